From an optimization exercise on the open Yosys and OpenROAD flow, aimed at small area; shortcuts taken in it are not production practice. Where RTL was checked, it was by simulation tests only, not by an equivalence proof against the original. Runs are listed by start time; runs that overlapped did not see each other's results, and the first one shown may already differ from the original design. Some runs may be left out. An edit can pass the tests and still lose a function that they never use. For runs 7 to 9, only the layout was checked, not whether the RTL still works. Power and IR drop assume default switching activity.

==> flow/design.v <==
package router_pkg;
  typedef logic [4-1:0] port_idx_t;
  typedef logic [16-1:0] port_vec_t;
endpackage
module router (
  input  logic                     clk_i,
  input  logic                     rst_n_i,
  input  logic [16-1:0] din_i,
  input  logic [16-1:0] frame_n_i,
  input  logic [16-1:0] valid_n_i,
  output logic [16-1:0] dout_o,
  output logic [16-1:0] frame_n_o,
  output logic [16-1:0] valid_n_o
);
  localparam int P = 16;
  localparam int W = 4;
  localparam logic [2:0] S_IDLE = 3'd0;
  localparam logic [2:0] S_A1   = 3'd1;
  localparam logic [2:0] S_A2   = 3'd2;
  localparam logic [2:0] S_A3   = 3'd3;
  localparam logic [2:0] S_PAY  = 3'd4;
  localparam logic [2:0] S_DISC = 3'd5;
  logic [2:0]   st_q [P];
  logic [P-1:0] b0_q, b1_q, b2_q;    
  logic [P-1:0] v0_q, v1_q;          
  logic [P-1:0] l0_q, l1_q;          
  logic [P-1:0] addr_done;
  logic [W-1:0] addr [P];
  for (genvar i = 0; i < P; i++) begin : g_in
    logic [2:0] st_d;
    logic       is_pay;
    logic       is_addr;
    assign is_pay  = (st_q[i] == S_PAY);
    assign is_addr = (st_q[i] == S_A1) || (st_q[i] == S_A2) || (st_q[i] == S_A3);
    assign addr_done[i] = (st_q[i] == S_A3) && !frame_n_i[i];
    assign addr[i]      = {din_i[i], b0_q[i], b1_q[i], b2_q[i]};
    always_comb begin
      if (frame_n_i[i]) begin
        st_d = is_addr ? S_DISC : S_IDLE;
      end else begin
        case (st_q[i])
          S_IDLE:  st_d = S_A1;
          S_A1:    st_d = S_A2;
          S_A2:    st_d = S_A3;
          S_A3:    st_d = S_PAY;
          S_DISC:  st_d = S_DISC;
          default: st_d = S_PAY;
        endcase
      end
    end
    always_ff @(posedge clk_i) begin
      if (!rst_n_i) begin
        st_q[i] <= S_IDLE;
      end else begin
        st_q[i] <= st_d;
      end
    end
    always_ff @(posedge clk_i) begin
      b0_q[i] <= din_i[i];
      b1_q[i] <= b0_q[i];
      b2_q[i] <= b1_q[i];
      v0_q[i] <= is_pay && !valid_n_i[i];
      v1_q[i] <= v0_q[i];
      l0_q[i] <= is_pay && frame_n_i[i];
      l1_q[i] <= l0_q[i];
    end
  end
  for (genvar d = 0; d < P; d++) begin : g_out
    logic [P-1:0] req;
    logic         busy_q;
    logic [W-1:0] idx_q;
    logic [W-1:0] pick;
    logic         sel_valid;
    logic         sel_bit;
    logic         sel_last;
    logic         frame_low;
    logic         nx_vn_q, nx_q_q;    
    logic         out_vn_q, out_q_q;  
    for (genvar i = 0; i < P; i++) begin : g_req
      assign req[i] = addr_done[i] && (addr[i] == W'(d));
    end
    always_comb begin
      pick = '0;
      for (int i = P - 1; i >= 0; i--) begin
        if (req[i]) begin
          pick = W'(i);
        end
      end
    end
    assign sel_valid = busy_q & v1_q[idx_q];
    assign sel_bit   = b1_q[idx_q];
    assign sel_last  = l1_q[idx_q];
    assign frame_low = busy_q & (sel_valid | ((nx_q_q | ~nx_vn_q) & ~sel_last));
    always_ff @(posedge clk_i) begin
      if (!rst_n_i) begin
        busy_q   <= 1'b0;
        nx_vn_q  <= 1'b1;
        nx_q_q   <= 1'b0;
        out_vn_q <= 1'b1;
        out_q_q  <= 1'b0;
      end else begin
        busy_q   <= busy_q ? ~sel_last : |req;
        nx_vn_q  <= ~sel_valid;
        nx_q_q   <= sel_valid ? sel_bit : frame_low;
        out_vn_q <= nx_vn_q;
        out_q_q  <= nx_q_q;
      end
    end
    always_ff @(posedge clk_i) begin
      if (!busy_q) begin
        idx_q <= pick;
      end
    end
    assign valid_n_o[d] = out_vn_q;
    assign dout_o[d]    = ~out_vn_q & out_q_q;
    assign frame_n_o[d] = out_vn_q & ~out_q_q;
  end
endmodule
==> flow/run.sh <==
#!/bin/bash
# synth_recipe.tcl (not shown) runs the flow's synth.tcl, then flattens the netlist and writes it again
# the make line also repeats each setting of config.mk as NAME=value (left out here)
make -C /OpenROAD-flow-scripts/flow DESIGN_CONFIG=/design/flow/config.mk WORK_HOME=/design/flow/orfs CLKGATE_MAP_FILE= SYNTH_SCRIPT=/design/flow/synth_recipe.tcl finish
==> flow/config.mk <==
export PLATFORM = sky130hd
export DESIGN_NAME = router
export DESIGN_NICKNAME = router
export VERILOG_FILES = /design/flow/design.v
export SDC_FILE = /design/flow/constraint.sdc
export NUM_CORES = 4
export LEC_CHECK = 0
export CAP_MARGIN = 20
export CORE_MARGIN = 2
export CORE_UTILIZATION = 40
export PLACE_DENSITY = 0.6
export SLEW_MARGIN = 20
==> flow/constraint.sdc <==
create_clock -name core_clock -period 5.0 [get_ports {clk_i}]
set_input_delay 1.0000 -clock core_clock [delete_from_list [all_inputs] [get_ports {clk_i}]]
set_output_delay 1.0000 -clock core_clock [all_outputs]
set_load 0.01 [all_outputs]
==> results of run 1 <==
## sequential cells by signal (all words and copies together) (netlist names)
register        flops
g_out.idx_q        64
st_q               48
b0_q               16
b1_q               16
b2_q               16
g_out.busy_q       16
g_out.nx_q_q       16
g_out.nx_vn_q      16
g_out.out_q_q      16
g_out.out_vn_q     16
l0_q               16
l1_q               16
v0_q               16
v1_q               16
## cells in the final DEF (no fill, tap or decap), drive strengths merged, types with 30 or more instances in the layout
master,Yosys,layout
a21oi,126,126
and2,30,30
buf,72,45
clkbuf,133,52
clkdlybuf4s50,0,96
dfxtp,240,240
edfxtp,64,64
inv,57,60
mux2i,45,45
mux4,210,210
nand2,206,206
nand2b,60,60
nand3,67,67
nor2,140,140
nor2b,101,101
nor3,89,89
o21ai,86,86
## layout make-up
cell class / instances / area, um2 / area share (%)
tap: 688 / 861 / 3.66
multi-input combinational: 1620 / 13200 / 56.1
antenna: 3 / 7.51 / 0.0319
clock buffer: 52 / 1070 / 4.56
clock inverter: 14 / 150 / 0.638
sequential: 304 / 6730 / 28.6
inverter: 57 / 214 / 0.909
timing repair buffer: 141 / 1300 / 5.52
## power by group through the flow
| stage | Sequential [W] | Clock [W] | Combinational [W] |
|---|---|---|---|
| finish | 0.00285 | 0.00273 | 0.000653 |
| global route | 0.00285 | 0.00287 | 0.000690 |
| CTS | 0.00283 | 0.00278 | 0.000640 |
| detailed placement | 0.00288 | 0 | 0.000638 |
| global placement | 0.00287 | 0 | 0.000622 |
| floorplan | 0.00271 | 0 | 0.000535 |
## worst register-to-register path, cell delays in order (launching register included)
cell and delay (ns):
dfxtp_1 1.07, nand2_1 0.29, nor3_1 0.81, a21oi_2 0.11, o21ai_0 0.16, a21oi_1 0.11
a2111oi_0 0.59, a211o_1 0.19
## per-layer routing
layer / routed length (um) / global-route usage, % / vias up
met5: 0 / 0 / -
met4: 4300 / 13.0 / 0
met3: 8740 / 7.48 / 272
met2: 38100 / 48.9 / 1255
met1: 35300 / 42.4 / 9226
li1: - / - / 8231
## kinds of logic after synthesis
group | Yosys count | synth area share [%]
AO/OA/AOI/OAI | 415 | 12.5
flip-flops | 304 | 32.0
buffers and inverters | 262 | 5.31
AND/OR/NAND/NOR | 907 | 23.5
XOR/XNOR | 16 | 0.666
multiplexers | 282 | 26.1
## synth_stat cells, types with 22 or more instances
master    instances  share of area (%)
nand2_1         206                3.7
nor2b_1         101                3.0
nor4_1           24               0.71
nor3_1           85                2.0
inv_1            57                1.0
clkbuf_1        131                2.3
mux4_2          210                 22
and2_1           30               0.89
dfxtp_1         240                 23
a211oi_1         28                1.0
buf_2            30               0.71
nand3b_1         22               0.79
mux2_2           27                1.4
nor4b_1          22               0.92
a21oi_1         125                3.0
a31oi_1          24               0.71
nand2b_1         60                1.8
o21ai_0          78                1.9
edfxtp_1         64                9.1
o22ai_1          28               0.83
nor2_1          140                2.5
nand3_1          67                1.6
mux2i_1          45                2.1
and3_1           22               0.65
## through the flow
step,instances,instance area [um2],util [%],hold slack [ns]
after global placement,2810,22300,42.7,0.312
after CTS,2876,23500,45.1,0.324
after floorplan,2186,21000,-,0.310
after global routing,2876,23500,45.1,0.329
final,2879,23500,45.1,0.320
after detailed placement,2810,22300,42.7,0.312
## worst max-delay path by stage
stage / start / slack [ns] / end / cells past startpoint
6_report: frame_n_i[8] / 1.23 / g_out[6].idx_q[0] / 8
5_1_grt: frame_n_i[7] / 1.07 / g_out[7].idx_q[0] / 8
4_1_cts: frame_n_i[8] / 1.29 / g_out[6].idx_q[0] / 8
3_5_place_dp: frame_n_i[8] / 0.70 / g_out[6].idx_q[0] / 8
3_3_place_gp: frame_n_i[8] / 0.80 / g_out[6].idx_q[0] / 8
2_1_floorplan: frame_n_i[14] / 2.02 / g_out[6].idx_q[0] / 10
==> flow_summary.ini, run 1 <==
[outcome]
status = no timing/DRC/antenna violations

[worst_setup_path]
reg2reg_slack_ns = 1.55
criticalPathCategory = input pin to flop
critPathRequiredTime_ns = 5.30
critPathBufInv = 1
timing.rr.start = b1_q[5]
timing.rr.end = g_out[7].idx_q[0]
crit_arrival_ns = 4.07
slowest_stage = nor4bb_1
cp_max_fo = 9
max_stage_delay_ns = 0.84
path_cells = clkdlybuf4s50_1 -> nor4bb_1 -> nand3_1 -> o22ai_1 -> a211oi_1 -> or4_1 -> a22oi_2 -> o21ai_1
cp_top_family = simple AND/OR/NAND/NOR gates
cp-end-kind = flop
r2r_cells = 7
start_kind = input pin

[synthesis]
yosys_warnings = 3
yosys.cell_types.count = 77
synth_seq_cells = 304
syn_area_um2 = 21000
syn-num-nets = 2236
synth_edf_count = 64
ys_seq_area_share_pct = 32.0
syn_inst = 2186
syn_area_per_cell_um2 = 9.62
synthArstFlopShare_pct = 0
ys.flop_type = dfxtp_1

[sta]
fin_crit_sh_pct = 75.4
fin_tns_setup_ns = 0
drv_slew = 0
finalHoldViolations = 0
fmax_mhz = 265
setup_viol = 0
finalClockSkew_ns = 0.0279
worst_slew_pin_slew_ns = 1.17
rsz0062_at_grt = false
worst_slew_margin_rel_pct = 21.9
finalWorstSetupSlack_ns = 1.23
min_period_ns = 3.77

[clock_tree]
cts_buffers = 37
clock_latency_ns = 0.56
clk_pin_slew_ns = 0.06
cts_hold_buf = 0
h-tree-depth = 2
post_cts_buffers = 0
cts_tree = built
cts.path.max_buffers = 3
cts_sinks = 304
ctsResizeCount = 0
cts-root-buf = clkbuf_16

[layout]
fill_cells = 4892
area_delta_synth_final_pct = 11.9
drive_gt1_share_pct = 17.1
nets = 2211

[power]
leakage_nw = 8.03
clock_power_share_pct = 43.8
seq_power_share_pct = 45.7
peakVddDrop_mv = 0.205
p_int_w = 0.00453
switching_share_pct = 27.2
power.switching_w = 0.00169
power.density_nw_per_um2 = 264
combPwrFrac_pct = 10.5
total_power_w = 0.00622

[routing]
drt_wl_total_mm = 86.4
post_drt_wl_per_cell_um = 30.0
drtIter0Drc = 2437
drt_pre_antenna_iters = 6
vias = 19000
via_per_inst = 6.59
antenna_left = 0
drc = 0

[worst_hold_path]
holdPathEnd = v1_q[2]
hp-class = flop to flop
hp-start = v0_q[2]
min_path_cells = 0

[grt]
grt_max_degree = 43
grt_pass1_vias = 17500
grt-ovfl-total = 0
grt_pass1_wl_mm = 123
antenna_found_initial = 0
grtUsageTotal_pct = 31.6

[job]
maxCapViolations = 0

[placed_design]
pre_cts_slack_ns = 0.699
place_hpwl_mm = 66.0
port_buffers = 97
gp_congestion = 1.02

[die]
io_pins = 98
fp.coreArea_um2 = 52200
dieArea_um2 = 54400
fp-row-count = 84
die_height_um = 233
die_x_um = 233
start_util_pct = 40.3
==> run 2, diff against run 1 <==
--- a/flow/config.mk
+++ b/flow/config.mk
@@ -5,6 +5,7 @@
 export SDC_FILE = /design/flow/constraint.sdc
 export NUM_CORES = 4
 export LEC_CHECK = 0
+export ABC_AREA = 1
 export CAP_MARGIN = 20
 export CORE_MARGIN = 2
 export CORE_UTILIZATION = 40
==> run 2 against run 1 <==
  * Register-to-register slack improved by 0.56 ns
  * Sequential power decreased by 5%
  * Routed wire length increased by 1.1%
  * Die area increased by 0.72%
  * Clock skew increased by 0.0033 ns
  * First-iteration DRC count increased by 42%
  * Critical path type unchanged
  * Critical endpoint is now g_out[2].busy_q
  * Largest power group is now the clock network
==> flow_summary.ini, run 2 <==
[outcome]
status = no timing/DRC/antenna violations

[worst_setup_path]
start_kind = input pin
cp-end-kind = flop
criticalPathCategory = input pin to flop
critPathRequiredTime_ns = 5.46
cp_max_fo = 17
max_stage_delay_ns = 0.83
slowest_stage = nor4_1
timing.rr.end = g_out[4].idx_q[2]
timing.rr.start = b1_q[5]
path_cells = clkdlybuf4s50_1 -> nor2_1 -> nand2_2 -> nor2_1 -> a21oi_1 -> nand3_1 -> nor4_1 -> nand4_1 -> nand3_1 -> nand2_1
r2r_cells = 7
reg2reg_slack_ns = 2.11
crit_arrival_ns = 3.61

[routing]
post_drt_wl_per_cell_um = 20.8
drc = 0
drt_pre_antenna_iters = 7
via_per_inst = 5.62
vias = 23600
drtIter0Drc = 3454
antenna_left = 0
drt_wl_total_mm = 87.4

[sta]
fin_hold_ws_ns = 0.324
worst_slew_pin_slew_ns = 1.35
rsz0062_at_grt = false
fmax_mhz = 318
drv_slew = 0
finalHoldViolations = 0
worst_slew_margin_rel_pct = 10.1
min_period_ns = 3.14
fin_tns_setup_ns = 0
setup_viol = 0
fin_crit_sh_pct = 62.9
finalClockSkew_ns = 0.0312

[clock_tree]
cts_buffers = 37
h-tree-depth = 2
cts_sinks = 304
clk_pin_slew_ns = 0.06
cts-root-buf = clkbuf_16
cts_tree = built
ctsResizeCount = 0
clock_latency_ns = 0.59
post_cts_buffers = 0
cts.path.max_buffers = 3
cts_hold_buf = 0

[grt]
antenna_found_initial = 0
grtUsageTotal_pct = 31.3
grt-ovfl-total = 0
grt_pass1_wl_mm = 128
grt_pass1_vias = 20400
grt_max_degree = 55

[synthesis]
ys_seq_area_share_pct = 31.7
yosysMostFrequentCell = nand2_1
syn_area_per_cell_um2 = 6.01
synthArstFlopShare_pct = 0
synth_commonest_cells = nand2_1, nor2_1, inv_1
yosys.cell_types.count = 46
syn-num-nets = 3575
synth_seq_cells = 304
syn_inst = 3525
ys.flop_type = dfxtp_1
synth_area_leaders = dfxtp_1, nand2_1, o21ai_0
syn_area_um2 = 21200
synth_edf_count = 64
yosys_warnings = 3
yosysTopAreaCellShare_pct = 22.7
yosysTopAreaCell = dfxtp_1

[worst_hold_path]
hp-start = v0_q[11]
min_path_cells = 0
hp-class = flop to flop
holdPathEnd = v1_q[11]

[die]
die_x_um = 234
die_height_um = 234
fp.coreArea_um2 = 52400
io_pins = 98
fp-row-count = 84
start_util_pct = 40.4
dieArea_um2 = 54800

[power]
total_power_w = 0.00628
leakage_nw = 10.1
power.density_nw_per_um2 = 265
peakVddDrop_mv = 0.217

[layout]
drive_gt1_share_pct = 4.32
nets = 3542
reg_top3 = g_out.idx_q (64), st_q (48)
num_antenna_cells = 0
largest_reg_flops = 64
area_delta_synth_final_pct = 12.0
fill_cells = 5568
stdcell_area_um2 = 23700
layout_commonest_cell = nand2_1
layout_common_cells = nand2_1, nor2_1, inv_1, o21ai_0, a21oi_1
top_register = g_out.idx_q
fin_util_pct = 45.3

[placed_design]
dpl-instance-area_um2 = 22400
port_buffers = 97
place_hpwl_mm = 62.0
gp_congestion = 1.08

[job]
maxCapViolations = 0
==> run 2: worst max path at each step <==
stage                  startpoint                 end  slack, ns  depth (start not counted)
floorplan           frame_n_i[14]   g_out[9].idx_q[0]       2.58                         19
global placement     frame_n_i[8]  g_out[14].idx_q[1]       1.37                         11
detailed placement   frame_n_i[8]  g_out[14].idx_q[1]       1.36                         11
CTS                  frame_n_i[8]  g_out[14].idx_q[1]       1.96                         11
global route        frame_n_i[14]  g_out[11].idx_q[0]       1.59                         19
finish              frame_n_i[15]     g_out[2].busy_q       1.86                         10
==> run 2: critical path, delay by kind of cell <==
kind                   cells  cell delay [ns]
AND/OR/NAND/NOR            8             1.86
buffers and inverters      1             0.56
AO/OA/AOI/OAI              1             0.17
==> run 2: power breakdown <==
group / switching [W] / leakage (nW) / internal [W]
clock: 0.00118 / 0.660 / 0.00176
combinational: 0.000441 / 6.71 / 0.000191
sequential: 0.000132 / 2.75 / 0.00258
==> run 2: area by class of cell <==
class | instances | area, um2 | area share, %
well taps | 688 | 861 | 3.63
multi-input cells | 2531 | 11800 | 49.6
repair buffers | 126 | 1190 | 5.03
clock buffers | 50 | 1090 | 4.60
clock inverters | 16 | 244 | 1.03
flip-flops and latches | 304 | 6730 | 28.3
inverters | 492 | 1850 | 7.78
==> run 2: cell families after synthesis <==
kind of cell	Yosys count	synth area share [%]
simple gates	1516	29.7
compound gates	1015	25.9
buf+inv	690	12.7
flops	304	31.7
==> run 2: stage by stage <==
step / cells / worst slack [ns]
after detailed placement: 4139 / 1.36
after CTS: 4205 / 1.96
final: 4207 / 1.86
after global routing: 4207 / 1.59
after global placement: 4139 / 1.37
after floorplan: 3525 / 2.58
==> run 2: per-layer routing <==
layer | global-route usage, % | vias to the layer above | share of wire [%]
met5 | 0 | - | 0
met4 | 15.9 | 0 | 5.9
met3 | 7.41 | 294 | 12
met2 | 45.9 | 1259 | 41
met1 | 42.8 | 10500 | 41
li1 | - | 11600 | -
==> run 3, diff against run 2 <==
--- a/flow/design.v
+++ b/flow/design.v
@@ -14,18 +14,19 @@
 );
   localparam int P = 16;
   localparam int W = 4;
-  localparam logic [2:0] S_IDLE = 3'd0;
-  localparam logic [2:0] S_A1   = 3'd1;
-  localparam logic [2:0] S_A2   = 3'd2;
-  localparam logic [2:0] S_A3   = 3'd3;
-  localparam logic [2:0] S_PAY  = 3'd4;
-  localparam logic [2:0] S_DISC = 3'd5;
+  localparam logic [2:0] S_IDLE = 3'b000;
+  localparam logic [2:0] S_A1   = 3'b100;
+  localparam logic [2:0] S_A2   = 3'b110;
+  localparam logic [2:0] S_A3   = 3'b111;
+  localparam logic [2:0] S_PAY  = 3'b011;
+  localparam logic [2:0] S_DISC = 3'b001;
   logic [2:0]   st_q [P];
   logic [P-1:0] b0_q, b1_q, b2_q;    
   logic [P-1:0] v0_q, v1_q;          
   logic [P-1:0] l0_q, l1_q;          
   logic [P-1:0] addr_done;
-  logic [W-1:0] addr [P];
+  logic [3:0]   addr_hi [P];        
+  logic [3:0]   addr_lo [P];        
   for (genvar i = 0; i < P; i++) begin : g_in
     logic [2:0] st_d;
     logic       is_pay;
@@ -33,7 +34,10 @@
     assign is_pay  = (st_q[i] == S_PAY);
     assign is_addr = (st_q[i] == S_A1) || (st_q[i] == S_A2) || (st_q[i] == S_A3);
     assign addr_done[i] = (st_q[i] == S_A3) && !frame_n_i[i];
-    assign addr[i]      = {din_i[i], b0_q[i], b1_q[i], b2_q[i]};
+    for (genvar k = 0; k < 4; k++) begin : g_dec
+      assign addr_hi[i][k] = addr_done[i] && ({din_i[i], b0_q[i]} == 2'(k));
+      assign addr_lo[i][k] = ({b1_q[i], b2_q[i]} == 2'(k));
+    end
     always_comb begin
       if (frame_n_i[i]) begin
         st_d = is_addr ? S_DISC : S_IDLE;
@@ -70,6 +74,7 @@
     logic         busy_q;
     logic [W-1:0] idx_q;
     logic [W-1:0] pick;
+    logic         any_req;
     logic         sel_valid;
     logic         sel_bit;
     logic         sel_last;
@@ -77,16 +82,28 @@
     logic         nx_vn_q, nx_q_q;    
     logic         out_vn_q, out_q_q;  
     for (genvar i = 0; i < P; i++) begin : g_req
-      assign req[i] = addr_done[i] && (addr[i] == W'(d));
+      assign req[i] = addr_hi[i][d / 4] & addr_lo[i][d % 4];
     end
-    always_comb begin
-      pick = '0;
-      for (int i = P - 1; i >= 0; i--) begin
-        if (req[i]) begin
-          pick = W'(i);
-        end
-      end
+    logic [7:0] o1;
+    logic       p1 [8];
+    logic [3:0] o2;
+    logic [1:0] p2 [4];
+    logic [1:0] o3;
+    logic [2:0] p3 [2];
+    for (genvar j = 0; j < 8; j++) begin : g_l1
+      assign o1[j] = req[2*j] | req[2*j+1];
+      assign p1[j] = ~req[2*j];
     end
+    for (genvar j = 0; j < 4; j++) begin : g_l2
+      assign o2[j] = o1[2*j] | o1[2*j+1];
+      assign p2[j] = o1[2*j] ? {1'b0, p1[2*j]} : {1'b1, p1[2*j+1]};
+    end
+    for (genvar j = 0; j < 2; j++) begin : g_l3
+      assign o3[j] = o2[2*j] | o2[2*j+1];
+      assign p3[j] = o2[2*j] ? {1'b0, p2[2*j]} : {1'b1, p2[2*j+1]};
+    end
+    assign any_req = o3[0] | o3[1];
+    assign pick    = o3[0] ? {1'b0, p3[0]} : {1'b1, p3[1]};
     assign sel_valid = busy_q & v1_q[idx_q];
     assign sel_bit   = b1_q[idx_q];
     assign sel_last  = l1_q[idx_q];
@@ -99,7 +116,7 @@
         out_vn_q <= 1'b1;
         out_q_q  <= 1'b0;
       end else begin
-        busy_q   <= busy_q ? ~sel_last : |req;
+        busy_q   <= busy_q ? ~sel_last : any_req;
         nx_vn_q  <= ~sel_valid;
         nx_q_q   <= sel_valid ? sel_bit : frame_low;
         out_vn_q <= nx_vn_q;
--- a/flow/config.mk
+++ b/flow/config.mk
@@ -5,7 +5,6 @@
 export SDC_FILE = /design/flow/constraint.sdc
 export NUM_CORES = 4
 export LEC_CHECK = 0
-export ABC_AREA = 1
 export CAP_MARGIN = 20
 export CORE_MARGIN = 2
 export CORE_UTILIZATION = 40
==> run 3 against run 2 <==
  * Global-route usage is 1.0 points lower
  * Count of clock-buffer cells in the layout is 1 lower
  * Power is 12% lower
  * Largest cell class unchanged
  * Still clean
  * Critical path type unchanged
  * Design area is 6.8% lower
==> flow_summary.ini, run 3 <==
[power]
leakage_nw = 8.10
power.density_nw_per_um2 = 251
peakVddDrop_mv = 0.166
total_power_w = 0.00555

[routing]
post_drt_wl_per_cell_um = 29.2
antenna_left = 0
vias = 17400
via_per_inst = 6.58
drtIter0Drc = 2445
drt_pre_antenna_iters = 6
drc = 0
drt_wl_total_mm = 77.2

[clock_tree]
h-tree-depth = 2
clk_pin_slew_ns = 0.06
cts_hold_buf = 0
post_cts_buffers = 0
cts_buffers = 35
cts.path.max_buffers = 3
ctsResizeCount = 0
cts_tree = built
clock_latency_ns = 0.57
cts_sinks = 304
cts-root-buf = clkbuf_16

[synthesis]
synth_area_leaders = dfxtp_1, mux4_2, edfxtp_1
yosysTopAreaCell = dfxtp_1
synth_seq_cells = 304
syn-num-nets = 2019
ys.flop_type = dfxtp_1
syn_area_um2 = 19800
synthArstFlopShare_pct = 0
yosys_warnings = 52
syn_area_per_cell_um2 = 10.1
syn_inst = 1969
yosys.cell_types.count = 79
yosysTopAreaCellShare_pct = 24.3
ys_seq_area_share_pct = 34.0
synth_edf_count = 64
synth_commonest_cells = dfxtp_1, mux4_2, nand2_1
yosysMostFrequentCell = dfxtp_1

[sta]
finalClockSkew_ns = 0.0267
fmax_mhz = 271
setup_viol = 0
fin_crit_sh_pct = 73.7
finalHoldViolations = 0
drv_slew = 0
worst_slew_margin_rel_pct = 21.1
rsz0062_at_grt = false
min_period_ns = 3.69
worst_slew_pin_slew_ns = 1.18
fin_tns_setup_ns = 0

[grt]
grt_pass1_vias = 16100
grt-ovfl-total = 0
grt_pass1_wl_mm = 112
antenna_found_initial = 6
grt_max_degree = 44
grtUsageTotal_pct = 30.3

[layout]
fin_util_pct = 45.3
top_register = g_out.idx_q
drive_gt1_share_pct = 17.8
final_cells = 2642
largest_reg_flops = 64
layout_commonest_cell = dfxtp_1
area_delta_synth_final_pct = 11.8
reg_top3 = g_out.idx_q (64), st_q (48)
nets = 1999
layout_common_cells = dfxtp_1, mux4_2, nand2_1, nor2_1, clkdlybuf4s50_1
stdcell_area_um2 = 22100

[placed_design]
dpl-instance-area_um2 = 21000
gp_congestion = 1.07
port_buffers = 97
place_hpwl_mm = 60.7
placedCellCount = 2576

[worst_setup_path]
critPathRequiredTime_ns = 5.27
start_kind = input pin
cp_max_fo = 7
cp-end-kind = flop
crit_arrival_ns = 3.95
criticalPathCategory = input pin to flop

[die]
start_util_pct = 40.5
die_x_um = 226
dieArea_um2 = 51300
io_pins = 98
fp.coreArea_um2 = 48800
die_height_um = 226
fp-row-count = 81

[job]
maxCapViolations = 0

[worst_hold_path]
hp-class = flop to flop

[outcome]
status = no timing/DRC/antenna violations
## run 3: path summary, 6_finish.rpt
path / start / to / slack (ns) / depth (start not counted)
worst max-delay path: frame_n_i[12] / g_out[4].idx_q[1] / 1.31 / 7
worst min-delay path: l0_q[0] / l1_q[0] / 0.30 / 0
worst max register to register: b1_q[5] / g_out[3].idx_q[0] / 1.59 / 6
worst min register to register: l0_q[0] / l1_q[0] / 0.30 / 0
## run 3: layout make-up
class | count | area [um2]
flip-flops and latches | 304 | 6730
diodes | 2 | 5.00
fillers | 4693 | 26700
inverters | 84 | 315
clock inverters | 15 | 101
well taps | 664 | 831
clock buffers | 49 | 1050
multi-input cells | 1401 | 11900
repair buffers | 123 | 1160
## run 3: report_power, final
part	leakage, nW	internal [W]	switching (W)
logic	5.05	0.000159	0.000177
clock network	0.572	0.00148	0.00108
registers	2.47	0.00254	0.000108
total	8.10	0.00418	0.00137
## run 3: logic make-up (layout without fill, tap and decap cells)
family                 after synthesis  in the layout  share of synthesized area (%)
AO/OA/AOI/OAI                      391            391                           13.7
XOR/XNOR                            14             14                          0.620
buffers and inverters              264            271                           5.73
flip-flops                         304            304                           34.0
multiplexers                       262            262                           26.5
other                                0              2                              0
AND/OR/NAND/NOR                    734            734                           19.5
## run 3: through the flow
stage,hold slack (ns),worst slack [ns]
4_1_cts,0.314,1.45
2_1_floorplan,0.310,2.39
6_report,0.305,1.31
3_5_place_dp,0.312,0.869
5_1_grt,0.316,1.39
3_3_place_gp,0.310,0.898
## run 3: critical path: stages
cell	delay [ns]
clkdlybuf4s50_1	0.46
nand4b_1	0.35
or3_1	0.55
o31ai_1	0.81
a21oi_1	0.28
o21ai_0	0.30
a21boi_0	0.21
## run 3: per-layer routing
layer  up-vias  part of all wire [%]  global-route usage [%]  routed length, um
met1      8517                    40                    41.3              31300
met3       212                    10                    6.09               7880
met5         -                     0                       0                  0
li1       7496                     -                       -                  -
met2      1167                    45                    47.5              34600
met4         0                   4.5                    11.7               3500
==> run 4, diff against run 3 <==
==> flow/flow/run.sh (new file) <==
#!/bin/bash
# Standard ORFS layout, with two changes:
#  * ports are buffered with the smallest buffer rather than a delay cell
#  * CTS inserts no dummy loads
set -euo pipefail
bash standard.sh \
  BUFFER_PORTS_ARGS="-buffer_cell sky130_fd_sc_hd__buf_1" \
  CTS_ARGS="-sink_clustering_enable -repair_clock_nets -dont_use_dummy_load" \
  finish > standard_flow.log 2>&1
==> flow/standard.sh (new file) <==
#!/bin/bash
# synth_recipe.tcl (not shown) runs the flow's synth.tcl, then flattens the netlist and writes it again
# the make line also repeats each setting of config.mk as NAME=value (left out here)
make -C /OpenROAD-flow-scripts/flow DESIGN_CONFIG=/design/flow/config.mk WORK_HOME=/design/flow/orfs CLKGATE_MAP_FILE= SYNTH_SCRIPT=/design/flow/synth_recipe.tcl "${@:-finish}"
removed: flow/run.sh
==> run 4 against run 3 <==
  * Utilization is 1.9 points lower
  * Final cell count is 1.4% lower
  * Largest power group unchanged
  * Critical path depth stayed put
  * Count of clock-buffer cells in the layout is 14 lower
  * Synthesized area stayed put
  * Clock skew is 0.0058 ns higher
  * Sequential power hardly changed
  * Maximum frequency is 14% higher
  * Highest routed layer unchanged
  * Hold slack better by 0.0095 ns
  * Clock power is 13% lower
  * Power is 6.5% lower
==> flow_summary.ini, run 4 <==
[outcome]
status = no timing/DRC/antenna violations

[layout]
fill_cells = 4697
largest_reg_flops = 64
final_cells = 2604
layout_common_cells = dfxtp_1, mux4_2, nand2_1, nor2_1, buf_1
multi_input_area_um2 = 11900
seq_area_um2 = 6730
drive_gt1_share_pct = 16.7
nets = 1991
reg_top3 = g_out.idx_q (64), st_q (48)
area_delta_synth_final_pct = 7.06
layout_commonest_cell = dfxtp_1
top_register = g_out.idx_q

[grt]
grtUsageTotal_pct = 30.3
antenna_found_initial = 3
grt_pass1_wl_mm = 112
grt_pass1_vias = 16100
grt-ovfl-total = 0
grt_max_degree = 44

[power]
p_int_w = 0.00391
leakage_nw = 7.65
clock_power_share_pct = 42.9
switching_share_pct = 24.8
combPwrFrac_pct = 6.2
power.density_nw_per_um2 = 245
peakVddDrop_mv = 0.164
seq_power_share_pct = 50.9
power.switching_w = 0.00129

[die]
fp-row-count = 81
dieArea_um2 = 51300
die_height_um = 226
io_pins = 98
die_x_um = 226
fp.coreArea_um2 = 48800
start_util_pct = 40.5

[placed_design]
place_hpwl_mm = 60.0
gp_congestion = 1.03
port_buffers = 97
placedCellCount = 2568

[routing]
vias = 17300
antenna_left = 0
post_drt_wl_per_cell_um = 29.7
via_per_inst = 6.65
drc = 0
drtIter0Drc = 2267
drt_pre_antenna_iters = 6
drt_wl_total_mm = 77.4

[sta]
setup_viol = 0
worst_slew_margin_rel_pct = 23.5
fin_crit_sh_pct = 64.6
worst_slew_pin_slew_ns = 1.15
finalClockSkew_ns = 0.0325
min_period_ns = 3.23
fmax_mhz = 309
rsz0062_at_grt = false
fin_tns_setup_ns = 0
drv_slew = 0
finalHoldViolations = 0

[worst_setup_path]
cp_max_fo = 7
r2r_cells = 5
start_kind = input pin
critPathRequiredTime_ns = 5.23
crit_arrival_ns = 3.46
reg2reg_slack_ns = 1.79
timing.rr.start = b1_q[2]
criticalPathCategory = input pin to flop
cp-end-kind = flop
timing.rr.end = g_out[0].idx_q[0]

[worst_hold_path]
hp-class = flop to flop
min_path_cells = 0
hp-start = l0_q[2]
holdPathEnd = l1_q[2]

[synthesis]
yosysTopAreaCell = dfxtp_1
yosys.area_share.xor_xnor_pct = 0.620
yosysTopAreaCellShare_pct = 24.3
synth_seq_cells = 304
yosys.cell_types.count = 79
synthArstFlopShare_pct = 0
synth_compound_area_share_pct = 13.7
synth_commonest_cells = dfxtp_1, mux4_2, nand2_1
synth.area.mux_share_pct = 26.5
synthSimpleGateAreaFrac_pct = 19.5
synth_fa_ha_area_share_pct = 0
syn_area_um2 = 19800
ys_seq_area_share_pct = 34.0
synth_comb_area_leader = multiplexers
synth_area_leaders = dfxtp_1, mux4_2, edfxtp_1
yosysMostFrequentCell = dfxtp_1
syn_inst = 1969
syn-num-nets = 2019
synth_edf_count = 64
yosys_warnings = 52
syn_area_per_cell_um2 = 10.1
ys.flop_type = dfxtp_1

[clock_tree]
cts_hold_buf = 0
clock_latency_ns = 0.57
cts_tree = built
ctsResizeCount = 0
post_cts_buffers = 0
clk_pin_slew_ns = 0.06
cts_buffers = 35
cts_sinks = 304
cts.path.max_buffers = 3
h-tree-depth = 2
cts-root-buf = clkbuf_16

[job]
maxCapViolations = 0
## run 4: cell counts after synthesis
No cell type changed its count.
## run 4: area by class of cell
class / count / share of cell area (%)
Clock buffer: 35 / 4.13
Inverter: 84 / 1.49
Antenna cell: 1 / 0.0118
Timing Repair Buffer: 115 / 2.37
Sequential cell: 304 / 31.8
Multi-Input combinational cell: 1401 / 56.3
Tap cell: 664 / 3.92
## run 4: logic make-up after synthesis
kind of cell           count (synthesis)
AND/OR/NAND/NOR                      734
AO/OA/AOI/OAI                        391
flip-flops                           304
buffers and inverters                264
multiplexers                         262
XOR/XNOR                              14
## run 4: worst max-delay path, cell delays in order
cell	delay, ns
buf_1	0.11
nand4b_1	0.30
or3_1	0.54
o31ai_1	0.69
a21oi_1	0.25
o21ai_0	0.30
a21boi_0	0.26
## run 4: power by group through the flow
stage	sequential [W]	combinational, W	clock (W)
2_1_floorplan	0.00264	0.000230	0
3_3_place_gp	0.00269	0.000308	0
3_5_place_dp	0.00269	0.000313	0
4_1_cts	0.00264	0.000314	0.00227
5_1_grt	0.00265	0.000341	0.00235
6_report	0.00264	0.000322	0.00223
## run 4: stage by stage
stage          worst slack (ns)  util (%)  power [W]  hold WS, ns  area [um2]
5_1_grt                    1.71      43.4    0.00534        0.322       21200
6_report                   1.77      43.4    0.00519        0.314       21200
3_3_place_gp               1.23      41.6    0.00299        0.311       20300
4_1_cts                    1.85      43.4    0.00522        0.314       21200
3_5_place_dp               1.31      41.6    0.00300        0.312       20300
2_1_floorplan              2.39         -    0.00287        0.310       19800
## run 4: layer usage
metal  track usage, %  up-vias  wire (um)
met5                0        -          0
met4             10.5        0       2950
met3             6.62      181       8370
met2             47.2     1229      34700
met1             41.8     8483      31300
li1                 -     7424          -
## run 4: how the worst max path moves through the flow
stage | start | endpoint | slack (ns) | depth (start not counted)
3_3_place_gp | frame_n_i[2] | g_out[0].idx_q[0] | 1.23 | 7
6_report | frame_n_i[12] | g_out[4].idx_q[1] | 1.77 | 7
5_1_grt | b1_q[2] | g_out[0].idx_q[0] | 1.71 | 5
4_1_cts | b1_q[2] | g_out[0].idx_q[0] | 1.85 | 5
3_5_place_dp | frame_n_i[2] | g_out[0].idx_q[0] | 1.31 | 7
2_1_floorplan | frame_n_i[3] | g_out[13].idx_q[0] | 2.39 | 7
==> run 5, diff against run 4 <==
==> flow/run.sh (new file) <==
#!/bin/bash
# synth_recipe.tcl (not shown) runs the flow's synth.tcl, then flattens the netlist and writes it again
# the make line also repeats each setting of config.mk as NAME=value (left out here)
make -C /OpenROAD-flow-scripts/flow DESIGN_CONFIG=/design/flow/config.mk WORK_HOME=/design/flow/orfs CLKGATE_MAP_FILE= SYNTH_SCRIPT=/design/flow/synth_recipe.tcl finish
--- a/flow/config.mk
+++ b/flow/config.mk
@@ -8,5 +8,8 @@
 export CAP_MARGIN = 20
 export CORE_MARGIN = 2
 export CORE_UTILIZATION = 40
+export CTS_BUF_LIST = sky130_fd_sc_hd__clkbuf_8
+export CTS_CLUSTER_DIAMETER = 60
+export CTS_CLUSTER_SIZE = 20
 export PLACE_DENSITY = 0.6
 export SLEW_MARGIN = 20
removed: flow/flow/run.sh
removed: flow/standard.sh
==> run 5 against run 4 <==
  * First-iteration DRC count rose by 1.4%
  * Critical path type unchanged
  * Combinational power grew 4%
  * Via count barely moved
  * Synthesized area did not move
  * Global-route usage shrank 0.37 points
  * Count of clock-buffer cells in the layout is 3 lower
  * Final cell count increased by 1.2%
  * Critical endpoint unchanged
  * Sequential power is essentially flat
  * Register-to-register slack worse by 0.22 ns
==> flow_summary.ini, run 5 <==
[outcome]
status = no timing/DRC/antenna violations

[sta]
fin_hold_ws_ns = 0.330
fin_crit_sh_pct = 71.1
setup_viol = 0
fin_tns_setup_ns = 0
drv_slew = 0
worst_slew_margin_rel_pct = 20.8
rsz0062_at_grt = false
finalHoldViolations = 0
finalClockSkew_ns = 0.0757
min_period_ns = 3.56
worst_slew_pin_slew_ns = 1.19
fmax_mhz = 281

[grt]
grt-ovfl-total = 0
grt_max_degree = 44
grt_pass1_wl_mm = 112
antenna_found_initial = 7
grt_pass1_vias = 16000
grtUsageTotal_pct = 30.0

[routing]
antenna_left = 0
drt_pre_antenna_iters = 6
vias = 17300
drc = 0
drtIter0Drc = 2298
drt_wl_total_mm = 76.9
post_drt_wl_per_cell_um = 29.2
via_per_inst = 6.57

[clock_tree]
cts_sinks = 304
cts.path.max_buffers = 3
cts_buffers = 31
ctsResizeCount = 0
cts_hold_buf = 0
cts-root-buf = clkbuf_8
clk_pin_slew_ns = 0.13
post_cts_buffers = 0
clock_latency_ns = 0.73
h-tree-depth = 1
cts_tree = built

[layout]
layout_common_cells = dfxtp_1, mux4_2, nand2_1, nor2_1, clkdlybuf4s50_1
layout_commonest_cell = dfxtp_1
drive_gt1_share_pct = 17.8
top_register = g_out.idx_q
reg_top3 = g_out.idx_q (64), st_q (48)
area_delta_synth_final_pct = 10.0
stdcell_area_um2 = 21800
largest_reg_flops = 64
nets = 1995

[synthesis]
ys.flop_type = dfxtp_1
ys_seq_area_share_pct = 34.0
synth_area_leaders = dfxtp_1, mux4_2, edfxtp_1
synthArstFlopShare_pct = 0
synth_commonest_cells = dfxtp_1, mux4_2, nand2_1
yosysMostFrequentCell = dfxtp_1
syn_area_per_cell_um2 = 10.1
synth_seq_cells = 304
yosys.cell_types.count = 79
syn_area_um2 = 19800
synth_edf_count = 64
syn_inst = 1969
yosys_warnings = 52
yosysTopAreaCell = dfxtp_1
yosysTopAreaCellShare_pct = 24.3
syn-num-nets = 2019

[worst_setup_path]
critPathLaunch = frame_n_i[12]
critPathRequiredTime_ns = 5.39
timing.rr.start = b1_q[0]
reg2reg_slack_ns = 1.57
r2r_cells = 6
criticalPathCategory = input pin to flop
timing.rr.end = g_out[12].idx_q[0]
crit_arrival_ns = 3.95
start_kind = input pin
cp-end-kind = flop
cp_max_fo = 7

[power]
switching_share_pct = 29.5
combPwrFrac_pct = 6.8
seq_power_share_pct = 53.7
power.switching_w = 0.00145
peakVddDrop_mv = 0.236
leakage_nw = 7.93
power.density_nw_per_um2 = 226
p_int_w = 0.00347
clock_power_share_pct = 39.5

[die]
fp.coreArea_um2 = 48800
fp-row-count = 81
die_height_um = 226
die_x_um = 226
start_util_pct = 40.5
io_pins = 98
dieArea_um2 = 51300

[placed_design]
gp_congestion = 1.07
port_buffers = 97
place_hpwl_mm = 60.7
dpl-instance-area_um2 = 21000

[worst_hold_path]
holdPathEnd = l1_q[13]
hp-class = flop to flop
min_path_cells = 0
hp-start = l0_q[13]

[job]
maxCapViolations = 0
==> run 5: cell types whose count changed in the layout (fill, tap and decap cells not counted), moves of 3 or more <==
| cell | before | now |
|---|---|---|
| inv_6 | 0 | 3 |
| clkdlybuf4s50_1 | 0 | 96 |
| clkinv_8 | 0 | 7 |
| buf_1 | 96 | 0 |
| buf_4 | 18 | 27 |
| inv_1 | 84 | 87 |
| clkbuf_16 | 35 | 0 |
| inv_16 | 0 | 3 |
| clkbuf_8 | 0 | 32 |
| inv_12 | 0 | 5 |
==> run 5: layer usage <==
layer / routed length, um / part of all wire [%] / vias up / track usage, %
li1: - / - / 7488 / -
met1: 31500 / 41 / 8549 / 41.5
met2: 34800 / 45 / 1084 / 47.7
met3: 7600 / 9.9 / 178 / 5.04
met4: 3010 / 3.9 / 2 / 10.0
met5: 10 / 0.013 / - / 0
==> run 5: kinds of logic (layout without fill, tap and decap cells) <==
group	count (synthesis)	after routing	synth area share [%]
buf+inv	264	265	5.73
simple gates	734	734	19.5
mux	262	262	26.5
flops	304	304	34.0
compound gates	391	391	13.7
xor+xnor	14	14	0.620
other cells	0	1	0
==> run 5: critical path, stage by stage <==
cell and delay [ns]:
clkdlybuf4s50_1 0.46, nand4b_1 0.35, or3_1 0.55, o31ai_1 0.77
a21oi_1 0.26, o21ai_0 0.32, a21boi_0 0.23
==> run 5: how the worst max path moves through the flow <==
stage	endpoint	slack, ns	depth (start not counted)
after detailed placement	g_out[4].idx_q[1]	0.87	7
after global routing	g_out[4].idx_q[1]	1.54	7
after floorplan	g_out[13].idx_q[0]	2.39	7
final	g_out[4].idx_q[1]	1.44	7
after CTS	g_out[4].idx_q[1]	1.61	7
after global placement	g_out[4].idx_q[1]	0.90	7
==> run 5: power by group through the flow <==
stage               logic, W  clock network [W]  registers (W)
CTS                 0.000330            0.00199        0.00264
detailed placement  0.000329                  0        0.00270
floorplan           0.000230                  0        0.00264
global placement    0.000326                  0        0.00270
global route        0.000357            0.00207        0.00266
finish              0.000336            0.00195        0.00265
==> run 5: layout make-up <==
cell class                 count  area (um2)
fill                        4723       27100
multi-input combinational   1401       11900
sequential                   304        6730
timing repair buffer         123        1160
tap                          664         831
clock buffer                  32         440
clock inverter                26         358
inverter                      84         315
antenna                        1        2.50
==> run 5: per-stage QoR <==
stage               cells  power, W  util (%)  setup WS (ns)
floorplan            1969   0.00287         -           2.39
global placement     2576   0.00302      42.9          0.898
detailed placement   2576   0.00303      42.9          0.869
CTS                  2634   0.00497      44.6           1.61
global route         2634   0.00508      44.6           1.54
finish               2635   0.00493      44.6           1.44
==> run 6, diff against run 5 <==
--- a/flow/design.v
+++ b/flow/design.v
@@ -20,10 +20,11 @@
   localparam logic [2:0] S_A3   = 3'b111;
   localparam logic [2:0] S_PAY  = 3'b011;
   localparam logic [2:0] S_DISC = 3'b001;
+  localparam logic [2:0] S_IL1  = 3'b010;
   logic [2:0]   st_q [P];
   logic [P-1:0] b0_q, b1_q, b2_q;    
   logic [P-1:0] v0_q, v1_q;          
-  logic [P-1:0] l0_q, l1_q;          
+  logic [P-1:0] l1_q;                
   logic [P-1:0] addr_done;
   logic [3:0]   addr_hi [P];        
   logic [3:0]   addr_lo [P];        
@@ -40,10 +41,11 @@
     end
     always_comb begin
       if (frame_n_i[i]) begin
-        st_d = is_addr ? S_DISC : S_IDLE;
+        st_d = is_addr ? S_DISC : (is_pay ? S_IL1 : S_IDLE);
       end else begin
         case (st_q[i])
           S_IDLE:  st_d = S_A1;
+          S_IL1:   st_d = S_A1;
           S_A1:    st_d = S_A2;
           S_A2:    st_d = S_A3;
           S_A3:    st_d = S_PAY;
@@ -65,8 +67,7 @@
       b2_q[i] <= b1_q[i];
       v0_q[i] <= is_pay && !valid_n_i[i];
       v1_q[i] <= v0_q[i];
-      l0_q[i] <= is_pay && frame_n_i[i];
-      l1_q[i] <= l0_q[i];
+      l1_q[i] <= (st_q[i] == S_IL1);
     end
   end
   for (genvar d = 0; d < P; d++) begin : g_out
==> flow/flow/run.sh (new file) <==
#!/bin/bash
# Standard ORFS layout with three changes:
#  * after the standard synthesis, the combinational logic is re-mapped by ABC
#    for area (flow/remap.sh); the registers stay exactly as synthesized
#  * ports are buffered with the smallest buffer rather than a delay cell
#  * CTS inserts no dummy loads
# Each step writes its full output to its own log in this folder.
set -euo pipefail
HERE=$(pwd)
RES=$HERE/orfs/results/$FLOW_PLATFORM/router/base
LIB=$FLOW_HOME/platforms/$FLOW_PLATFORM/lib/sky130_fd_sc_hd__tt_025C_1v80.lib
if [[ -x $FLOW_HOME/../tools/install/yosys/bin/yosys ]]; then
  export YOSYS_EXE=$FLOW_HOME/../tools/install/yosys/bin/yosys
fi
KNOBS=(
  BUFFER_PORTS_ARGS="-buffer_cell sky130_fd_sc_hd__buf_1"
  CTS_ARGS="-sink_clustering_enable -repair_clock_nets -dont_use_dummy_load"
)

bash standard.sh "${KNOBS[@]}" synth > 1_standard_synth.log 2>&1

cp "$RES/1_2_yosys.v" "$HERE/1_2_yosys_standard.v"
bash flow/remap.sh "$LIB" "$HERE/1_2_yosys_standard.v" "$FLOW_TOP" "$HERE/flow/area.abc" \
  "$HERE/1_2_yosys_remapped.v" "$HERE/remap_stat.txt" > 2_remap.log 2>&1
cp "$HERE/1_2_yosys_remapped.v" "$RES/1_2_yosys.v"
rm -f "$RES/1_synth.odb" "$RES/1_synth.sdc"

bash standard.sh "${KNOBS[@]}" finish > 3_standard_finish.log 2>&1
==> flow/flow/area.abc (new file) <==
strash; dch -f; amap; strash; dch -f; amap; topo
==> flow/flow/remap.sh (new file) <==
#!/bin/bash
# remap.sh LIB IN.v TOP ABC_SCRIPT OUT.v STAT
# Re-maps the combinational logic of a mapped netlist for area. Registers are
# kept as they are (same instances, names and cell types): every flip-flop
# cell is a black box while ABC re-maps the rest.
set -euo pipefail
LIB=$1; IN=$2; TOP=$3; ABC=$4; OUT=$5; STAT=$6
YS=$(mktemp --suffix=.ys -p "$(dirname "$OUT")")
cat > "$YS" <<YS
read_liberty -ignore_miss_func $LIB
read_verilog $IN
hierarchy -top $TOP
blackbox sky130_fd_sc_hd__df* sky130_fd_sc_hd__edf*
flatten
delete t:\$scopeinfo
opt_clean
abc -script $ABC -liberty $LIB -dont_use *lpflow* -dont_use *probe* -dont_use sky130_fd_sc_hd__dlygate* -dont_use sky130_fd_sc_hd__clkdly*
read_liberty -lib -ignore_redef $LIB
hierarchy -top $TOP
setundef -zero
splitnets
opt_clean -purge
hilomap -singleton -hicell sky130_fd_sc_hd__conb_1 HI -locell sky130_fd_sc_hd__conb_1 LO
insbuf -buf sky130_fd_sc_hd__buf_4 A X
opt_clean -purge
check -assert -mapped
tee -o $STAT stat -liberty $LIB
write_verilog -noattr -noexpr -nohex -nodec $OUT
YS
${YOSYS_EXE:-yosys} -s "$YS"
rm -f "$YS"
==> flow/standard.sh (new file) <==
#!/bin/bash
# synth_recipe.tcl (not shown) runs the flow's synth.tcl, then flattens the netlist and writes it again
# the make line also repeats each setting of config.mk as NAME=value (left out here)
make -C /OpenROAD-flow-scripts/flow DESIGN_CONFIG=/design/flow/config.mk WORK_HOME=/design/flow/orfs CLKGATE_MAP_FILE= SYNTH_SCRIPT=/design/flow/synth_recipe.tcl "${@:-finish}"
--- a/flow/config.mk
+++ b/flow/config.mk
@@ -8,8 +8,5 @@
 export CAP_MARGIN = 20
 export CORE_MARGIN = 2
 export CORE_UTILIZATION = 40
-export CTS_BUF_LIST = sky130_fd_sc_hd__clkbuf_8
-export CTS_CLUSTER_DIAMETER = 60
-export CTS_CLUSTER_SIZE = 20
 export PLACE_DENSITY = 0.6
 export SLEW_MARGIN = 20
removed: flow/run.sh
==> run 6 against run 5 <==
  * Flip-flop and latch count fell by 16
  * First-iteration DRC count rose by 20%
  * Setup slack got worse by 0.046 ns
  * Sequential power fell by 7%
  * Critical endpoint is now g_out[10].busy_q
  * Critical path depth rose by 5
  * Global-route usage rose by 8.1 points
  * Design area fell by 9.0%
  * Hold slack got worse by 0.0047 ns
  * Synthesized area fell by 10%
  * Routed wire length rose by 18%
  * Clock power rose by 12%
  * Largest cell class unchanged
  * Utilization rose by 0.42 points
==> flow_summary.ini, run 6 <==
[power]
power.density_nw_per_um2 = 254
leakage_nw = 6.00
peakVddDrop_mv = 0.230

[sta]
setup_viol = 0
worst_slew_margin_rel_pct = 18.7
fin_crit_sh_pct = 72.0
fin_hold_ws_ns = 0.325
finalWorstSetupSlack_ns = 1.40
min_period_ns = 3.60
finalClockSkew_ns = 0.0387
finalHoldViolations = 0
rsz0062_at_grt = false
worst_slew_pin_slew_ns = 1.22
fmax_mhz = 278
drv_slew = 0
fin_tns_setup_ns = 0

[die]
dieArea_um2 = 46200
start_util_pct = 40.4
die_x_um = 215
die_height_um = 215
io_pins = 98
fp-row-count = 77
fp.coreArea_um2 = 44000

[routing]
drc = 0
drt_wl_total_mm = 90.9
via_per_inst = 6.89
drtIter0Drc = 2767
drt_pre_antenna_iters = 6
antenna_left = 0
vias = 21100
post_drt_wl_per_cell_um = 29.7

[layout]
top_register = g_out.idx_q
layout_commonest_cell = o22ai_1
area_delta_synth_final_pct = 11.3
nets = 2514
reg_top3 = g_out.idx_q (64), st_q (48)
layout_common_cells = o22ai_1, nor2_1, dfxtp_1, clkinv_1, o221ai_1
largest_reg_flops = 64
drive_gt1_share_pct = 3.49
fill_cells = 4539

[worst_hold_path]
hp-class = flop to flop
min_path_cells = 0
holdPathEnd = v1_q[2]
hp-start = v0_q[2]

[synthesis]
syn_inst = 2329
syn-num-nets = 2379
syn_area_um2 = 17800
syn_area_per_cell_um2 = 7.64
yosys_warnings = 52

[worst_setup_path]
cp-end-kind = flop
reg2reg_slack_ns = 1.62
crit_arrival_ns = 4.00
critPathRequiredTime_ns = 5.40
start_kind = input pin
r2r_cells = 11
criticalPathCategory = input pin to flop
timing.rr.start = st_q[5][2]
timing.rr.end = g_out[10].busy_q
cp_max_fo = 5

[clock_tree]
cts_tree = built
h-tree-depth = 2
cts.path.max_buffers = 3
clock_latency_ns = 0.56
ctsResizeCount = 0
cts_sinks = 288
cts-root-buf = clkbuf_16
cts_hold_buf = 0
clk_pin_slew_ns = 0.06
cts_buffers = 35
post_cts_buffers = 0

[grt]
met1_usage_pct = 50.4
grt_pass1_vias = 18500
grt_max_degree = 71
grt-ovfl-total = 0
met2_usage_pct = 56.9
grtUsageMet3_pct = 9.98
grtUsageTotal_pct = 38.1
grt-busiest-layer = met2
antenna_found_initial = 4
grt_pass1_wl_mm = 129

[placed_design]
place_hpwl_mm = 65.6
gp_congestion = 1.03
pre_cts_slack_ns = 0.918
port_buffers = 97

[outcome]
status = no timing/DRC/antenna violations

[job]
maxCapViolations = 0
## run 6: worst max-delay path, cell delays in order
cell and delay [ns]:
buf_1 0.14, nor2b_1 0.08, nand3_1 0.14, or3_1 0.33, nor2_1 0.10, nor2_1 0.17, o21ai_0 0.13, or2_0 0.26
nor4_1 0.54, nand2_1 0.15, o41ai_1 0.83, a21oi_1 0.15
## run 6: final cells by class
class                   instances  area [um2]  area share (%)
inverters                     202         761            3.84
well taps                     592         741            3.74
repair buffers                146         744            3.76
flip-flops and latches        288        6410            32.3
diodes                          3        7.51          0.0379
clock buffers                  35         876            4.42
multi-input cells            1791       10300            51.9
## run 6: metrics by stage
step	utilization [%]	power (W)	cell area, um2	std cells
6_report	45.0	0.00503	19800	3057
2_1_floorplan	-	0.00269	17800	2329
3_3_place_gp	43.0	0.00287	18900	3019
5_1_grt	45.0	0.00517	19800	3054
3_5_place_dp	43.0	0.00288	18900	3019
4_1_cts	45.0	0.00505	19800	3054
## run 6: power by group
part	switching [W]	internal, W
Clock	0.000959	0.00123
Combinational	0.000277	0.000110
Sequential	0.0000516	0.00241
Total	0.00129	0.00375
## run 6: worst max-delay path by stage
stage	end	slack (ns)	startpoint
3_3_place_gp	g_out[10].busy_q	0.94	frame_n_i[5]
3_5_place_dp	g_out[10].busy_q	0.92	frame_n_i[5]
5_1_grt	g_out[10].busy_q	1.16	frame_n_i[5]
4_1_cts	g_out[10].busy_q	1.48	frame_n_i[5]
6_report	g_out[10].busy_q	1.40	frame_n_i[5]
2_1_floorplan	g_out[1].nx_q_q	1.40	rst_n_i
## run 6: metal layers
| layer | part of all wire [%] | vias up |
|---|---|---|
| li1 | - | 9367 |
| met1 | 40 | 9838 |
| met2 | 42 | 1444 |
| met3 | 12 | 408 |
| met4 | 6.4 | 0 |
| met5 | 0 | - |
==> run 7, diff against run 6 <==
--- a/flow/design.v
+++ b/flow/design.v
@@ -23,8 +23,10 @@
   localparam logic [2:0] S_IL1  = 3'b010;
   logic [2:0]   st_q [P];
   logic [P-1:0] b0_q, b1_q, b2_q;    
-  logic [P-1:0] v0_q, v1_q;          
-  logic [P-1:0] l1_q;                
+  logic [P-1:0] x_q;
+  logic [P-1:0] v0;                  
+  logic [P-1:0] v1_q;                
+  logic [P-1:0] l1;                  
   logic [P-1:0] addr_done;
   logic [3:0]   addr_hi [P];        
   logic [3:0]   addr_lo [P];        
@@ -33,6 +35,8 @@
     logic       is_pay;
     logic       is_addr;
     assign is_pay  = (st_q[i] == S_PAY);
+    assign v0[i]   = x_q[i] && ((st_q[i] == S_PAY) || (st_q[i] == S_IL1));
+    assign l1[i]   = x_q[i] && ((st_q[i] == S_IDLE) || (st_q[i] == S_A1));
     assign is_addr = (st_q[i] == S_A1) || (st_q[i] == S_A2) || (st_q[i] == S_A3);
     assign addr_done[i] = (st_q[i] == S_A3) && !frame_n_i[i];
     for (genvar k = 0; k < 4; k++) begin : g_dec
@@ -65,9 +69,8 @@
       b0_q[i] <= din_i[i];
       b1_q[i] <= b0_q[i];
       b2_q[i] <= b1_q[i];
-      v0_q[i] <= is_pay && !valid_n_i[i];
-      v1_q[i] <= v0_q[i];
-      l1_q[i] <= (st_q[i] == S_IL1);
+      v1_q[i] <= v0[i];
+      x_q[i]  <= (is_pay && !valid_n_i[i]) || (st_q[i] == S_IL1);
     end
   end
   for (genvar d = 0; d < P; d++) begin : g_out
@@ -107,7 +110,7 @@
     assign pick    = o3[0] ? {1'b0, p3[0]} : {1'b1, p3[1]};
     assign sel_valid = busy_q & v1_q[idx_q];
     assign sel_bit   = b1_q[idx_q];
-    assign sel_last  = l1_q[idx_q];
+    assign sel_last  = l1[idx_q];
     assign frame_low = busy_q & (sel_valid | ((nx_q_q | ~nx_vn_q) & ~sel_last));
     always_ff @(posedge clk_i) begin
       if (!rst_n_i) begin
--- a/flow/flow/run.sh
+++ b/flow/flow/run.sh
@@ -3,7 +3,7 @@
 #  * after the standard synthesis, the combinational logic is re-mapped by ABC
 #    for area (flow/remap.sh); the registers stay exactly as synthesized
 #  * ports are buffered with the smallest buffer rather than a delay cell
-#  * CTS inserts no dummy loads
+#  * CTS inserts no dummy loads and uses small clock buffers
 # Each step writes its full output to its own log in this folder.
 set -euo pipefail
 HERE=$(pwd)
@@ -14,7 +14,7 @@
 fi
 KNOBS=(
   BUFFER_PORTS_ARGS="-buffer_cell sky130_fd_sc_hd__buf_1"
-  CTS_ARGS="-sink_clustering_enable -repair_clock_nets -dont_use_dummy_load"
+  CTS_ARGS="-sink_clustering_enable -repair_clock_nets -dont_use_dummy_load -buf_list sky130_fd_sc_hd__clkbuf_4 -root_buf sky130_fd_sc_hd__clkbuf_8 -sink_clustering_size 8 -sink_clustering_max_diameter 40"
 )
 
 bash standard.sh "${KNOBS[@]}" synth > 1_standard_synth.log 2>&1
--- a/flow/flow/remap.sh
+++ b/flow/flow/remap.sh
@@ -21,7 +21,7 @@
 splitnets
 opt_clean -purge
 hilomap -singleton -hicell sky130_fd_sc_hd__conb_1 HI -locell sky130_fd_sc_hd__conb_1 LO
-insbuf -buf sky130_fd_sc_hd__buf_4 A X
+insbuf -buf sky130_fd_sc_hd__buf_1 A X
 opt_clean -purge
 check -assert -mapped
 tee -o $STAT stat -liberty $LIB
--- a/flow/config.mk
+++ b/flow/config.mk
@@ -5,8 +5,9 @@
 export SDC_FILE = /design/flow/constraint.sdc
 export NUM_CORES = 4
 export LEC_CHECK = 0
-export CAP_MARGIN = 20
+export CAP_MARGIN = 0
 export CORE_MARGIN = 2
 export CORE_UTILIZATION = 40
+export GPL_TIMING_DRIVEN = 0
 export PLACE_DENSITY = 0.6
-export SLEW_MARGIN = 20
+export SLEW_MARGIN = 0
==> run 7 against run 6 <==
  * Count of clock-buffer cells in the layout up 17
  * Highest routed layer is now met5
  * Combinational power down 9.3%
  * Maximum frequency down 28%
  * Flip-flop and latch count down 16
  * Power down 19%
  * Critical endpoint is now g_out[9].idx_q[0]
  * Now fails the layout checks on negative setup slack
==> flow_summary.ini, run 7 <==
[grt]
grtUsageTotal_pct = 38.6
grt_pass1_wl_mm = 131
grt-ovfl-total = 0
grt_max_degree = 107
antenna_found_initial = 4
grt_pass1_vias = 19600

[worst_setup_path]
critPathRequiredTime_ns = 5.37
path_cells = clkinv_1 -> nand2_1 -> nor2_1 -> or3_1 -> nor4_1 -> o21ai_0 -> a21oi_1 -> nor3_1
cp_top_family = simple AND/OR/NAND/NOR gates
start_kind = flop
timing.rr.start = b1_q[5]
cp_max_fo = 13
criticalPathCategory = flop to flop
slowest_stage = clkinv_1
crit_arrival_ns = 5.37
critPathBufInv = 1
cp-end-kind = flop
critPathLaunch = b1_q[5]
max_stage_delay_ns = 1.13

[routing]
drc = 0
drtIter0Drc = 3948
drt_wl_total_mm = 91.7
antenna_left = 0
via_per_inst = 6.70
post_drt_wl_per_cell_um = 28.3
vias = 21700
drt_pre_antenna_iters = 12

[power]
seq_power_share_pct = 58.2
leakage_nw = 6.36
power.density_nw_per_um2 = 208
power.switching_w = 0.00117
p_int_w = 0.00291
clock_power_share_pct = 33.2
peakVddDrop_mv = 0.176
switching_share_pct = 28.8
combPwrFrac_pct = 8.6

[placed_design]
gp_congestion = 1.05
port_buffers = 97
place_hpwl_mm = 68.7

[clock_tree]
cts.path.max_buffers = 3
ctsResizeCount = 0
cts-root-buf = clkbuf_8
cts_tree = built
post_cts_buffers = 0
clock_latency_ns = 0.68
clk_pin_slew_ns = 0.09
cts_hold_buf = 0
h-tree-depth = 2
cts_sinks = 272
cts_buffers = 52

[layout]
drive_gt1_share_pct = 3.85
layout_common_cells = nor2_1, clkinv_1, o22ai_1, dfxtp_1, nand2_1
fill_cells = 4583
area_delta_synth_final_pct = 11.2
top_register = g_out.idx_q
reg_top3 = g_out.idx_q (64), st_q (48)
largest_reg_flops = 64
nets = 2702
layout_commonest_cell = nor2_1

[die]
fp-row-count = 76
die_height_um = 214
dieArea_um2 = 45900
die_x_um = 214
io_pins = 98
fp.coreArea_um2 = 43400
start_util_pct = 40.7

[synthesis]
syn_area_um2 = 17700
syn_area_per_cell_um2 = 7.15
yosys_warnings = 52
syn_inst = 2469
syn-num-nets = 2519

[sta]
finalHoldViolations = 0
fin_crit_sh_pct = 100
fmax_mhz = 200
worst_slew_pin_slew_ns = 1.34
min_period_ns = 5.00
finalClockSkew_ns = 0.105
rsz0062_at_grt = false
drv_slew = 0
fin_hold_ws_ns = 0.352
finalWorstSetupSlack_ns = -0.00141
setup_viol = 1
fin_tns_setup_ns = -0.00141
worst_slew_margin_rel_pct = 9.96

[job]
maxCapViolations = 0

[worst_hold_path]
hp-class = flop to flop
hp-start = b0_q[1]

[outcome]
so_faults = negative setup slack
status = complete, but fails checks
## run 7: power by group through the flow
stage	Combinational (W)	Clock, W	Sequential (W)
after floorplan	0.000181	0	0.00237
after global placement	0.000310	0	0.00241
after detailed placement	0.000333	0	0.00242
after CTS	0.000334	0.00139	0.00237
after global routing	0.000368	0.00146	0.00238
final	0.000351	0.00136	0.00237
## run 7: per-stage QoR
step | cells | total power (W) | setup WS (ns) | instance area (um2) | utilization (%)
detailed placement | 3183 | 0.00275 | 0.324 | 19200 | 44.3
global placement | 3151 | 0.00272 | -1.62 | 18800 | 43.3
global route | 3237 | 0.00421 | 0.116 | 19600 | 45.3
finish | 3239 | 0.00408 | -0.00141 | 19600 | 45.3
CTS | 3235 | 0.00409 | 0.360 | 19600 | 45.3
floorplan | 2469 | 0.00256 | 1.62 | 17700 | -
## run 7: layer usage
metal	vias up	wire length, um	GRT usage, %
met5	-	13	0
met4	2	6550	22.2
met3	420	10800	10.2
met2	1570	37600	56.6
met1	10000	36700	51.0
li1	9668	-	-
## run 7: final timing paths
kind | cells past startpoint | slack, ns | to
min | 0 | 0.35 | b1_q[1]
max | 8 | -0.001 | g_out[9].idx_q[0]
max reg2reg | 8 | -0.001 | g_out[9].idx_q[0]
min reg2reg | 0 | 0.35 | b1_q[1]
## run 7: layout make-up
| type | count | area (um2) | share of cell area [%] |
|---|---|---|---|
| clock buffers | 52 | 422 | 2.15 |
| diodes | 4 | 10.0 | 0.0510 |
| plain buffers | 48 | 180 | 0.917 |
| flip-flops and latches | 272 | 6090 | 31.0 |
| well taps | 585 | 732 | 3.73 |
| repair buffers | 129 | 726 | 3.69 |
| multi-input cells | 1925 | 10600 | 54.2 |
| inverters | 224 | 846 | 4.31 |
## run 7: worst reg2reg max path, stage by stage (launching register included)
cell and delay, ns:
dfxtp_1 0.89, clkinv_1 1.15, nand2_1 0.47, nor2_1 0.14, or3_1 0.46, nor4_1 0.98
o21ai_0 0.26, a21oi_1 0.25, nor3_1 0.16
==> run 8, diff against run 7 <==
--- a/flow/flow/run.sh
+++ b/flow/flow/run.sh
@@ -14,7 +14,7 @@
 fi
 KNOBS=(
   BUFFER_PORTS_ARGS="-buffer_cell sky130_fd_sc_hd__buf_1"
-  CTS_ARGS="-sink_clustering_enable -repair_clock_nets -dont_use_dummy_load -buf_list sky130_fd_sc_hd__clkbuf_4 -root_buf sky130_fd_sc_hd__clkbuf_8 -sink_clustering_size 8 -sink_clustering_max_diameter 40"
+  CTS_ARGS="-sink_clustering_enable -repair_clock_nets -dont_use_dummy_load -buf_list sky130_fd_sc_hd__clkbuf_4 -root_buf sky130_fd_sc_hd__clkbuf_8 -sink_clustering_size 10 -sink_clustering_max_diameter 50"
 )
 
 bash standard.sh "${KNOBS[@]}" synth > 1_standard_synth.log 2>&1
==> flow/config.mk (replaced) <==
export PLATFORM = sky130hd
export DESIGN_NAME = router
export DESIGN_NICKNAME = router
export VERILOG_FILES = /design/flow/design.v
export SDC_FILE = /design/flow/constraint.sdc
export NUM_CORES = 4
export LEC_CHECK = 0
export CAP_MARGIN = 20
export CORE_MARGIN = 2
export CORE_UTILIZATION = 40
export PLACE_DENSITY = 0.6
export SLEW_MARGIN = 20
==> run 8 against run 7 <==
  * Now clean on timing, DRC and antenna
  * First-iteration DRC count shrank 8.8%
  * Clock power shrank 7%
  * Critical path depth increased by 2
  * Via count up 1.4%
  * Setup slack gained 1.3 ns
  * Global-route usage increased by 1.8 points
  * Largest cell class unchanged
  * Highest routed layer unchanged
==> flow_summary.ini, run 8 <==
[routing]
drt_pre_antenna_iters = 7
drt_wl_total_mm = 95.4
vias = 22000
drc = 0
via_per_inst = 6.87
drtIter0Drc = 3601
antenna_left = 0
post_drt_wl_per_cell_um = 29.8

[layout]
multi_input_area_um2 = 10800
reg_top3 = g_out.idx_q (64), st_q (48)
fin_util_pct = 45.0
drive_gt1_share_pct = 4.33
area_delta_synth_final_pct = 10.5
largest_reg_flops = 64
fill_cells = 4524
nets = 2664
top_register = g_out.idx_q
layout_common_cells = nor2_1, clkinv_1, o22ai_1, dfxtp_1, nand2_1
layout_commonest_cell = nor2_1
seq_area_um2 = 6090
final_cells = 3201

[die]
start_util_pct = 40.7
io_pins = 98
fp-row-count = 76
die_height_um = 214
fp.coreArea_um2 = 43400
die_x_um = 214
dieArea_um2 = 45900

[job]
maxCapViolations = 0

[clock_tree]
cts_hold_buf = 0
cts_sinks = 272
clock_latency_ns = 0.66
clk_pin_slew_ns = 0.10
ctsResizeCount = 0
cts.path.max_buffers = 3
cts_buffers = 42
cts-root-buf = clkbuf_8
post_cts_buffers = 0
cts_tree = built
h-tree-depth = 2

[worst_setup_path]
start_kind = input pin
path_cells = buf_1 -> clkinv_1 -> nand4_1 -> or2_0 -> or2_0 -> o21ai_0 -> nor4_1 -> o211ai_1 -> o21ai_0 -> a21oi_1
slowest_stage = nor4_1
critPathRequiredTime_ns = 5.47
endpoint = g_out[12].busy_q
timing.rr.end = g_out[12].busy_q
criticalPathCategory = input pin to flop
timing.rr.start = st_q[3][0]
reg2reg_slack_ns = 1.44
max_stage_delay_ns = 0.81
r2r_cells = 8
crit_arrival_ns = 4.17
cp_max_fo = 7
critPathLaunch = frame_n_i[3]
cp-end-kind = flop

[power]
clock_power_share_pct = 31.5
combPwrFrac_pct = 10.3
p_int_w = 0.00282
seq_power_share_pct = 58.2
power.density_nw_per_um2 = 206
power.switching_w = 0.00119
switching_share_pct = 29.7
peakVddDrop_mv = 0.162
leakage_nw = 6.25
total_power_w = 0.00402

[grt]
grt_pass1_wl_mm = 137
grtUsageTotal_pct = 40.4
antenna_found_initial = 5
grt_pass1_vias = 19800
grt_max_degree = 70
grt-ovfl-total = 0

[sta]
finalHoldViolations = 0
finalClockSkew_ns = 0.0765
worst_slew_pin_slew_ns = 0.918
min_period_ns = 3.69
worst_slew_margin_rel_pct = 38.2
fin_tns_setup_ns = 0
drv_slew = 0
fmax_mhz = 271
setup_viol = 0
finalWorstSetupSlack_ns = 1.31
rsz0062_at_grt = false
fin_crit_sh_pct = 73.9

[placed_design]
placedCellCount = 3155
pre_cts_slack_ns = 0.905
port_buffers = 97
gp_congestion = 1.11
place_hpwl_mm = 69.6

[synthesis]
syn_area_per_cell_um2 = 7.15
yosys_warnings = 52
syn_inst = 2469
syn_area_um2 = 17700
syn-num-nets = 2519

[outcome]
status = no timing/DRC/antenna violations

[worst_hold_path]
hp-class = flop to flop
[run 8: stage by stage]
step                      hold WS [ns]  instance area [um2]
after floorplan                  0.343                17700
after global placement           0.354                19200
after detailed placement         0.360                19200
after CTS                        0.322                19500
after global routing             0.331                19500
final                            0.317                19500
[run 8: routing by layer]
| layer | share of wire (%) | wire length (um) | vias up | track usage, % |
|---|---|---|---|---|
| met2 | 40 | 38500 | 1671 | 58.5 |
| met4 | 7.3 | 7010 | 6 | 22.9 |
| met5 | 0.041 | 39 | - | 0 |
| met1 | 40 | 37900 | 10200 | 54.0 |
| li1 | - | - | 9610 | - |
| met3 | 13 | 12000 | 459 | 11.0 |
[run 8: final cells by class]
type	instances	area share [%]
Multi-Input combinational cell	1925	55.1
Sequential cell	272	31.2
Inverter	224	4.32
Timing Repair Buffer	149	3.86
Tap cell	585	3.75
Clock buffer	42	1.78
Antenna cell	4	0.0513
[run 8: worst max-delay path, delay by kind of cell]
kind	cells	cell delay, ns
AOI/OAI and AO/OA	4	1.17
and+or+nand+nor	4	1.80
buffers and inverters	2	0.20
[run 8: power groups by stage]
stage	clock (W)	combinational [W]	sequential, W
3_5_place_dp	0	0.000388	0.00239
3_3_place_gp	0	0.000384	0.00238
6_report	0.00126	0.000415	0.00234
4_1_cts	0.00130	0.000389	0.00234
5_1_grt	0.00136	0.000427	0.00234
2_1_floorplan	0	0.000181	0.00237
[run 8: worst min path at each step]
stage	startpoint	end	slack [ns]	cells after the start
floorplan	b0_q[14]	b1_q[14]	0.34	0
global placement	b0_q[14]	b1_q[14]	0.35	0
detailed placement	b0_q[0]	b1_q[0]	0.36	0
CTS	b0_q[7]	b1_q[7]	0.32	0
global route	b0_q[7]	b1_q[7]	0.33	0
finish	b0_q[7]	b1_q[7]	0.32	0
==> run 9, diff against run 8 <==
--- a/flow/flow/run.sh
+++ b/flow/flow/run.sh
@@ -14,7 +14,7 @@
 fi
 KNOBS=(
   BUFFER_PORTS_ARGS="-buffer_cell sky130_fd_sc_hd__buf_1"
-  CTS_ARGS="-sink_clustering_enable -repair_clock_nets -dont_use_dummy_load -buf_list sky130_fd_sc_hd__clkbuf_4 -root_buf sky130_fd_sc_hd__clkbuf_8 -sink_clustering_size 10 -sink_clustering_max_diameter 50"
+  CTS_ARGS="-sink_clustering_enable -repair_clock_nets -dont_use_dummy_load -buf_list sky130_fd_sc_hd__clkbuf_4 -root_buf sky130_fd_sc_hd__clkbuf_8 -sink_clustering_size 8 -sink_clustering_max_diameter 40"
 )
 
 bash standard.sh "${KNOBS[@]}" synth > 1_standard_synth.log 2>&1
==> run 9 against run 8 <==
  * Still clean on timing, DRC and antenna
  * Flip-flop and latch count unchanged
  * Register-to-register slack better by 0.03 ns
  * Non-clock buffer count unchanged
  * Via count up 0.63%
  * Routed wire length up 0.14%
  * Critical endpoint unchanged
  * Largest power group unchanged
==> flow_summary.ini, run 9 <==
[routing]
post_drt_wl_per_cell_um = 29.7
drt_pre_antenna_iters = 9
via_per_inst = 6.89
drt_wl_total_mm = 95.5
drtIter0Drc = 3706
antenna_left = 0
drc = 0
vias = 22100

[synthesis]
syn_area_per_cell_um2 = 7.15
yosys_warnings = 52
syn-num-nets = 2519
syn_inst = 2469
syn_area_um2 = 17700

[die]
fp.coreArea_um2 = 43400
die_x_um = 214
dieArea_um2 = 45900
start_util_pct = 40.7
die_height_um = 214
io_pins = 98
fp-row-count = 76

[grt]
antenna_found_initial = 5
grtUsageTotal_pct = 40.3
grt_max_degree = 70
grt-ovfl-total = 0
grt_pass1_wl_mm = 137
grt_pass1_vias = 19900

[sta]
drv_slew = 0
finalWorstSetupSlack_ns = 1.33
min_period_ns = 3.67
finalHoldViolations = 0
fin_tns_setup_ns = 0
fmax_mhz = 272
worst_slew_pin_slew_ns = 1.01
worst_slew_margin_rel_pct = 32.2
fin_crit_sh_pct = 73.5
rsz0062_at_grt = false
setup_viol = 0
finalClockSkew_ns = 0.0575

[power]
power.switching_w = 0.00122
combPwrFrac_pct = 10.0
peakVddDrop_mv = 0.160
p_int_w = 0.00295
clock_power_share_pct = 34.0
power.density_nw_per_um2 = 213
leakage_nw = 6.31
seq_power_share_pct = 56.1
switching_share_pct = 29.3

[clock_tree]
cts_tree = built
cts-root-buf = clkbuf_8
cts_sinks = 272
h-tree-depth = 2
clock_latency_ns = 0.66
ctsResizeCount = 0
cts.path.max_buffers = 3
cts_buffers = 56
post_cts_buffers = 0
cts_hold_buf = 0
clk_pin_slew_ns = 0.07

[outcome]
status = no timing/DRC/antenna violations

[worst_setup_path]
path_cells = buf_1 -> clkinv_1 -> nand4_1 -> or2_0 -> or2_0 -> o21ai_0 -> nor4_1 -> o211ai_1 -> o21ai_0 -> a21oi_1
worstSetupPathDepth = 10
slowest_stage = nor4_1
r2r_cells = 9
cp_top_family = simple AND/OR/NAND/NOR gates
max_stage_delay_ns = 0.78
critPathRequiredTime_ns = 5.47
timing.rr.start = b1_q[7]
cp_max_fo = 7
critPathLaunch = frame_n_i[3]
start_kind = input pin
cp-end-kind = flop
critPathBufInv = 2
crit_arrival_ns = 4.15
criticalPathCategory = input pin to flop

[layout]
seq_area_um2 = 6090
final_cells = 3212
reg_top3 = g_out.idx_q (64), st_q (48)
drive_gt1_share_pct = 4.84
fill_cells = 4533
top_register = g_out.idx_q
layout_commonest_cell = nor2_1
area_delta_synth_final_pct = 11.1
layout_common_cells = nor2_1, clkinv_1, o22ai_1, dfxtp_1, nand2_1
nets = 2678
fin_util_pct = 45.3
multi_input_area_um2 = 10800
largest_reg_flops = 64

[worst_hold_path]
min_path_cells = 0
hp-class = flop to flop
hp-start = b0_q[0]

[placed_design]
port_buffers = 97
place_hpwl_mm = 69.6
gp_congestion = 1.11
pre_cts_slack_ns = 0.905
placedCellCount = 3155

[job]
maxCapViolations = 0
## run 9: stage by stage
stage / power [W] / area, um2 / hold slack, ns
after floorplan: 0.00256 / 17700 / 0.343
after global placement: 0.00277 / 19200 / 0.354
after detailed placement: 0.00277 / 19200 / 0.360
after CTS: 0.00417 / 19600 / 0.370
after global routing: 0.00430 / 19600 / 0.383
final: 0.00417 / 19600 / 0.370
## run 9: final cells by class
| cell class | count | share of cell area, % |
|---|---|---|
| Antenna cell | 1 | 0.0128 |
| Multi-Input combinational cell | 1925 | 54.8 |
| Tap cell | 585 | 3.73 |
| Clock buffer | 56 | 2.30 |
| Inverter | 224 | 4.30 |
| Timing Repair Buffer | 149 | 3.85 |
| Sequential cell | 272 | 31.0 |
## run 9: layer usage
metal	vias up	GRT usage [%]	part of all wire, %	wire (um)
met3	488	11.6	13	12700
li1	9625	-	-	-
met2	1743	58.6	40	38200
met4	10	22.5	7.4	7040
met5	-	0	0.058	55
met1	10300	53.7	39	37500
## run 9: power groups by stage
stage | Combinational [W] | Sequential [W] | Clock [W]
finish | 0.000416 | 0.00234 | 0.00142
global route | 0.000427 | 0.00234 | 0.00153
CTS | 0.000389 | 0.00234 | 0.00144
detailed placement | 0.000388 | 0.00239 | 0
global placement | 0.000384 | 0.00238 | 0
floorplan | 0.000181 | 0.00237 | 0
## run 9: final timing paths
kind,to,slack [ns]
worst max-delay path,g_out[12].busy_q,1.33
worst min-delay path,b1_q[0],0.37
worst max register to register,g_out[9].busy_q,1.47
worst min register to register,b1_q[0],0.37
==> run 10, diff against run 9 <==
--- a/flow/design.v
+++ b/flow/design.v
@@ -23,10 +23,8 @@
   localparam logic [2:0] S_IL1  = 3'b010;
   logic [2:0]   st_q [P];
   logic [P-1:0] b0_q, b1_q, b2_q;    
-  logic [P-1:0] x_q;
-  logic [P-1:0] v0;                  
-  logic [P-1:0] v1_q;                
-  logic [P-1:0] l1;                  
+  logic [P-1:0] v0_q, v1_q;          
+  logic [P-1:0] l1_q;                
   logic [P-1:0] addr_done;
   logic [3:0]   addr_hi [P];        
   logic [3:0]   addr_lo [P];        
@@ -35,8 +33,6 @@
     logic       is_pay;
     logic       is_addr;
     assign is_pay  = (st_q[i] == S_PAY);
-    assign v0[i]   = x_q[i] && ((st_q[i] == S_PAY) || (st_q[i] == S_IL1));
-    assign l1[i]   = x_q[i] && ((st_q[i] == S_IDLE) || (st_q[i] == S_A1));
     assign is_addr = (st_q[i] == S_A1) || (st_q[i] == S_A2) || (st_q[i] == S_A3);
     assign addr_done[i] = (st_q[i] == S_A3) && !frame_n_i[i];
     for (genvar k = 0; k < 4; k++) begin : g_dec
@@ -69,8 +65,9 @@
       b0_q[i] <= din_i[i];
       b1_q[i] <= b0_q[i];
       b2_q[i] <= b1_q[i];
-      v1_q[i] <= v0[i];
-      x_q[i]  <= (is_pay && !valid_n_i[i]) || (st_q[i] == S_IL1);
+      v0_q[i] <= is_pay && !valid_n_i[i];
+      v1_q[i] <= v0_q[i];
+      l1_q[i] <= (st_q[i] == S_IL1);
     end
   end
   for (genvar d = 0; d < P; d++) begin : g_out
@@ -110,7 +107,7 @@
     assign pick    = o3[0] ? {1'b0, p3[0]} : {1'b1, p3[1]};
     assign sel_valid = busy_q & v1_q[idx_q];
     assign sel_bit   = b1_q[idx_q];
-    assign sel_last  = l1[idx_q];
+    assign sel_last  = l1_q[idx_q];
     assign frame_low = busy_q & (sel_valid | ((nx_q_q | ~nx_vn_q) & ~sel_last));
     always_ff @(posedge clk_i) begin
       if (!rst_n_i) begin
--- a/flow/flow/run.sh
+++ b/flow/flow/run.sh
@@ -14,7 +14,7 @@
 fi
 KNOBS=(
   BUFFER_PORTS_ARGS="-buffer_cell sky130_fd_sc_hd__buf_1"
-  CTS_ARGS="-sink_clustering_enable -repair_clock_nets -dont_use_dummy_load -buf_list sky130_fd_sc_hd__clkbuf_4 -root_buf sky130_fd_sc_hd__clkbuf_8 -sink_clustering_size 8 -sink_clustering_max_diameter 40"
+  CTS_ARGS="-sink_clustering_enable -repair_clock_nets -dont_use_dummy_load -buf_list sky130_fd_sc_hd__clkbuf_4 -root_buf sky130_fd_sc_hd__clkbuf_8 -sink_clustering_size 10 -sink_clustering_max_diameter 50"
 )
 
 bash standard.sh "${KNOBS[@]}" synth > 1_standard_synth.log 2>&1
==> run 10 against run 9 <==
  * Sequential share of layout area rose by 2.3 points
  * Setup slack better by 0.29 ns
  * Count of clock-buffer cells in the layout fell by 12
  * Flip-flop and latch count increased by 16
  * Global-route usage shrank 1.1 points
  * Final cell count fell by 4.8%
  * Maximum frequency rose by 8.5%
  * Hold slack lost 0.095 ns
  * Clock skew increased by 0.052 ns
  * Clock power shrank 8%
  * First-iteration DRC count shrank 10%
  * Routed wire length down 4.8%
  * Largest power group unchanged
==> flow_summary.ini, run 10 <==
[outcome]
status = no timing/DRC/antenna violations

[worst_setup_path]
critical_path.most_common_cell = nor2_1
critPathBufInv = 2
slowest_stage = or3_1
criticalPathCategory = flop to flop
reg2reg_slack_ns = 1.61
cp_top_family = simple AND/OR/NAND/NOR gates
cp-end-kind = flop
max_stage_delay_ns = 0.58
cp_max_fo = 17
path_cells = buf_4 -> clkinv_1 -> or3_1 -> nor2_1 -> nor2_1 -> nor2_1 -> nor3_1 -> nor2_1 -> nor4_1 -> nor3_1
crit_arrival_ns = 3.75
start_kind = flop
critPathRequiredTime_ns = 5.36

[sta]
worst_slew_pin_slew_ns = 1.27
min_period_ns = 3.39
finalHoldViolations = 0
fin_tns_setup_ns = 0
fmax_mhz = 295
worst_slew_margin_rel_pct = 15.0
setup_viol = 0
fin_hold_ws_ns = 0.275
rsz0062_at_grt = false
finalClockSkew_ns = 0.109
fin_crit_sh_pct = 67.7
drv_slew = 0

[grt]
antenna_found_initial = 6
grt_pass1_wl_mm = 128
grt_max_degree = 72
grt-ovfl-total = 0
grt_pass1_vias = 18800
grtUsageTotal_pct = 39.2

[placed_design]
gp_congestion = 1.11
port_buffers = 97
place_hpwl_mm = 65.8

[synthesis]
syn-num-nets = 2379
yosys_warnings = 52
syn_area_per_cell_um2 = 7.56
syn_inst = 2329
syn_area_um2 = 17600

[routing]
antenna_left = 0
drt_pre_antenna_iters = 7
drtIter0Drc = 3327
vias = 21200
drc = 0
drt_wl_total_mm = 90.9
post_drt_wl_per_cell_um = 29.7
via_per_inst = 6.92

[power]
leakage_nw = 5.77
power.density_nw_per_um2 = 215
peakVddDrop_mv = 0.196

[die]
fp.coreArea_um2 = 43300
io_pins = 98
start_util_pct = 40.7
die_x_um = 214
die_height_um = 214
dieArea_um2 = 45700
fp-row-count = 76

[clock_tree]
clk_pin_slew_ns = 0.11
cts_sinks = 288
cts.path.max_buffers = 3
post_cts_buffers = 0
cts_tree = built
cts_hold_buf = 0
cts_buffers = 44
h-tree-depth = 2
clock_latency_ns = 0.68
cts-root-buf = clkbuf_8
ctsResizeCount = 0

[layout]
multi_input_area_um2 = 10300
largest_reg_flops = 64
drive_gt1_share_pct = 3.81
area_delta_synth_final_pct = 9.35
fill_cells = 4487
layout_commonest_cell = o22ai_1
layout_common_cells = o22ai_1, nor2_1, dfxtp_1, clkinv_1, o221ai_1
top_register = g_out.idx_q
seq_area_um2 = 6410
reg_top3 = g_out.idx_q (64), st_q (48)
nets = 2522

[job]
maxCapViolations = 0

[worst_hold_path]
hp-class = flop to flop
-- run 10: per-stage QoR --
| stage | std cells | worst slack [ns] | area, um2 | util (%) | total power (W) |
|---|---|---|---|---|---|
| after floorplan | 2329 | 1.40 | 17600 | - | 0.00269 |
| after global placement | 3011 | 1.15 | 18900 | 43.7 | 0.00286 |
| after detailed placement | 3011 | 1.12 | 18900 | 43.7 | 0.00287 |
| after CTS | 3055 | 1.59 | 19200 | 44.5 | 0.00416 |
| after global routing | 3055 | 1.50 | 19300 | 44.5 | 0.00427 |
| final | 3057 | 1.61 | 19300 | 44.5 | 0.00415 |
-- run 10: path summary, 6_finish.rpt --
path         cells past startpoint  startpoint                 end
max reg2reg                     10    b1_q[11]  g_out[14].idx_q[0]
max                             10    b1_q[11]  g_out[14].idx_q[0]
min reg2reg                      0     v0_q[0]             v1_q[0]
min                              0     v0_q[0]             v1_q[0]
-- run 10: worst register-to-register path: stages, from the launching register on --
cell	delay, ns
dfxtp_1	0.34
buf_4	0.37
clkinv_1	0.41
or3_1	0.58
nor2_1	0.31
nor2_1	0.09
nor2_1	0.11
nor3_1	0.07
nor2_1	0.19
nor4_1	0.08
nor3_1	0.58
-- run 10: layout make-up --
cell class	count	area share (%)
tap	585	3.80
multi-input combinational	1791	53.3
timing repair buffer	145	3.76
sequential	288	33.3
inverter	202	3.95
antenna	2	0.0260
clock buffer	44	1.88
-- run 10: layer usage --
metal | GRT usage [%] | routed length, um | share of wire (%)
met4 | 21.7 | 6190 | 6.8
met2 | 56.9 | 37100 | 41
met3 | 10.6 | 11400 | 12
met5 | 0 | 27 | 0.030
met1 | 52.6 | 36300 | 40
-- run 10: report_power, final --
part           internal, W  leakage, nW  total, W  switching (W)
registers          0.00241         2.34   0.00247      0.0000607
clock network     0.000451        0.215   0.00131       0.000855
logic             0.000108         3.22  0.000372       0.000264
total              0.00297         5.77   0.00415        0.00118
==> run 11, diff against run 10 <==
--- a/flow/flow/run.sh
+++ b/flow/flow/run.sh
@@ -14,7 +14,7 @@
 fi
 KNOBS=(
   BUFFER_PORTS_ARGS="-buffer_cell sky130_fd_sc_hd__buf_1"
-  CTS_ARGS="-sink_clustering_enable -repair_clock_nets -dont_use_dummy_load -buf_list sky130_fd_sc_hd__clkbuf_4 -root_buf sky130_fd_sc_hd__clkbuf_8 -sink_clustering_size 10 -sink_clustering_max_diameter 50"
+  CTS_ARGS="-sink_clustering_enable -repair_clock_nets -dont_use_dummy_load -buf_list sky130_fd_sc_hd__clkbuf_4 -root_buf sky130_fd_sc_hd__clkbuf_8 -sink_clustering_size 8 -sink_clustering_max_diameter 40"
 )
 
 bash standard.sh "${KNOBS[@]}" synth > 1_standard_synth.log 2>&1
==> run 11 against run 10 <==
  * Still clean on timing, DRC and antenna
  * Die area unchanged
  * Synthesized area unchanged
  * Sequential power hardly changed
  * Via count about the same
  * First-iteration DRC count decreased by 1.1%
  * Global-route usage decreased by 0.050 points
  * Critical endpoint unchanged
  * Largest cell class unchanged
==> flow_summary.ini, run 11 <==
[sta]
worst_slew_margin_rel_pct = 15.8
drv_slew = 0
rsz0062_at_grt = false
min_period_ns = 3.31
fmax_mhz = 302
setup_viol = 0
fin_crit_sh_pct = 66.2
fin_hold_ws_ns = 0.284
finalHoldViolations = 0
fin_tns_setup_ns = 0
worst_slew_pin_slew_ns = 1.26
finalClockSkew_ns = 0.0902

[worst_setup_path]
criticalPathCategory = flop to flop
max_stage_delay_ns = 0.58
crit_arrival_ns = 3.66
critPathRequiredTime_ns = 5.35
start_kind = flop
cp_max_fo = 17
slowest_stage = or3_1
critical_path.most_common_cell = nor2_1
path_cells = buf_4 -> clkinv_1 -> or3_1 -> nor2_1 -> nor2_1 -> nor2_1 -> nor3_1 -> nor2_1 -> nor4_1 -> nor3_1
cp-end-kind = flop

[layout]
layout_commonest_cell = o22ai_1
area_delta_synth_final_pct = 9.81
nets = 2533
largest_reg_flops = 64
final_cells = 3067
layout_common_cells = o22ai_1, nor2_1, dfxtp_1, clkinv_1, o221ai_1
fill_cells = 4498
stdcell_area_um2 = 19300
drive_gt1_share_pct = 4.23
reg_top3 = g_out.idx_q (64), st_q (48)
top_register = g_out.idx_q

[power]
p_int_w = 0.00306
combPwrFrac_pct = 8.7
clock_power_share_pct = 33.3
leakage_nw = 5.82
peakVddDrop_mv = 0.198
seq_power_share_pct = 58.0
power.density_nw_per_um2 = 220
switching_share_pct = 28.0
total_power_w = 0.00425
power.switching_w = 0.00119

[grt]
grt_pass1_vias = 18900
grtUsageTotal_pct = 39.2
antenna_found_initial = 3
grt_max_degree = 72
grt_pass1_wl_mm = 128
grt-ovfl-total = 0

[routing]
drt_wl_total_mm = 90.7
vias = 21200
post_drt_wl_per_cell_um = 29.6
drc = 0
via_per_inst = 6.90
drtIter0Drc = 3289
drt_pre_antenna_iters = 8
antenna_left = 0

[die]
start_util_pct = 40.7
die_x_um = 214
die_height_um = 214
fp-row-count = 76
dieArea_um2 = 45700
fp.coreArea_um2 = 43300
io_pins = 98

[placed_design]
port_buffers = 97
dpl-instance-area_um2 = 18900
placedCellCount = 3011
place_hpwl_mm = 65.8
gp_congestion = 1.11

[clock_tree]
cts_tree = built
post_cts_buffers = 0
cts_hold_buf = 0
cts_buffers = 55
cts-root-buf = clkbuf_8
clk_pin_slew_ns = 0.10
cts_sinks = 288
cts.path.max_buffers = 3
ctsResizeCount = 0
clock_latency_ns = 0.67
h-tree-depth = 2

[synthesis]
yosys_warnings = 52
syn-num-nets = 2379
syn_area_per_cell_um2 = 7.56
syn_inst = 2329
syn_area_um2 = 17600

[worst_hold_path]
hp-class = flop to flop

[outcome]
status = no timing/DRC/antenna violations

[job]
maxCapViolations = 0
-- run 11: through the flow --
step | util, % | setup slack [ns]
3_5_place_dp | 43.7 | 1.12
6_report | 44.7 | 1.69
4_1_cts | 44.7 | 1.61
5_1_grt | 44.7 | 1.50
3_3_place_gp | 43.7 | 1.15
2_1_floorplan | - | 1.40
-- run 11: critical path, delay by kind of cell (launching register included) --
kind,cells,cell delay (ns)
and+or+nand+nor,8,1.98
DFF,1,0.32
buffers and inverters,2,0.76
-- run 11: power groups by stage --
stage,logic (W),clock network [W],registers [W]
after floorplan,0.000172,0,0.00252
after global routing,0.000389,0.00153,0.00247
after detailed placement,0.000352,0,0.00252
after CTS,0.000353,0.00146,0.00246
final,0.000371,0.00141,0.00247
after global placement,0.000348,0,0.00252
-- run 11: area by class of cell --
type                       instances  area (um2)  share of cell area [%]
antenna                            1        2.50                  0.0129
tap                              585         732                    3.79
multi-input combinational       1791       10300                    53.1
inverter                         202         761                    3.93
sequential                       288        6410                    33.1
timing repair buffer             145         724                    3.75
clock buffer                      55         444                    2.30
-- run 11: worst paths after layout --
path                               start                  to  slack, ns  cells after the start
worst max register to register  b1_q[11]  g_out[14].idx_q[0]       1.69                     10
worst max-delay path            b1_q[11]  g_out[14].idx_q[0]       1.69                     10
worst min register to register  v0_q[11]            v1_q[11]       0.28                      0
worst min-delay path            v0_q[11]            v1_q[11]       0.28                      0
-- run 11: routing by layer --
metal / share of wire (%) / vias up / GRT usage, %
met5: 0.014 / - / 0
met4: 6.6 / 2 / 21.6
met3: 12 / 383 / 10.2
met2: 41 / 1455 / 56.9
met1: 40 / 9887 / 52.8
li1: - / 9428 / -
==> run 12, diff against run 11 <==
--- a/flow/flow/run.sh
+++ b/flow/flow/run.sh
@@ -2,7 +2,7 @@
 # Standard ORFS layout with three changes:
 #  * after the standard synthesis, the combinational logic is re-mapped by ABC
 #    for area (flow/remap.sh); the registers stay exactly as synthesized
-#  * ports are buffered with the smallest buffer rather than a delay cell
+#  * ports are buffered with a small buffer rather than a delay cell
 #  * CTS inserts no dummy loads and uses small clock buffers
 # Each step writes its full output to its own log in this folder.
 set -euo pipefail
@@ -13,7 +13,7 @@
   export YOSYS_EXE=$FLOW_HOME/../tools/install/yosys/bin/yosys
 fi
 KNOBS=(
-  BUFFER_PORTS_ARGS="-buffer_cell sky130_fd_sc_hd__buf_1"
+  BUFFER_PORTS_ARGS="-buffer_cell sky130_fd_sc_hd__buf_2"
   CTS_ARGS="-sink_clustering_enable -repair_clock_nets -dont_use_dummy_load -buf_list sky130_fd_sc_hd__clkbuf_4 -root_buf sky130_fd_sc_hd__clkbuf_8 -sink_clustering_size 8 -sink_clustering_max_diameter 40"
 )
 
==> run 12 against run 11 <==
  * Die area did not move
  * Hold slack improved by 0.025 ns
  * Routed wire length rose by 2.2%
  * Clock power barely moved
  * Design area rose by 0.80%
  * Largest power group unchanged
==> flow_summary.ini, run 12 <==
[clock_tree]
cts_hold_buf = 0
clk_pin_slew_ns = 0.09
post_cts_buffers = 0
cts_tree = built
ctsResizeCount = 0
cts_sinks = 288
h-tree-depth = 2
cts.path.max_buffers = 3
cts-root-buf = clkbuf_8
clock_latency_ns = 0.67
cts_buffers = 54

[worst_setup_path]
reg2reg_slack_ns = 1.20
cp-end-kind = flop
critPathRequiredTime_ns = 5.38
slowest_stage = nor4_1
cp_top_family = simple AND/OR/NAND/NOR gates
cp_max_fo = 5
critPathBufInv = 2
r2r_cells = 13
criticalPathCategory = input pin to flop
timing.rr.end = g_out[10].idx_q[1]
start_kind = input pin
critical_path.most_common_cell = nor2_1
crit_arrival_ns = 4.24
timing.rr.start = st_q[5][2]
path_cells = buf_2 -> nor2b_1 -> nand3_1 -> or3_1 -> nor2_1 -> nor2_1 -> o21ai_0 -> or2_0 -> nor4_1 -> clkinv_1 -> o21ai_0 -> a31oi_1 -> nor2_1 -> nor3_1
max_stage_delay_ns = 0.77

[power]
peakVddDrop_mv = 0.175
power.density_nw_per_um2 = 219
leakage_nw = 6.08
total_power_w = 0.00427

[routing]
drtIter0Drc = 3545
via_per_inst = 6.99
drc = 0
drt_wl_total_mm = 92.8
drt_pre_antenna_iters = 9
antenna_left = 0
vias = 21500
post_drt_wl_per_cell_um = 30.2

[sta]
worst_slew_margin_rel_pct = 14.4
finalClockSkew_ns = 0.0741
drv_slew = 0
rsz0062_at_grt = false
worst_slew_pin_slew_ns = 1.28
min_period_ns = 3.86
fin_tns_setup_ns = 0
setup_viol = 0
fin_crit_sh_pct = 77.3
finalHoldViolations = 0
fmax_mhz = 259

[die]
die_x_um = 214
fp-row-count = 76
fp.coreArea_um2 = 43300
dieArea_um2 = 45700
io_pins = 98
start_util_pct = 40.7
die_height_um = 214

[placed_design]
port_buffers = 97
place_hpwl_mm = 66.7
placedCellCount = 3016
gp_congestion = 1.06
dpl-instance-area_um2 = 19100

[layout]
nets = 2537
layout_commonest_cell = o22ai_1
largest_reg_flops = 64
stdcell_area_um2 = 19500
num_antenna_cells = 0
drive_gt1_share_pct = 8.29
area_delta_synth_final_pct = 10.7
reg_top3 = g_out.idx_q (64), st_q (48)
top_register = g_out.idx_q
final_cells = 3070
layout_common_cells = o22ai_1, nor2_1, dfxtp_1, clkinv_1, o221ai_1

[worst_hold_path]
min_path_cells = 0
hp-class = flop to flop
holdPathEnd = v1_q[11]
hp-start = v0_q[11]

[synthesis]
syn_area_per_cell_um2 = 7.56
syn-num-nets = 2379
yosys_warnings = 52
syn_area_um2 = 17600
syn_inst = 2329

[grt]
grt-ovfl-total = 0
grtUsageTotal_pct = 40.2
grt_pass1_wl_mm = 132
grt_max_degree = 50
antenna_found_initial = 4
grt_pass1_vias = 19200

[job]
maxCapViolations = 0

[outcome]
status = no timing/DRC/antenna violations
[run 12: metrics by stage]
stage | setup WS (ns) | util (%) | hold WS [ns]
2_1_floorplan | 1.40 | - | 0.310
3_3_place_gp | 0.453 | 44.0 | 0.311
3_5_place_dp | 0.546 | 44.0 | 0.312
4_1_cts | 1.24 | 45.0 | 0.310
5_1_grt | 0.950 | 45.0 | 0.319
6_report | 1.14 | 45.0 | 0.309
[run 12: worst register-to-register path: cells and delay by family, from the launching register on]
family	cells	cell delay, ns
flops	1	0.33
buf+inv	1	0.26
compound gates	3	0.75
simple gates	9	2.22
[run 12: how the worst max path moves through the flow]
stage,start,to,depth (start not counted)
after floorplan,rst_n_i,g_out[1].nx_q_q,4
after global placement,frame_n_i[5],g_out[10].idx_q[1],14
after detailed placement,frame_n_i[5],g_out[10].idx_q[1],14
after CTS,frame_n_i[5],g_out[10].idx_q[1],14
after global routing,frame_n_i[5],g_out[10].idx_q[1],14
final,frame_n_i[5],g_out[10].idx_q[1],14
[run 12: power by group]
group          switching [W]  internal, W
clock               0.000884     0.000539
combinational       0.000273     0.000114
sequential         0.0000547      0.00241
total                0.00121      0.00306
[run 12: layout make-up]
type                    count  area, um2
multi-input cells        1791      10300
inverters                 202        761
repair buffers            150        883
well taps                 585        732
flip-flops and latches    288       6410
clock buffers              54        437
fillers                  4441      23800
[run 12: routing by layer]
| layer | up-vias | GRT usage (%) | wire, um |
|---|---|---|---|
| li1 | 9426 | - | - |
| met1 | 10100 | 54.0 | 36900 |
| met2 | 1541 | 58.3 | 37800 |
| met3 | 424 | 11.4 | 12100 |
| met4 | 2 | 20.9 | 5990 |
| met5 | - | 0 | 13 |
==> run 13, diff against run 12 <==
--- a/flow/flow/run.sh
+++ b/flow/flow/run.sh
@@ -2,7 +2,7 @@
 # Standard ORFS layout with three changes:
 #  * after the standard synthesis, the combinational logic is re-mapped by ABC
 #    for area (flow/remap.sh); the registers stay exactly as synthesized
-#  * ports are buffered with a small buffer rather than a delay cell
+#  * ports are buffered with the smallest buffer rather than a delay cell
 #  * CTS inserts no dummy loads and uses small clock buffers
 # Each step writes its full output to its own log in this folder.
 set -euo pipefail
@@ -13,7 +13,7 @@
   export YOSYS_EXE=$FLOW_HOME/../tools/install/yosys/bin/yosys
 fi
 KNOBS=(
-  BUFFER_PORTS_ARGS="-buffer_cell sky130_fd_sc_hd__buf_2"
+  BUFFER_PORTS_ARGS="-buffer_cell sky130_fd_sc_hd__buf_1"
   CTS_ARGS="-sink_clustering_enable -repair_clock_nets -dont_use_dummy_load -buf_list sky130_fd_sc_hd__clkbuf_4 -root_buf sky130_fd_sc_hd__clkbuf_8 -sink_clustering_size 8 -sink_clustering_max_diameter 40"
 )
 
--- a/flow/flow/remap.sh
+++ b/flow/flow/remap.sh
@@ -1,8 +1,9 @@
 #!/bin/bash
 # remap.sh LIB IN.v TOP ABC_SCRIPT OUT.v STAT
 # Re-maps the combinational logic of a mapped netlist for area. Registers are
-# kept as they are (same instances, names and cell types): every flip-flop
-# cell is a black box while ABC re-maps the rest.
+# kept as they are (same instances, names and cell types, only some drive
+# strengths change): every flip-flop cell is a black box while ABC re-maps the
+# rest.
 set -euo pipefail
 LIB=$1; IN=$2; TOP=$3; ABC=$4; OUT=$5; STAT=$6
 YS=$(mktemp --suffix=.ys -p "$(dirname "$OUT")")
@@ -24,6 +25,10 @@
 insbuf -buf sky130_fd_sc_hd__buf_1 A X
 opt_clean -purge
 check -assert -mapped
+# The second stage of each input's delay line feeds every output's crossbar:
+# give those registers the stronger flip-flop of the same type up front,
+# instead of a buffer from the placer's repair
+chtype -set sky130_fd_sc_hd__dfxtp_2 c:b1_q* c:v1_q* c:l1_q*
 tee -o $STAT stat -liberty $LIB
 write_verilog -noattr -noexpr -nohex -nodec $OUT
 YS
==> run 13 against run 12 <==
  * Still clean on timing, DRC and antenna
  * Combinational power down 22%
  * Setup slack better by 0.16 ns
  * Power down 0.73%
  * Critical path depth down 4
  * Register-to-register slack better by 0.09 ns
  * Final cell count down 0.91%
  * Sequential share of layout area up 0.88 points
  * Synthesized area up 0.34%
  * Synthesized cell count unchanged
  * Via count down 1.3%
  * Routed wire length down 1.2%
  * Sequential power up 3%
  * Highest routed layer is now met4
==> flow_summary.ini, run 13 <==
[placed_design]
gp_congestion = 1.06
place_hpwl_mm = 65.6
dpl-instance-area_um2 = 18700
pre_cts_slack_ns = 1.29
port_buffers = 97

[sta]
drv_slew = 0
finalClockSkew_ns = 0.0855
fin_crit_sh_pct = 74.1
finalWorstSetupSlack_ns = 1.29
fin_tns_setup_ns = 0
rsz0062_at_grt = false
finalHoldViolations = 0
worst_slew_margin_rel_pct = 31.4
fmax_mhz = 270
worst_slew_pin_slew_ns = 1.02
min_period_ns = 3.71
fin_hold_ws_ns = 0.309
setup_viol = 0

[worst_setup_path]
max_stage_delay_ns = 0.82
reg2reg_slack_ns = 1.29
timing.rr.start = b1_q[4]
critPathRequiredTime_ns = 5.51
critPathBufInv = 1
criticalPathCategory = flop to flop
start_kind = flop
timing.rr.end = g_out[9].busy_q
cp-end-kind = flop
r2r_cells = 10
critical_path.most_common_cell = nor2_1
slowest_stage = dfxtp_2
cp_max_fo = 17
cp_top_family = simple AND/OR/NAND/NOR gates
crit_arrival_ns = 4.21
path_cells = clkinv_1 -> nand2_1 -> nor2_1 -> nor2_1 -> o21ai_0 -> or2_0 -> nor4_1 -> nand4_1 -> a21oi_1 -> nor2_1

[clock_tree]
h-tree-depth = 2
ctsResizeCount = 0
clk_pin_slew_ns = 0.09
cts_buffers = 54
clock_latency_ns = 0.68
cts_tree = built
post_cts_buffers = 0
cts_sinks = 288
cts-root-buf = clkbuf_8
cts_hold_buf = 0
cts.path.max_buffers = 3

[synthesis]
syn_area_per_cell_um2 = 7.59
syn_area_um2 = 17700
yosys_warnings = 52
syn-num-nets = 2379
syn_inst = 2329

[worst_hold_path]
min_path_cells = 0
holdPathEnd = v1_q[13]
hp-class = flop to flop
hp-start = v0_q[13]

[grt]
grt_pass1_vias = 19000
grt_pass1_wl_mm = 130
grt_max_degree = 52
grt-ovfl-total = 0
grtUsageTotal_pct = 38.4
antenna_found_initial = 3

[layout]
fin_util_pct = 43.6
layout_commonest_cell = o22ai_1
layout_common_cells = o22ai_1, nor2_1, clkinv_1, dfxtp_1, o221ai_1
area_delta_synth_final_pct = 8.42
reg_top3 = g_out.idx_q (64), st_q (48)
nets = 2499
stdcell_area_um2 = 19200
drive_gt1_share_pct = 4.86
fill_cells = 4614
top_register = g_out.idx_q
largest_reg_flops = 64

[die]
io_pins = 98
die_height_um = 214
start_util_pct = 40.2
fp.coreArea_um2 = 43900
dieArea_um2 = 45900
die_x_um = 214
fp-row-count = 77

[power]
power.density_nw_per_um2 = 221
peakVddDrop_mv = 0.147
leakage_nw = 5.67

[routing]
antenna_left = 0
drt_pre_antenna_iters = 12
via_per_inst = 6.96
drtIter0Drc = 3298
drt_wl_total_mm = 91.6
vias = 21200
post_drt_wl_per_cell_um = 30.1
drc = 0

[job]
maxCapViolations = 0

[outcome]
status = no timing/DRC/antenna violations
## run 13: through the flow
stage                     total power, W  cells
after floorplan                  0.00269   2329
final                            0.00424   3042
after global routing             0.00438   3039
after global placement           0.00286   2984
after CTS                        0.00425   3038
after detailed placement         0.00286   2984
## run 13: worst register-to-register path, stage by stage, from the launching register on
cell and delay (ns):
dfxtp_2 0.82, clkinv_1 0.50, nand2_1 0.33, nor2_1 0.09, nor2_1 0.21, o21ai_0 0.14
or2_0 0.27, nor4_1 0.53, nand4_1 0.39, a21oi_1 0.25, nor2_1 0.06
## run 13: how the worst max path moves through the flow
stage	startpoint	end	slack [ns]	depth (start not counted)
4_1_cts	g_out[3].idx_q[0]	g_out[3].busy_q	1.30	7
5_1_grt	b1_q[4]	g_out[9].busy_q	1.17	10
6_report	b1_q[4]	g_out[9].busy_q	1.29	10
2_1_floorplan	rst_n_i	g_out[1].nx_q_q	1.40	4
3_3_place_gp	frame_n_i[14]	g_out[3].idx_q[0]	1.30	13
3_5_place_dp	frame_n_i[14]	g_out[3].idx_q[0]	1.29	13
## run 13: cell type report
class	count	area [um2]	area share, %
flip-flops and latches	288	6470	33.8
inverters	202	761	3.97
clock buffers	54	437	2.28
well taps	592	741	3.87
multi-input cells	1791	10300	53.6
repair buffers	112	474	2.48
diodes	3	7.51	0.0392
## run 13: report_power, final
part	switching (W)	internal, W	total [W]
combinational	0.000203	0.0000992	0.000303
clock	0.000871	0.000539	0.00141
sequential	0.000120	0.00241	0.00253
## run 13: metal layers
metal	GRT usage [%]	part of all wire [%]	vias to the layer above
met2	56.5	41	1577
met3	9.84	12	401
met4	20.9	6.5	0
met1	51.5	40	9874
met5	0	0	-
li1	-	-	9330
==> run 14, diff against run 13 <==
--- a/flow/flow/run.sh
+++ b/flow/flow/run.sh
@@ -14,7 +14,7 @@
 fi
 KNOBS=(
   BUFFER_PORTS_ARGS="-buffer_cell sky130_fd_sc_hd__buf_1"
-  CTS_ARGS="-sink_clustering_enable -repair_clock_nets -dont_use_dummy_load -buf_list sky130_fd_sc_hd__clkbuf_4 -root_buf sky130_fd_sc_hd__clkbuf_8 -sink_clustering_size 8 -sink_clustering_max_diameter 40"
+  CTS_ARGS="-sink_clustering_enable -repair_clock_nets -dont_use_dummy_load -buf_list sky130_fd_sc_hd__clkbuf_4 -root_buf sky130_fd_sc_hd__clkbuf_8 -sink_clustering_size 10 -sink_clustering_max_diameter 50"
 )
 
 bash standard.sh "${KNOBS[@]}" synth > 1_standard_synth.log 2>&1
==> run 14 against run 13 <==
  * Non-clock buffer count unchanged
  * Synthesized area unchanged
  * Sequential power about the same
  * Hold slack better by 0.014 ns
  * Clock power down 11%
  * Critical path type unchanged
  * Largest power group unchanged
==> flow_summary.ini, run 14 <==
[outcome]
status = no timing/DRC/antenna violations

[routing]
vias = 21100
drc = 0
post_drt_wl_per_cell_um = 30.2
drt_wl_total_mm = 91.5
drt_pre_antenna_iters = 8
antenna_left = 0
drtIter0Drc = 3369
via_per_inst = 6.95

[sta]
drv_slew = 0
rsz0062_at_grt = false
min_period_ns = 3.67
finalClockSkew_ns = 0.0812
setup_viol = 0
fin_tns_setup_ns = 0
fmax_mhz = 273
fin_crit_sh_pct = 73.3
worst_slew_margin_rel_pct = 35.5
fin_hold_ws_ns = 0.323
finalHoldViolations = 0
worst_slew_pin_slew_ns = 0.961

[grt]
grt_pass1_wl_mm = 130
grt_max_degree = 52
antenna_found_initial = 2
grtUsageTotal_pct = 38.4
grt-ovfl-total = 0
grt_pass1_vias = 18900

[synthesis]
syn_area_per_cell_um2 = 7.59
syn_inst = 2329
yosys_warnings = 52
syn-num-nets = 2379
syn_area_um2 = 17700

[layout]
drive_gt1_share_pct = 4.35
multi_input_area_um2 = 10300
seq_area_um2 = 6470
final_cells = 3027
area_delta_synth_final_pct = 7.84
fill_cells = 4618
top_register = g_out.idx_q
layout_common_cells = o22ai_1, nor2_1, clkinv_1, dfxtp_1, o221ai_1
layout_commonest_cell = o22ai_1
nets = 2486
largest_reg_flops = 64
fin_util_pct = 43.4
reg_top3 = g_out.idx_q (64), st_q (48)

[die]
io_pins = 98
dieArea_um2 = 45900
die_x_um = 214
start_util_pct = 40.2
fp.coreArea_um2 = 43900
die_height_um = 214
fp-row-count = 77

[clock_tree]
h-tree-depth = 2
post_cts_buffers = 0
cts_buffers = 41
cts_sinks = 288
cts.path.max_buffers = 3
cts_tree = built
clock_latency_ns = 0.65
cts-root-buf = clkbuf_8
cts_hold_buf = 0
ctsResizeCount = 0
clk_pin_slew_ns = 0.10

[placed_design]
place_hpwl_mm = 65.6
placedCellCount = 2984
port_buffers = 97
gp_congestion = 1.06

[power]
leakage_nw = 5.61
power.density_nw_per_um2 = 215
total_power_w = 0.00409
peakVddDrop_mv = 0.182

[worst_setup_path]
crit_arrival_ns = 4.16
cp-end-kind = flop
slowest_stage = dfxtp_2
criticalPathCategory = flop to flop
max_stage_delay_ns = 0.79
path_cells = clkinv_1 -> nand2_1 -> nor2_1 -> nor2_1 -> o21ai_0 -> or2_0 -> nor4_1 -> nand4_1 -> nand2_1 -> a21oi_1
critPathRequiredTime_ns = 5.49
start_kind = flop
cp_max_fo = 17

[worst_hold_path]
hp-class = flop to flop

[job]
maxCapViolations = 0
==> run 14: cell count changes in the layout (fill, tap and decap cells not counted), sizes merged <==
cell | before | now
diode | 3 | 1
clkbuf | 54 | 41
==> run 14: layout make-up <==
type,count,share of cell area [%]
Clock buffer,41,1.78
Antenna cell,1,0.0131
Timing Repair Buffer,112,2.49
Sequential cell,288,33.9
Multi-Input combinational cell,1791,53.9
Tap cell,592,3.89
Inverter,202,3.99
==> run 14: where the power goes <==
group / leakage, nW / switching [W] / internal, W
combinational: 3.05 / 0.000202 / 0.0000992
sequential: 2.36 / 0.000121 / 0.00241
clock: 0.202 / 0.000835 / 0.000425
total: 5.61 / 0.00116 / 0.00293
==> run 14: stage by stage <==
step	setup slack (ns)	instance area, um2
2_1_floorplan	1.40	17700
3_3_place_gp	1.30	18700
3_5_place_dp	1.29	18700
4_1_cts	1.32	19000
5_1_grt	1.15	19100
6_report	1.33	19100
==> run 14: routing by layer <==
metal | part of all wire (%) | GRT usage (%) | wire (um)
met5 | 0 | 0 | 0
met4 | 6.4 | 20.5 | 5880
met3 | 11 | 8.38 | 10400
met2 | 41 | 56.7 | 37900
met1 | 41 | 52.3 | 37200
==> run 14: critical path, delay by kind of cell (launching register included) <==
family / cells / cell delay, ns
flip-flops: 1 / 0.79
AO/OA/AOI/OAI: 2 / 0.19
AND/OR/NAND/NOR: 7 / 2.09
buffers and inverters: 1 / 0.49
==> run 14: worst paths after layout <==
| path | startpoint | end | depth (start not counted) | slack (ns) |
|---|---|---|---|---|
| worst min-delay path | b0_q[8] | b1_q[8] | 0 | 0.32 |
| worst min register to register | b0_q[8] | b1_q[8] | 0 | 0.32 |
| worst max register to register | b1_q[5] | g_out[12].busy_q | 10 | 1.33 |
| worst max-delay path | b1_q[5] | g_out[12].busy_q | 10 | 1.33 |
==> run 15, diff against run 14 <==
--- a/flow/config.mk
+++ b/flow/config.mk
@@ -7,6 +7,6 @@
 export LEC_CHECK = 0
 export CAP_MARGIN = 20
 export CORE_MARGIN = 2
-export CORE_UTILIZATION = 40
-export PLACE_DENSITY = 0.6
+export CORE_UTILIZATION = 50
+export PLACE_DENSITY = 0.65
 export SLEW_MARGIN = 20
==> run 15 against run 14 <==
  * Still clean on timing, DRC and antenna
  * Synthesized cell count did not move
  * Count of clock-buffer cells in the layout did not move
  * Global-route usage rose by 7.2 points
  * Design area fell by 1.1%
  * Via count rose by 1.7%
==> flow_summary.ini, run 15 <==
[outcome]
status = no timing/DRC/antenna violations

[die]
start_util_pct = 50.9
fp-row-count = 68
fp.coreArea_um2 = 34700
dieArea_um2 = 36900
io_pins = 98
die_x_um = 192
die_height_um = 192

[worst_hold_path]
hp-class = flop to flop

[clock_tree]
cts_sinks = 288
clock_latency_ns = 0.67
h-tree-depth = 2
cts_hold_buf = 0
cts-root-buf = clkbuf_8
post_cts_buffers = 0
cts.path.max_buffers = 3
cts_tree = built
clk_pin_slew_ns = 0.10
ctsResizeCount = 0
cts_buffers = 41

[synthesis]
syn_area_per_cell_um2 = 7.59
yosys_warnings = 52
syn_inst = 2329
syn_area_um2 = 17700
syn-num-nets = 2379

[layout]
layout_common_cells = o22ai_1, nor2_1, clkinv_1, dfxtp_1, o221ai_1
largest_reg_flops = 64
nets = 2479
fin_util_pct = 54.3
layout_commonest_cell = o22ai_1
reg_top3 = g_out.idx_q (64), st_q (48)
final_cells = 2884
seq_area_um2 = 6470
drive_gt1_share_pct = 4.04
multi_input_area_um2 = 10300
fill_cells = 3359
area_delta_synth_final_pct = 6.63
top_register = g_out.idx_q

[power]
clock_power_share_pct = 31.0
peakVddDrop_mv = 0.241
power.switching_w = 0.00116
leakage_nw = 5.58
p_int_w = 0.00293
seq_power_share_pct = 61.8
combPwrFrac_pct = 7.2
switching_share_pct = 28.4
power.density_nw_per_um2 = 217

[sta]
min_period_ns = 3.53
rsz0062_at_grt = false
worst_slew_margin_rel_pct = 34.9
fin_tns_setup_ns = 0
finalClockSkew_ns = 0.112
drv_slew = 0
fmax_mhz = 283
fin_crit_sh_pct = 70.7
finalHoldViolations = 0
setup_viol = 0
worst_slew_pin_slew_ns = 0.968

[worst_setup_path]
slowest_stage = dfxtp_2
start_kind = flop
cp_max_fo = 17
crit_arrival_ns = 4.04
cp-end-kind = flop
max_stage_delay_ns = 0.75
critPathRequiredTime_ns = 5.51
criticalPathCategory = flop to flop
path_cells = clkinv_1 -> nand2_1 -> nor2_1 -> nor2_1 -> o21ai_0 -> or2_0 -> nor3_1 -> nand2_1 -> o41ai_1 -> a21oi_1

[placed_design]
placedCellCount = 2841
place_hpwl_mm = 60.5
port_buffers = 97
gp_congestion = 1.17

[grt]
grt_pass1_wl_mm = 122
antenna_found_initial = 4
grt_max_degree = 62
grt_pass1_vias = 19000
grtUsageTotal_pct = 45.6
grt-ovfl-total = 0

[routing]
drt_wl_total_mm = 84.9
antenna_left = 0
post_drt_wl_per_cell_um = 29.4
drtIter0Drc = 4106
drt_pre_antenna_iters = 17
drc = 0
vias = 21400
via_per_inst = 7.42

[job]
maxCapViolations = 0
run 15: cell count changes in the layout (fill, tap and decap cells not counted), sizes merged:
cell | before | now
buf | 112 | 105
diode | 1 | 2
run 15: critical path: cells and delay by family (launching register included):
| kind | cells | cell delay, ns |
|---|---|---|
| compound gates | 3 | 0.78 |
| buf+inv | 1 | 0.40 |
| flops | 1 | 0.75 |
| simple gates | 6 | 1.48 |
run 15: final timing paths:
check	from	endpoint	slack (ns)	cells after the start
hold / removal	v0_q[15]	v1_q[15]	0.28	0
setup reg to reg	b1_q[4]	g_out[13].busy_q	1.47	10
hold reg to reg	v0_q[15]	v1_q[15]	0.28	0
setup / recovery	b1_q[4]	g_out[13].busy_q	1.47	10
run 15: cell type report:
cell class | count | area share [%]
Tap cell | 455 | 3.02
Sequential cell | 288 | 34.3
Inverter | 202 | 4.04
Multi-Input combinational cell | 1791 | 54.5
Antenna cell | 2 | 0.0266
Timing Repair Buffer | 105 | 2.32
Clock buffer | 41 | 1.80
run 15: through the flow:
step | power (W) | cell area (um2) | hold WS [ns] | setup WS [ns]
5_1_grt | 0.00419 | 18800 | 0.306 | 1.30
4_1_cts | 0.00407 | 18800 | 0.308 | 1.71
3_5_place_dp | 0.00285 | 18500 | 0.317 | 1.35
2_1_floorplan | 0.00269 | 17700 | 0.310 | 1.40
6_report | 0.00409 | 18800 | 0.283 | 1.47
3_3_place_gp | 0.00284 | 18500 | 0.312 | 1.39
run 15: power by group through the flow:
stage                     Sequential [W]  Clock (W)  Combinational, W
after floorplan                  0.00252          0          0.000172
after global placement           0.00257          0          0.000274
after detailed placement         0.00257          0          0.000281
after CTS                        0.00252    0.00127          0.000282
after global routing             0.00253    0.00135          0.000316
final                            0.00253    0.00127          0.000295
run 15: layer usage:
| metal | track usage [%] | wire length (um) | vias to the layer above |
|---|---|---|---|
| met3 | 17.8 | 12900 | 537 |
| met5 | 0 | 46 | - |
| met4 | 29.0 | 7190 | 4 |
| li1 | - | - | 9319 |
| met2 | 62.8 | 32900 | 1789 |
| met1 | 59.1 | 31900 | 9751 |

==> re-timing with driven ports <==
The flow's constraints put no driver on any port. The routed layouts listed below were extracted and timed again, unchanged, in two steps.
Step 1: set_driving_cell puts a clkbuf_16 on clk_i and a buf_2 on each other input, an assumption about the parent block.
Step 2 adds t to the input delays and takes it off the output delays; t is the mean of the earliest and latest rising clock arrival at the registers after step 1. Input paths then give back, and output paths get back, about the clock's delay inside the block.
a / b / c = ideal / step 1 / step 2; a / b = the first two.
run	t, ns	setup slack, ns	hold WS [ns]	clock arrival spread, ns
run 1	0.611	1.228 / 1.267 / 0.656	0.320 / 0.320 / 0.320	0.028 / 0.028
run 2	0.639	1.856 / 1.885 / 1.245	0.324 / 0.324 / 0.324	0.032 / 0.031
run 3	0.613	1.313 / 1.350 / 0.737	0.305 / 0.305 / 0.305	0.026 / 0.026
run 4	0.613	1.768 / 1.793 / 1.193	0.314 / 0.314 / 0.314	0.033 / 0.033
run 5	0.748	1.444 / 1.475 / 0.727	0.330 / 0.330 / 0.330	0.076 / 0.076
run 6	0.605	1.398 / 1.436 / 0.831	0.325 / 0.325 / 0.325	0.038 / 0.039
run 7	0.681	-0.001 / -0.001 / -0.001	0.352 / 0.352 / 0.352	0.105 / 0.104
run 8	0.673	1.307 / 1.333 / 0.659	0.317 / 0.317 / 0.317	0.077 / 0.077
run 9	0.691	1.326 / 1.341 / 0.651	0.370 / 0.370 / 0.370	0.063 / 0.063
run 10	0.681	1.613 / 1.613 / 1.037	0.275 / 0.275 / 0.275	0.110 / 0.110
run 11	0.684	1.690 / 1.690 / 1.101	0.284 / 0.284 / 0.284	0.094 / 0.094
run 12	0.694	1.137 / 1.169 / 0.475	0.309 / 0.309 / 0.309	0.075 / 0.076
run 13	0.695	1.295 / 1.295 / 1.169	0.309 / 0.309 / 0.309	0.087 / 0.087
run 14	0.654	1.333 / 1.333 / 1.130	0.323 / 0.323 / 0.323	0.081 / 0.082
run 15	0.667	1.466 / 1.466 / 1.173	0.283 / 0.283 / 0.283	0.111 / 0.112
For run 5, which loses most, drivers alone change the setup slack by +0.031 ns; drivers and shift together by -0.717 ns.
